Source: an optimization exercise on an open RTL-to-GDS flow (aim: a short achievable clock period and few clock cycles). Production flows keep margins and buffers that such runs may drop.
Where RTL was checked, it was by simulation tests only, not by an equivalence proof against the original.
Runs are listed by start time; runs that overlapped did not see each other's results, and the first one shown may already differ from the original design.
Some runs may be left out. An edit can pass the tests and still lose a function that they never use.
For run 2, only the layout was checked, not whether the RTL still works.
Power and IR drop assume default switching activity.

==> design/flow/run.sh <==
#!/bin/bash
# synth_recipe.tcl (not shown) runs the flow's synth.tcl, then flattens the netlist and writes it again
# the make line also repeats each setting of config.mk as NAME=value (left out here)
make -C /OpenROAD-flow-scripts/flow DESIGN_CONFIG=/design/flow/config.mk WORK_HOME=/design/flow/orfs CLKGATE_MAP_FILE= SYNTH_SCRIPT=/design/flow/synth_recipe.tcl finish
==> design/flow/config.mk <==
export PLATFORM = sky130hd
export DESIGN_NAME = cpu_top
export DESIGN_NICKNAME = cpu_top
export VERILOG_FILES = /design/flow/design.v
export SDC_FILE = /design/flow/constraint.sdc
export NUM_CORES = 4
export LEC_CHECK = 0
export CAP_MARGIN = 20
export CORE_MARGIN = 2
export CORE_UTILIZATION = 40
export SLEW_MARGIN = 20
==> design/flow/constraint.sdc <==
create_clock -name core_clock -period 10.0 [get_ports {clk}]
set_input_delay 2.0000 -clock core_clock [delete_from_list [all_inputs] [get_ports {clk}]]
set_output_delay 2.0000 -clock core_clock [all_outputs]
set_load 0.01 [all_outputs]
==> design/flow/design.v <==
package cpu_isa_pkg;
    typedef enum logic [6:0] {
        OPC_OP     = 7'b0110011,
        OPC_OP_IMM = 7'b0010011,
        OPC_LOAD   = 7'b0000011,
        OPC_STORE  = 7'b0100011,
        OPC_BRANCH = 7'b1100011
    } opcode_e;
    typedef enum logic [3:0] {
        ALU_ADD, ALU_SUB, ALU_AND, ALU_OR,
        ALU_XOR, ALU_SLL, ALU_SRL, ALU_SRA
    } alu_op_e;
    typedef enum logic [1:0] {
        BR_EQ, BR_NE, BR_LT, BR_GE
    } branch_cond_e;
    localparam logic [2:0] FUNCT3_ADD_SUB = 3'b000;
    localparam logic [2:0] FUNCT3_SLL     = 3'b001;
    localparam logic [2:0] FUNCT3_WORD    = 3'b010;   
    localparam logic [2:0] FUNCT3_XOR     = 3'b100;
    localparam logic [2:0] FUNCT3_SR      = 3'b101;   
    localparam logic [2:0] FUNCT3_OR      = 3'b110;
    localparam logic [2:0] FUNCT3_AND     = 3'b111;
    localparam logic [2:0] FUNCT3_BEQ     = 3'b000;
    localparam logic [2:0] FUNCT3_BNE     = 3'b001;
    localparam logic [2:0] FUNCT3_BLT     = 3'b100;
    localparam logic [2:0] FUNCT3_BGE     = 3'b101;
    localparam logic [6:0] FUNCT7_ALT     = 7'b0100000;   
endpackage
package cpu_pipe_pkg;
    localparam int XLEN    = 32;
    localparam int REG_AW  = 5;
    localparam int DMEM_AW = 15;   
    localparam logic [XLEN-1:0] RESET_PC = '0;
    typedef enum logic [1:0] {
        FWD_NONE,
        FWD_EX_MEM,
        FWD_MEM_WB
    } fwd_sel_e;
endpackage
module alu (
    input  logic [31:0]          a_i,
    input  logic [31:0]          b_i,
    input  cpu_isa_pkg::alu_op_e op_i,
    output logic [31:0]          y_o
);
    always_comb
    begin
        case (op_i)
            cpu_isa_pkg::ALU_ADD: y_o = a_i + b_i;
            cpu_isa_pkg::ALU_SUB: y_o = a_i - b_i;
            cpu_isa_pkg::ALU_AND: y_o = a_i & b_i;
            cpu_isa_pkg::ALU_OR:  y_o = a_i | b_i;
            cpu_isa_pkg::ALU_XOR: y_o = a_i ^ b_i;
            cpu_isa_pkg::ALU_SLL: y_o = a_i << b_i[4:0];
            cpu_isa_pkg::ALU_SRL: y_o = a_i >> b_i[4:0];
            cpu_isa_pkg::ALU_SRA: y_o = $signed(a_i) >>> b_i[4:0];   
            default:              y_o = a_i + b_i;
        endcase
    end
endmodule
module reg_file (
    input  logic                            clk,
    input  logic                            rstn,
    input  logic [cpu_pipe_pkg::REG_AW-1:0] ra1_i,
    input  logic [cpu_pipe_pkg::REG_AW-1:0] ra2_i,
    output logic [cpu_pipe_pkg::XLEN-1:0]   rd1_o,
    output logic [cpu_pipe_pkg::XLEN-1:0]   rd2_o,
    input  logic [cpu_pipe_pkg::REG_AW-1:0] wa_i,
    input  logic [cpu_pipe_pkg::XLEN-1:0]   wd_i,
    input  logic                            we_i
);
    logic [cpu_pipe_pkg::XLEN-1:0] regs [1 << cpu_pipe_pkg::REG_AW];
    always_ff @(posedge clk or negedge rstn)
    begin
        if (!rstn)
        begin
            for (int i = 0; i < (1 << cpu_pipe_pkg::REG_AW); i++)
                regs[i] <= '0;
        end
        else if (we_i && wa_i != '0)
            regs[wa_i] <= wd_i;   
    end
    assign rd1_o = regs[ra1_i];
    assign rd2_o = regs[ra2_i];
endmodule
module fetch_stage (
    input  logic                          clk,
    input  logic                          rstn,
    input  logic                          stall_i,
    input  logic                          branch_taken_i,
    input  logic [cpu_pipe_pkg::XLEN-1:0] branch_target_i,
    input  logic [cpu_pipe_pkg::XLEN-1:0] instr_i,
    output logic [cpu_pipe_pkg::XLEN-1:0] pc_o,
    output logic [cpu_pipe_pkg::XLEN-1:0] if_id_pc_o,
    output logic [cpu_pipe_pkg::XLEN-1:0] if_id_instr_o
);
    always_ff @(posedge clk or negedge rstn)
    begin
        if (!rstn)
            pc_o <= cpu_pipe_pkg::RESET_PC;
        else if (branch_taken_i)
            pc_o <= branch_target_i;   
        else if (!stall_i)
            pc_o <= pc_o + cpu_pipe_pkg::XLEN'(4);
    end
    always_ff @(posedge clk or negedge rstn)
    begin
        if (!rstn)
        begin
            if_id_pc_o    <= '0;
            if_id_instr_o <= '0;
        end
        else if (branch_taken_i)
        begin
            if_id_pc_o    <= '0;
            if_id_instr_o <= '0;   
        end
        else if (!stall_i)
        begin
            if_id_pc_o    <= pc_o;
            if_id_instr_o <= instr_i;
        end
    end
endmodule
module decode_unit (
    input  logic [cpu_pipe_pkg::XLEN-1:0]   instr_i,
    input  logic [cpu_pipe_pkg::XLEN-1:0]   pc_i,
    input  logic [cpu_pipe_pkg::XLEN-1:0]   rs1_val_i,
    input  logic [cpu_pipe_pkg::XLEN-1:0]   rs2_val_i,
    input  logic                            stall_i,
    output logic [cpu_pipe_pkg::REG_AW-1:0] rs1_o,
    output logic [cpu_pipe_pkg::REG_AW-1:0] rs2_o,
    output logic [cpu_pipe_pkg::REG_AW-1:0] rd_o,
    output logic [cpu_pipe_pkg::XLEN-1:0]   imm_o,
    output cpu_isa_pkg::alu_op_e            alu_op_o,
    output logic                            alu_src_imm_o,
    output logic                            reg_write_o,
    output logic                            mem_read_o,
    output logic                            mem_write_o,
    output logic                            uses_rs_early_o,
    output logic                            branch_taken_o,
    output logic [cpu_pipe_pkg::XLEN-1:0]   branch_target_o
);
    logic [2:0]                    funct3;
    logic                          alt;
    logic                          use_rs1;
    logic                          use_rs2;
    logic                          is_branch;
    logic                          cond_ok;
    logic                          cond_true;
    cpu_isa_pkg::branch_cond_e     cond;
    logic [cpu_pipe_pkg::XLEN-1:0] imm_i;
    logic [cpu_pipe_pkg::XLEN-1:0] imm_s;
    logic [cpu_pipe_pkg::XLEN-1:0] imm_b;
    assign funct3 = instr_i[14:12];
    assign alt    = (instr_i[31:25] == cpu_isa_pkg::FUNCT7_ALT);
    assign imm_i  = {{20{instr_i[31]}}, instr_i[31:20]};
    assign imm_s  = {{20{instr_i[31]}}, instr_i[31:25], instr_i[11:7]};
    assign imm_b  = {{19{instr_i[31]}}, instr_i[31], instr_i[7], instr_i[30:25],
                     instr_i[11:8], 1'b0};
    assign rs1_o = use_rs1 ? instr_i[19:15] : '0;
    assign rs2_o = use_rs2 ? instr_i[24:20] : '0;
    assign rd_o  = reg_write_o ? instr_i[11:7] : '0;
    always_comb
    begin
        use_rs1       = 1'b0;
        use_rs2       = 1'b0;
        is_branch     = 1'b0;
        imm_o         = imm_i;
        alu_op_o      = cpu_isa_pkg::ALU_ADD;
        alu_src_imm_o = 1'b0;
        reg_write_o   = 1'b0;
        mem_read_o    = 1'b0;
        mem_write_o   = 1'b0;
        case (instr_i[6:0])
            cpu_isa_pkg::OPC_OP:
            begin
                use_rs1     = 1'b1;
                use_rs2     = 1'b1;
                reg_write_o = 1'b1;
                case (funct3)
                    cpu_isa_pkg::FUNCT3_ADD_SUB:
                        alu_op_o = alt ? cpu_isa_pkg::ALU_SUB : cpu_isa_pkg::ALU_ADD;
                    cpu_isa_pkg::FUNCT3_SLL: alu_op_o = cpu_isa_pkg::ALU_SLL;
                    cpu_isa_pkg::FUNCT3_XOR: alu_op_o = cpu_isa_pkg::ALU_XOR;
                    cpu_isa_pkg::FUNCT3_SR:
                        alu_op_o = alt ? cpu_isa_pkg::ALU_SRA : cpu_isa_pkg::ALU_SRL;
                    cpu_isa_pkg::FUNCT3_OR:  alu_op_o = cpu_isa_pkg::ALU_OR;
                    cpu_isa_pkg::FUNCT3_AND: alu_op_o = cpu_isa_pkg::ALU_AND;
                    default:                 reg_write_o = 1'b0;   
                endcase
            end
            cpu_isa_pkg::OPC_OP_IMM:
            begin
                use_rs1       = 1'b1;
                alu_src_imm_o = 1'b1;
                reg_write_o   = 1'b1;
                case (funct3)
                    cpu_isa_pkg::FUNCT3_ADD_SUB: alu_op_o = cpu_isa_pkg::ALU_ADD;
                    cpu_isa_pkg::FUNCT3_XOR:     alu_op_o = cpu_isa_pkg::ALU_XOR;
                    cpu_isa_pkg::FUNCT3_OR:      alu_op_o = cpu_isa_pkg::ALU_OR;
                    cpu_isa_pkg::FUNCT3_AND:     alu_op_o = cpu_isa_pkg::ALU_AND;
                    default:                     reg_write_o = 1'b0;
                endcase
            end
            cpu_isa_pkg::OPC_LOAD:
            begin
                use_rs1       = (funct3 == cpu_isa_pkg::FUNCT3_WORD);
                alu_src_imm_o = 1'b1;
                reg_write_o   = use_rs1;
                mem_read_o    = use_rs1;   
            end
            cpu_isa_pkg::OPC_STORE:
            begin
                use_rs1       = (funct3 == cpu_isa_pkg::FUNCT3_WORD);
                use_rs2       = use_rs1;
                imm_o         = imm_s;
                alu_src_imm_o = 1'b1;
                mem_write_o   = use_rs1;
            end
            cpu_isa_pkg::OPC_BRANCH:
            begin
                use_rs1   = cond_ok;
                use_rs2   = cond_ok;
                imm_o     = imm_b;
                is_branch = cond_ok;
            end
            default: ;
        endcase
    end
    always_comb
    begin
        cond_ok = 1'b1;
        case (funct3)
            cpu_isa_pkg::FUNCT3_BEQ: cond = cpu_isa_pkg::BR_EQ;
            cpu_isa_pkg::FUNCT3_BNE: cond = cpu_isa_pkg::BR_NE;
            cpu_isa_pkg::FUNCT3_BLT: cond = cpu_isa_pkg::BR_LT;
            cpu_isa_pkg::FUNCT3_BGE: cond = cpu_isa_pkg::BR_GE;
            default:
            begin
                cond    = cpu_isa_pkg::BR_EQ;
                cond_ok = 1'b0;   
            end
        endcase
        case (cond)
            cpu_isa_pkg::BR_EQ: cond_true = (rs1_val_i == rs2_val_i);
            cpu_isa_pkg::BR_NE: cond_true = (rs1_val_i != rs2_val_i);
            cpu_isa_pkg::BR_LT: cond_true = ($signed(rs1_val_i) < $signed(rs2_val_i));
            default:            cond_true = ($signed(rs1_val_i) >= $signed(rs2_val_i));
        endcase
    end
    assign uses_rs_early_o = is_branch;
    assign branch_taken_o  = is_branch & cond_true & ~stall_i;   
    assign branch_target_o = pc_i + imm_b;
endmodule
module hazard_unit (
    input  logic [cpu_pipe_pkg::REG_AW-1:0] id_rs1_i,
    input  logic [cpu_pipe_pkg::REG_AW-1:0] id_rs2_i,
    input  logic                            id_uses_rs_early_i,
    input  logic [cpu_pipe_pkg::REG_AW-1:0] ex_rd_i,
    input  logic                            ex_mem_read_i,
    input  logic                            ex_reg_write_i,
    input  logic [cpu_pipe_pkg::REG_AW-1:0] ex_rs1_i,
    input  logic [cpu_pipe_pkg::REG_AW-1:0] ex_rs2_i,
    input  logic [cpu_pipe_pkg::REG_AW-1:0] mem_rd_i,
    input  logic                            mem_mem_read_i,
    input  logic                            mem_reg_write_i,
    input  logic [cpu_pipe_pkg::REG_AW-1:0] wb_rd_i,
    input  logic                            wb_reg_write_i,
    output logic                            stall_o,
    output cpu_pipe_pkg::fwd_sel_e          fwd_ex_a_o,
    output cpu_pipe_pkg::fwd_sel_e          fwd_ex_b_o,
    output cpu_pipe_pkg::fwd_sel_e          fwd_id_a_o,
    output cpu_pipe_pkg::fwd_sel_e          fwd_id_b_o
);
    logic id_hit_ex;
    logic id_hit_mem;
    function automatic logic hit(input logic [cpu_pipe_pkg::REG_AW-1:0] rd,
                                 input logic [cpu_pipe_pkg::REG_AW-1:0] rs);
        hit = (rd != '0) && (rd == rs);
    endfunction
    function automatic cpu_pipe_pkg::fwd_sel_e pick(input logic [cpu_pipe_pkg::REG_AW-1:0] rs);
        if (mem_reg_write_i && hit(mem_rd_i, rs))
            pick = cpu_pipe_pkg::FWD_EX_MEM;
        else if (wb_reg_write_i && hit(wb_rd_i, rs))
            pick = cpu_pipe_pkg::FWD_MEM_WB;
        else
            pick = cpu_pipe_pkg::FWD_NONE;
    endfunction
    assign id_hit_ex  = hit(ex_rd_i, id_rs1_i) || hit(ex_rd_i, id_rs2_i);
    assign id_hit_mem = hit(mem_rd_i, id_rs1_i) || hit(mem_rd_i, id_rs2_i);
    assign stall_o = (ex_mem_read_i && id_hit_ex)                          
                   || (id_uses_rs_early_i && ex_reg_write_i && id_hit_ex)   
                   || (id_uses_rs_early_i && mem_mem_read_i && id_hit_mem);  
    always_comb
    begin
        fwd_ex_a_o = pick(ex_rs1_i);
        fwd_ex_b_o = pick(ex_rs2_i);
        fwd_id_a_o = pick(id_rs1_i);
        fwd_id_b_o = pick(id_rs2_i);
    end
endmodule
module cpu_top (
    input  logic                             clk,
    input  logic                             rstn,
    output logic [cpu_pipe_pkg::XLEN-1:0]    imem_addr_o,
    input  logic [cpu_pipe_pkg::XLEN-1:0]    imem_data_i,
    output logic [cpu_pipe_pkg::DMEM_AW-1:0] dmem_addr_o,
    output logic [cpu_pipe_pkg::XLEN-1:0]    dmem_wdata_o,
    output logic                             dmem_we_o,
    input  logic [cpu_pipe_pkg::XLEN-1:0]    dmem_rdata_i
);
    logic [cpu_pipe_pkg::XLEN-1:0]   if_id_pc;
    logic [cpu_pipe_pkg::XLEN-1:0]   if_id_instr;
    logic                            stall;
    logic                            branch_taken;
    logic [cpu_pipe_pkg::XLEN-1:0]   branch_target;
    logic [cpu_pipe_pkg::REG_AW-1:0] id_rs1;
    logic [cpu_pipe_pkg::REG_AW-1:0] id_rs2;
    logic [cpu_pipe_pkg::REG_AW-1:0] id_rd;
    logic [cpu_pipe_pkg::XLEN-1:0]   id_imm;
    cpu_isa_pkg::alu_op_e            id_alu_op;
    logic                            id_alu_src_imm;
    logic                            id_reg_write;
    logic                            id_mem_read;
    logic                            id_mem_write;
    logic                            id_uses_rs_early;
    logic [cpu_pipe_pkg::XLEN-1:0]   rf_rd1;
    logic [cpu_pipe_pkg::XLEN-1:0]   rf_rd2;
    logic [cpu_pipe_pkg::XLEN-1:0]   id_rs1_val;
    logic [cpu_pipe_pkg::XLEN-1:0]   id_rs2_val;
    cpu_pipe_pkg::fwd_sel_e          fwd_ex_a;
    cpu_pipe_pkg::fwd_sel_e          fwd_ex_b;
    cpu_pipe_pkg::fwd_sel_e          fwd_id_a;
    cpu_pipe_pkg::fwd_sel_e          fwd_id_b;
    logic                            id_ex_reg_write;
    logic                            id_ex_mem_read;
    logic                            id_ex_mem_write;
    logic [cpu_pipe_pkg::REG_AW-1:0] id_ex_rd;
    logic [cpu_pipe_pkg::REG_AW-1:0] id_ex_rs1;
    logic [cpu_pipe_pkg::REG_AW-1:0] id_ex_rs2;
    cpu_isa_pkg::alu_op_e            id_ex_alu_op;
    logic                            id_ex_alu_src_imm;
    logic [cpu_pipe_pkg::XLEN-1:0]   id_ex_imm;
    logic [cpu_pipe_pkg::XLEN-1:0]   id_ex_rs1_val;
    logic [cpu_pipe_pkg::XLEN-1:0]   id_ex_rs2_val;
    logic [cpu_pipe_pkg::XLEN-1:0]   ex_a;
    logic [cpu_pipe_pkg::XLEN-1:0]   ex_b_reg;
    logic [cpu_pipe_pkg::XLEN-1:0]   ex_b;
    logic [cpu_pipe_pkg::XLEN-1:0]   ex_y;
    logic                            ex_mem_reg_write;
    logic                            ex_mem_mem_read;
    logic                            ex_mem_mem_write;
    logic [cpu_pipe_pkg::REG_AW-1:0] ex_mem_rd;
    logic [cpu_pipe_pkg::XLEN-1:0]   ex_mem_alu_y;
    logic [cpu_pipe_pkg::XLEN-1:0]   ex_mem_wdata;
    logic                            mem_wb_reg_write;
    logic                            mem_wb_mem_read;
    logic [cpu_pipe_pkg::REG_AW-1:0] mem_wb_rd;
    logic [cpu_pipe_pkg::XLEN-1:0]   mem_wb_alu_y;
    logic [cpu_pipe_pkg::XLEN-1:0]   mem_wb_rdata;
    logic [cpu_pipe_pkg::XLEN-1:0]   wb_data;
    function automatic logic [cpu_pipe_pkg::XLEN-1:0] fwd_mux(
        input cpu_pipe_pkg::fwd_sel_e        sel,
        input logic [cpu_pipe_pkg::XLEN-1:0] own,
        input logic [cpu_pipe_pkg::XLEN-1:0] from_mem,
        input logic [cpu_pipe_pkg::XLEN-1:0] from_wb
    );
        case (sel)
            cpu_pipe_pkg::FWD_EX_MEM: fwd_mux = from_mem;
            cpu_pipe_pkg::FWD_MEM_WB: fwd_mux = from_wb;
            default:                  fwd_mux = own;
        endcase
    endfunction
    fetch_stage u_fetch (
        .clk(clk), .rstn(rstn), .stall_i(stall),
        .branch_taken_i(branch_taken), .branch_target_i(branch_target),
        .instr_i(imem_data_i), .pc_o(imem_addr_o),
        .if_id_pc_o(if_id_pc), .if_id_instr_o(if_id_instr)
    );
    decode_unit u_decode (
        .instr_i(if_id_instr), .pc_i(if_id_pc),
        .rs1_val_i(id_rs1_val), .rs2_val_i(id_rs2_val), .stall_i(stall),
        .rs1_o(id_rs1), .rs2_o(id_rs2), .rd_o(id_rd), .imm_o(id_imm),
        .alu_op_o(id_alu_op), .alu_src_imm_o(id_alu_src_imm),
        .reg_write_o(id_reg_write), .mem_read_o(id_mem_read), .mem_write_o(id_mem_write),
        .uses_rs_early_o(id_uses_rs_early),
        .branch_taken_o(branch_taken), .branch_target_o(branch_target)
    );
    reg_file u_rf (
        .clk(clk), .rstn(rstn), .ra1_i(id_rs1), .ra2_i(id_rs2),
        .rd1_o(rf_rd1), .rd2_o(rf_rd2),
        .wa_i(mem_wb_rd), .wd_i(wb_data), .we_i(mem_wb_reg_write)
    );
    hazard_unit u_hazard (
        .id_rs1_i(id_rs1), .id_rs2_i(id_rs2), .id_uses_rs_early_i(id_uses_rs_early),
        .ex_rd_i(id_ex_rd), .ex_mem_read_i(id_ex_mem_read), .ex_reg_write_i(id_ex_reg_write),
        .ex_rs1_i(id_ex_rs1), .ex_rs2_i(id_ex_rs2),
        .mem_rd_i(ex_mem_rd), .mem_mem_read_i(ex_mem_mem_read),
        .mem_reg_write_i(ex_mem_reg_write),
        .wb_rd_i(mem_wb_rd), .wb_reg_write_i(mem_wb_reg_write),
        .stall_o(stall), .fwd_ex_a_o(fwd_ex_a), .fwd_ex_b_o(fwd_ex_b),
        .fwd_id_a_o(fwd_id_a), .fwd_id_b_o(fwd_id_b)
    );
    assign id_rs1_val = fwd_mux(fwd_id_a, rf_rd1, ex_mem_alu_y, wb_data);
    assign id_rs2_val = fwd_mux(fwd_id_b, rf_rd2, ex_mem_alu_y, wb_data);
    always_ff @(posedge clk or negedge rstn)
    begin
        if (!rstn)
        begin
            id_ex_reg_write <= 1'b0;
            id_ex_mem_read  <= 1'b0;
            id_ex_mem_write <= 1'b0;
            id_ex_rd        <= '0;
            id_ex_rs1       <= '0;
            id_ex_rs2       <= '0;
        end
        else
        begin
            id_ex_reg_write <= id_reg_write & ~stall;   
            id_ex_mem_read  <= id_mem_read & ~stall;
            id_ex_mem_write <= id_mem_write & ~stall;
            id_ex_rd        <= stall ? '0 : id_rd;
            id_ex_rs1       <= stall ? '0 : id_rs1;
            id_ex_rs2       <= stall ? '0 : id_rs2;
        end
    end
    always_ff @(posedge clk)
    begin
        id_ex_alu_op      <= id_alu_op;
        id_ex_alu_src_imm <= id_alu_src_imm;
        id_ex_imm         <= id_imm;
        id_ex_rs1_val     <= id_rs1_val;
        id_ex_rs2_val     <= id_rs2_val;
    end
    assign ex_a     = fwd_mux(fwd_ex_a, id_ex_rs1_val, ex_mem_alu_y, wb_data);
    assign ex_b_reg = fwd_mux(fwd_ex_b, id_ex_rs2_val, ex_mem_alu_y, wb_data);
    assign ex_b     = id_ex_alu_src_imm ? id_ex_imm : ex_b_reg;
    alu u_alu (.a_i(ex_a), .b_i(ex_b), .op_i(id_ex_alu_op), .y_o(ex_y));
    always_ff @(posedge clk or negedge rstn)
    begin
        if (!rstn)
        begin
            ex_mem_reg_write <= 1'b0;
            ex_mem_mem_read  <= 1'b0;
            ex_mem_mem_write <= 1'b0;
            ex_mem_rd        <= '0;
            mem_wb_reg_write <= 1'b0;
            mem_wb_mem_read  <= 1'b0;
            mem_wb_rd        <= '0;
        end
        else
        begin
            ex_mem_reg_write <= id_ex_reg_write;
            ex_mem_mem_read  <= id_ex_mem_read;
            ex_mem_mem_write <= id_ex_mem_write;
            ex_mem_rd        <= id_ex_rd;
            mem_wb_reg_write <= ex_mem_reg_write;
            mem_wb_mem_read  <= ex_mem_mem_read;
            mem_wb_rd        <= ex_mem_rd;
        end
    end
    always_ff @(posedge clk)
    begin
        ex_mem_alu_y <= ex_y;
        ex_mem_wdata <= ex_b_reg;   
        mem_wb_alu_y <= ex_mem_alu_y;
        mem_wb_rdata <= dmem_rdata_i;
    end
    assign dmem_addr_o  = ex_mem_alu_y[cpu_pipe_pkg::DMEM_AW+1:2];   
    assign dmem_wdata_o = ex_mem_wdata;
    assign dmem_we_o    = ex_mem_mem_write;
    assign wb_data      = mem_wb_mem_read ? mem_wb_rdata : mem_wb_alu_y;
endmodule
==> results of run 1 <==
[cell families (layout without fill, tap and decap cells)]
kind of cell | Yosys count | after routing | synth area share, %
multiplexers | 175 | 175 | 2.56
buffers and inverters | 884 | 822 | 4.89
AND/OR/NAND/NOR | 2521 | 2521 | 15.3
adder cells (fa/ha/maj) | 163 | 163 | 2.85
XOR/XNOR | 123 | 123 | 1.50
AO/OA/AOI/OAI | 3019 | 3019 | 26.9
flip-flops | 1362 | 1362 | 45.9
other | 0 | 3 | 0
[synthesized netlist by cell type, drive strengths merged (120+ instances only)]
master / n / area share, %
ha: 160 / 2.8
nand3: 193 / 1.3
dfxtp: 209 / 5.8
clkbuf: 619 / 3.2
o21ai: 574 / 4.0
buf: 142 / 1.0
nand4: 196 / 1.7
a21oi: 1002 / 7.0
nor2: 1027 / 5.4
nand2: 779 / 4.1
inv: 120 / 0.63
a22oi: 744 / 7.8
dfrtp: 1153 / 40
[flip-flops by register name (all words and copies together) (netlist names), 13 cells and up]
name / cells
u_fetch.if_id_pc_o: 32
id_ex_rs2_val: 32
mem_wb_rdata: 32
ex_mem_wdata: 32
mem_wb_alu_y: 32
id_ex_rs1_val: 32
ex_mem_alu_y: 32
u_fetch.if_id_instr_o: 32
u_rf.regs: 1024
u_fetch.pc_o: 32
id_ex_imm: 13
[worst paths after layout]
check	endpoint	slack, ns
min reg2reg	ex_mem_mem_write	0.36
min	ex_mem_mem_write	0.36
max in group asynchronous	u_rf.regs[19][15]	6.60
max reg2reg	u_fetch.pc_o[19]	0.99
min in group asynchronous	u_rf.regs[6][2]	1.22
max	u_fetch.pc_o[19]	0.99
[power groups by stage]
| stage | combinational (µW) | clock, µW | sequential [µW] |
|---|---|---|---|
| 2_1_floorplan | 1090 | 0 | 5910 |
| 3_3_place_gp | 1940 | 0 | 6060 |
| 3_5_place_dp | 1950 | 0 | 6060 |
| 4_1_cts | 1960 | 5840 | 5960 |
| 5_1_grt | 2110 | 6050 | 5980 |
| 6_report | 2000 | 5790 | 5960 |
[routing by layer]
| metal | wire length [µm] | part of all wire [%] | vias up |
|---|---|---|---|
| met2 | 139000 | 41 | 5206 |
| met5 | 158 | 0.047 | - |
| li1 | - | - | 29800 |
| met1 | 134000 | 40 | 34200 |
| met4 | 23600 | 7.0 | 22 |
| met3 | 41600 | 12 | 1189 |
[area by class of cell]
type                    count  area share (%)
diodes                      3         0.00917
inverters                 123           0.564
repair buffers            418            4.58
well taps                2355            3.60
multi-input cells        6001            44.7
clock inverters            61           0.741
clock buffers             220            5.50
flip-flops and latches   1362            40.3
[per-stage QoR]
step | util (%) | cell area (µm²) | std cells | setup slack (ns)
3_3_place_gp | 42.9 | 76700 | 10300 | 1.58
2_1_floorplan | - | 71900 | 8247 | 4.00
3_5_place_dp | 43.0 | 76700 | 10300 | 1.50
6_report | 45.9 | 81900 | 10500 | 0.986
5_1_grt | 45.9 | 81900 | 10500 | 0.940
4_1_cts | 45.8 | 81800 | 10500 | 1.45
[worst register-to-register path: cells and delay by family (launching register included)]
| kind | cells | cell delay [ns] |
|---|---|---|
| flip-flops | 1 | 0.49 |
| AND/OR/NAND/NOR | 11 | 4.03 |
| buffers and inverters | 3 | 0.97 |
| AO/OA/AOI/OAI | 10 | 3.06 |
| adder cells (fa/ha/maj) | 1 | 0.30 |
==> out/metrics.cfg, run 1 <==
[status]
status=no timing/DRC/antenna violations

[synth]
synth_area_mm2=0.0719
ys.flop_type=dfrtp_1
postSynthAreaPerCell_um2=8.72
post_synth_num_cell_types=102
ys_seq_elements=1362
syn-num-nets=8475
ys_warn_count=7
ys_seq_area_share_pct=45.9
synth_enable_flop_cells=0
async_flop_share_pct=84.7
synth_cells=8247

[floorplan]
die_x_um=428
die_area_mm2=0.183
rows=155
num_io_pins=146
start_util_pct=40.3
die_y_um=428
core_mm2=0.179

[sta]
timing.hold.ws_ns=0.363
skew_ns=0.0355
relSlewSlack_pct=15.1
timing.final.crit_share_pct=90.1
post-route-min-period_ns=9.01
drv_slew=0
rsz0062_at_grt=false
setup-violations-final=0
max_slew.worst_pin.slew_ns=1.27
fin_setup_tns_ns=0
hold_viol_final=0
max_freq_mhz=111

[critical_path]
worst-path-buf-inv=3
r2r_cells=25
critical_path.slowest_cell=nor2_4
r2r_start=u_fetch.if_id_instr_o[13]
worstPathRequired_ns=10.65
crit_family=simple AND/OR/NAND/NOR gates
worstSetupPathType=flop to flop
critical_path_depth=25
cpPeakStageDelay_ns=0.93
crit_start=u_fetch.if_id_instr_o[13]
critPathMaxFanout=27
start_kind=flop
crit_arrival_ns=9.67
cp_common_cell=a21oi_1
critPathCaptureType=flop

[global_route]
grt_most_used_layer=met2
grt_antenna_before_repair=14
met1_usage_pct=48.8
grt_pass1_wl_um=484000
grt_use_met2_pct=50.7
grt_util_met3_pct=9.82
globalRouteTotalUtil_pct=35.9
overflow=0
grt_max_degree=177
grt_pass1_vias=66700

[drt]
vias_per_cell=6.67
ant_nets=0
dr.pass1.iters=9
drt-total-wl_um=339000
drt_iter0_markers=11800
post_drt_wl_per_cell_um=32.2
drc=0
vias=70400

[power_and_ir_drop]
p_clk_share_pct=42.1
p_sw_uw=4150
powerDensity_mw_per_mm2=168
p_comb_share_pct=14.5
sw_frac_of_total_pct=30.2
p_leak_uw=0.0346
cellInternalPower_uw=9600
power_frac_seq_pct=43.4
fin_total_pwr_uw=13800
ir_worst_vdd_uv=150

[clocking]
cts_resized=0
clock_latency_ns=0.83
numCtsBuffers=152
cts.sinks=1362
clockRootBuffer=clkbuf_16
htreeDepth=4
postCtsSetupRepairBufs=0
hold_buffers=0
clk_pin_slew_ns=0.06
tritoncts=built
clock_path_buffers=3

[placement]
io_buffers=145
globalplace.congestion=1.00
dp_hpwl_um=224000

[finish]
fillers=17000
layout.nets=8286
regArea_mm2=0.0330
drive_above_1_share_pct=9.81
multiInputGateArea_mm2=0.0366
final_common_cell=dfrtp_1
area_growth_pct=13.9
final_cell_mix=dfrtp_1, a21oi_1, nor2_1

[min_path]
holdPathStages=0
hold_class=flop to flop
hp-start=id_ex_mem_write

[flow_run]
drv_cap=0

Testbench counts, summed over its fixed seeds: cycles 185,814.
==> inputs of run 2 (changes only) <==
==> design/flow/design.v (replaced) <==
package cpu_isa_pkg;
    typedef enum logic [6:0] {
        OPC_OP     = 7'b0110011,
        OPC_OP_IMM = 7'b0010011,
        OPC_LOAD   = 7'b0000011,
        OPC_STORE  = 7'b0100011,
        OPC_BRANCH = 7'b1100011
    } opcode_e;
    typedef enum logic [3:0] {
        ALU_ADD, ALU_SUB, ALU_AND, ALU_OR,
        ALU_XOR, ALU_SLL, ALU_SRL, ALU_SRA
    } alu_op_e;
    typedef enum logic [1:0] {
        BR_EQ, BR_NE, BR_LT, BR_GE
    } branch_cond_e;
    localparam logic [2:0] FUNCT3_ADD_SUB = 3'b000;
    localparam logic [2:0] FUNCT3_SLL     = 3'b001;
    localparam logic [2:0] FUNCT3_WORD    = 3'b010;   
    localparam logic [2:0] FUNCT3_XOR     = 3'b100;
    localparam logic [2:0] FUNCT3_SR      = 3'b101;   
    localparam logic [2:0] FUNCT3_OR      = 3'b110;
    localparam logic [2:0] FUNCT3_AND     = 3'b111;
    localparam logic [2:0] FUNCT3_BEQ     = 3'b000;
    localparam logic [2:0] FUNCT3_BNE     = 3'b001;
    localparam logic [2:0] FUNCT3_BLT     = 3'b100;
    localparam logic [2:0] FUNCT3_BGE     = 3'b101;
    localparam logic [6:0] FUNCT7_ALT     = 7'b0100000;   
endpackage
package cpu_pipe_pkg;
    localparam int XLEN    = 32;
    localparam int REG_AW  = 5;
    localparam int DMEM_AW = 15;   
    localparam logic [XLEN-1:0] RESET_PC = '0;
    typedef enum logic [1:0] {
        FWD_NONE,
        FWD_EX_MEM,
        FWD_MEM_WB
    } fwd_sel_e;
endpackage
module alu (
    input  logic [31:0] a_i,
    input  logic [31:0] b_i,
    input  logic [6:0]  op_i,    
    input  logic        sub_i,   
    output logic [31:0] y_o
);
    logic [31:0] sum;
    logic [31:0] sh_r;
    logic [31:0] sh_l;
    assign sum  = a_i + (sub_i ? ~b_i : b_i) + {31'b0, sub_i};
    assign sh_l = a_i << b_i[4:0];
    assign sh_r = 32'($signed({op_i[5] & a_i[31], a_i}) >>> b_i[4:0]);
    assign y_o = ({32{op_i[0]}} & (a_i & b_i))
               | ({32{op_i[1]}} & (a_i | b_i))
               | ({32{op_i[2]}} & (a_i ^ b_i))
               | ({32{op_i[3]}} & sh_l)
               | ({32{op_i[4] | op_i[5]}} & sh_r)
               | ({32{op_i[6]}} & sum);
endmodule
module reg_file (
    input  logic        clk,
    input  logic        rstn,
    input  logic [4:0]  ra1_i,
    input  logic [4:0]  ra2_i,
    output logic [31:0] rd1_o,
    output logic [31:0] rd2_o,
    input  logic [4:0]  wa_i,
    input  logic [31:0] wd_i,
    input  logic        we_i
);
    logic [31:0] regs [32];
    always_ff @(posedge clk or negedge rstn)
    begin
        if (!rstn)
        begin
            for (int i = 1; i < 32; i++)
                regs[i] <= '0;
        end
        else
        begin
            for (int i = 1; i < 32; i++)
                if (we_i && wa_i == 5'(i))
                    regs[i] <= wd_i;
        end
    end
    assign regs[0] = '0;
    assign rd1_o = regs[ra1_i];
    assign rd2_o = regs[ra2_i];
endmodule
module fetch_stage #(
    parameter int NBTB = 8
) (
    input  logic            clk,
    input  logic            rstn,
    input  logic            stall_i,
    input  logic            ex_redirect_i,      
    input  logic [31:0]     ex_target_i,
    input  logic            id_redirect_i,      
    input  logic [31:0]     id_target_i,
    input  logic            btb_ins_i,          
    input  logic [31:0]     btb_ins_pc_i,
    input  logic [31:0]     btb_ins_target_i,
    input  logic [NBTB-1:0] btb_inv_i,          
    input  logic [31:0]     instr_i,
    output logic [31:0]     pc_o,
    output logic            if_id_valid_o,
    output logic [31:0]     if_id_pc_o,
    output logic [31:0]     if_id_instr_o,
    output logic            if_id_pred_o,       
    output logic [31:0]     if_id_pred_target_o,
    output logic [NBTB-1:0] if_id_hit_o
);
    localparam int TW = 12;   
    logic [NBTB-1:0]  btb_valid;
    logic [TW-1:0]    btb_tag [NBTB];
    logic [31:0]      btb_target [NBTB];
    logic [NBTB-1:0]  btb_ptr;       
    logic [NBTB-1:0]  hit;
    logic [NBTB-1:0]  ins_hit;
    logic             pred;
    logic [31:0]      pred_target;
    logic [31:0]      pc_next;
    always_comb
    begin
        pred_target = '0;
        for (int i = 0; i < NBTB; i++)
        begin
            hit[i]     = btb_valid[i] && btb_tag[i] == pc_o[TW+1:2];
            ins_hit[i] = btb_valid[i] && btb_tag[i] == btb_ins_pc_i[TW+1:2];
            pred_target = pred_target | ({32{hit[i]}} & btb_target[i]);
        end
        pred = |hit;
    end
    always_comb
    begin
        if (ex_redirect_i)
            pc_next = ex_target_i;
        else if (id_redirect_i)
            pc_next = id_target_i;
        else if (stall_i)
            pc_next = pc_o;
        else if (pred)
            pc_next = pred_target;
        else
            pc_next = pc_o + 32'd4;
    end
    always_ff @(posedge clk or negedge rstn)
    begin
        if (!rstn)
            pc_o <= cpu_pipe_pkg::RESET_PC;
        else
            pc_o <= pc_next;
    end
    always_ff @(posedge clk or negedge rstn)
    begin
        if (!rstn)
        begin
            if_id_valid_o <= 1'b0;
            if_id_pred_o  <= 1'b0;
        end
        else if (ex_redirect_i || id_redirect_i)
        begin
            if_id_valid_o <= 1'b0;   
            if_id_pred_o  <= 1'b0;
        end
        else if (!stall_i)
        begin
            if_id_valid_o <= 1'b1;
            if_id_pred_o  <= pred;
        end
    end
    always_ff @(posedge clk)
    begin
        if (!stall_i)
        begin
            if_id_pc_o          <= pc_o;
            if_id_instr_o       <= instr_i;
            if_id_pred_target_o <= pred_target;
            if_id_hit_o         <= hit;
        end
    end
    always_ff @(posedge clk or negedge rstn)
    begin
        if (!rstn)
        begin
            btb_valid <= '0;
            btb_ptr   <= NBTB'(1);
        end
        else
        begin
            if (btb_ins_i && ins_hit == '0)
            begin
                btb_valid <= (btb_valid & ~btb_inv_i) | btb_ptr;
                btb_ptr   <= {btb_ptr[NBTB-2:0], btb_ptr[NBTB-1]};
            end
            else
                btb_valid <= btb_valid & ~btb_inv_i;
        end
    end
    always_ff @(posedge clk)
    begin
        for (int i = 0; i < NBTB; i++)
            if (btb_ins_i && ins_hit == '0 && btb_ptr[i])
            begin
                btb_tag[i]    <= btb_ins_pc_i[TW+1:2];
                btb_target[i] <= btb_ins_target_i;
            end
    end
endmodule
module decode_unit (
    input  logic [31:0] instr_i,
    output logic        use_rs1_o,
    output logic        use_rs2_o,
    output logic [4:0]  rd_o,         
    output logic [31:0] imm_o,        
    output logic [31:0] imm_b_o,
    output logic [6:0]  alu_op_o,     
    output logic        alu_sub_o,
    output logic        alu_src_imm_o,
    output logic        mem_read_o,
    output logic        mem_write_o,
    output logic        is_branch_o,
    output logic [3:0]  br_cond_o     
);
    logic [2:0] funct3;
    logic       alt;
    logic       reg_write;
    assign funct3  = instr_i[14:12];
    assign alt     = (instr_i[31:25] == cpu_isa_pkg::FUNCT7_ALT);
    assign imm_b_o = {{19{instr_i[31]}}, instr_i[31], instr_i[7], instr_i[30:25],
                      instr_i[11:8], 1'b0};
    assign rd_o    = reg_write ? instr_i[11:7] : 5'd0;
    always_comb
    begin
        use_rs1_o     = 1'b0;
        use_rs2_o     = 1'b0;
        reg_write     = 1'b0;
        imm_o         = {{20{instr_i[31]}}, instr_i[31:20]};
        alu_op_o      = 7'b1000000;
        alu_sub_o     = 1'b0;
        alu_src_imm_o = 1'b0;
        mem_read_o    = 1'b0;
        mem_write_o   = 1'b0;
        is_branch_o   = 1'b0;
        br_cond_o     = 4'b0000;
        case (instr_i[6:0])
            cpu_isa_pkg::OPC_OP:
            begin
                use_rs1_o = 1'b1;
                use_rs2_o = 1'b1;
                reg_write = 1'b1;
                case (funct3)
                    3'b000: alu_sub_o = alt;
                    3'b001: alu_op_o  = 7'b0001000;
                    3'b100: alu_op_o  = 7'b0000100;
                    3'b101: alu_op_o  = alt ? 7'b0100000 : 7'b0010000;
                    3'b110: alu_op_o  = 7'b0000010;
                    3'b111: alu_op_o  = 7'b0000001;
                    default: reg_write = 1'b0;
                endcase
            end
            cpu_isa_pkg::OPC_OP_IMM:
            begin
                use_rs1_o     = 1'b1;
                alu_src_imm_o = 1'b1;
                reg_write     = 1'b1;
                case (funct3)
                    3'b000: ;
                    3'b100: alu_op_o = 7'b0000100;
                    3'b110: alu_op_o = 7'b0000010;
                    3'b111: alu_op_o = 7'b0000001;
                    default: reg_write = 1'b0;
                endcase
            end
            cpu_isa_pkg::OPC_LOAD:
            begin
                use_rs1_o     = (funct3 == 3'b010);
                alu_src_imm_o = 1'b1;
                reg_write     = use_rs1_o;
                mem_read_o    = use_rs1_o;
            end
            cpu_isa_pkg::OPC_STORE:
            begin
                use_rs1_o     = (funct3 == 3'b010);
                use_rs2_o     = use_rs1_o;
                imm_o         = {{20{instr_i[31]}}, instr_i[31:25], instr_i[11:7]};
                alu_src_imm_o = 1'b1;
                mem_write_o   = use_rs1_o;
            end
            cpu_isa_pkg::OPC_BRANCH:
            begin
                case (funct3)
                    3'b000: br_cond_o = 4'b0001;
                    3'b001: br_cond_o = 4'b0010;
                    3'b100: br_cond_o = 4'b0100;
                    3'b101: br_cond_o = 4'b1000;
                    default: br_cond_o = 4'b0000;
                endcase
                is_branch_o = (br_cond_o != 4'b0000);
                use_rs1_o   = is_branch_o;
                use_rs2_o   = is_branch_o;
            end
            default: ;
        endcase
    end
endmodule
module hazard_unit (
    input  logic       id_valid_i,
    input  logic [4:0] id_rs1_i,
    input  logic [4:0] id_rs2_i,
    input  logic       id_use_rs1_i,
    input  logic       id_use_rs2_i,
    input  logic [4:0] ex_rd_i,         
    input  logic       ex_mem_read_i,
    input  logic [4:0] mem_rd_i,
    input  logic [4:0] wb_rd_i,
    output logic       stall_o,
    output logic       ex_fwd_a_o,      
    output logic       ex_fwd_b_o,
    output logic       id_mem_a_o,      
    output logic       id_mem_b_o,
    output logic       id_wb_a_o,       
    output logic       id_wb_b_o
);
    function automatic logic hit(input logic [4:0] rd, input logic [4:0] rs);
        hit = (rd != 5'd0) && (rd == rs);
    endfunction
    assign ex_fwd_a_o = hit(ex_rd_i, id_rs1_i);
    assign ex_fwd_b_o = hit(ex_rd_i, id_rs2_i);
    assign id_mem_a_o = hit(mem_rd_i, id_rs1_i);
    assign id_mem_b_o = hit(mem_rd_i, id_rs2_i);
    assign id_wb_a_o  = hit(wb_rd_i, id_rs1_i);
    assign id_wb_b_o  = hit(wb_rd_i, id_rs2_i);
    assign stall_o = id_valid_i && ex_mem_read_i
                  && ((id_use_rs1_i && ex_fwd_a_o) || (id_use_rs2_i && ex_fwd_b_o));
endmodule
module cpu_top (
    input  logic                             clk,
    input  logic                             rstn,
    output logic [cpu_pipe_pkg::XLEN-1:0]    imem_addr_o,
    input  logic [cpu_pipe_pkg::XLEN-1:0]    imem_data_i,
    output logic [cpu_pipe_pkg::DMEM_AW-1:0] dmem_addr_o,
    output logic [cpu_pipe_pkg::XLEN-1:0]    dmem_wdata_o,
    output logic                             dmem_we_o,
    input  logic [cpu_pipe_pkg::XLEN-1:0]    dmem_rdata_i
);
    localparam int NBTB = 8;
    logic            if_id_valid;
    logic [31:0]     if_id_pc;
    logic [31:0]     if_id_instr;
    logic            if_id_pred;
    logic [31:0]     if_id_pred_target;
    logic [NBTB-1:0] if_id_hit;
    logic            stall;
    logic            id_redirect;
    logic [31:0]     id_target;
    logic            ex_redirect;
    logic [31:0]     ex_target;
    logic [4:0]      id_rs1;
    logic [4:0]      id_rs2;
    logic            id_use_rs1;
    logic            id_use_rs2;
    logic [4:0]      id_rd;
    logic [31:0]     id_imm;
    logic [31:0]     id_imm_b;
    logic [6:0]      id_alu_op;
    logic            id_alu_sub;
    logic            id_alu_src_imm;
    logic            id_mem_read;
    logic            id_mem_write;
    logic            id_is_branch;
    logic [3:0]      id_br_cond;
    logic            id_back;
    logic            ex_fwd_a;
    logic            ex_fwd_b;
    logic            id_mem_a;
    logic            id_mem_b;
    logic            id_wb_a;
    logic            id_wb_b;
    logic [31:0]     rf_rd1;
    logic [31:0]     rf_rd2;
    logic [31:0]     id_a;
    logic [31:0]     id_b;
    logic            id_bubble;
    logic [4:0]      id_ex_rd;
    logic            id_ex_mem_read;
    logic            id_ex_mem_write;
    logic            id_ex_is_branch;
    logic [3:0]      id_ex_br_cond;
    logic            id_ex_pred;          
    logic            id_ex_btb_pred;      
    logic            id_ex_bad_target;
    logic [NBTB-1:0] id_ex_hit;
    logic            id_ex_fwd_a;
    logic            id_ex_fwd_b;
    logic [6:0]      id_ex_alu_op;
    logic            id_ex_alu_sub;
    logic            id_ex_alu_src_imm;
    logic [31:0]     id_ex_imm;
    logic [31:0]     id_ex_a;
    logic [31:0]     id_ex_b;
    logic [31:0]     id_ex_pc;
    logic [31:0]     id_ex_target;
    logic [31:0]     id_ex_pc4;
    logic [31:0]     ex_a;
    logic [31:0]     ex_b_reg;
    logic [31:0]     ex_b;
    logic [31:0]     ex_y;
    logic            ex_eq;
    logic            ex_lt;
    logic            ex_taken;
    logic [4:0]      ex_mem_rd;
    logic            ex_mem_mem_read;
    logic            ex_mem_mem_write;
    logic [31:0]     ex_mem_y;
    logic [31:0]     ex_mem_wdata;
    logic            ex_mem_btb_ins;
    logic [31:0]     ex_mem_btb_pc;
    logic [31:0]     ex_mem_btb_target;
    logic [NBTB-1:0] ex_mem_btb_inv;
    logic [31:0]     mem_val;
    logic [4:0]      mem_wb_rd;
    logic [31:0]     mem_wb_val;
    fetch_stage #(.NBTB(NBTB)) u_fetch (
        .clk(clk), .rstn(rstn), .stall_i(stall),
        .ex_redirect_i(ex_redirect), .ex_target_i(ex_target),
        .id_redirect_i(id_redirect), .id_target_i(id_target),
        .btb_ins_i(ex_mem_btb_ins), .btb_ins_pc_i(ex_mem_btb_pc),
        .btb_ins_target_i(ex_mem_btb_target), .btb_inv_i(ex_mem_btb_inv),
        .instr_i(imem_data_i), .pc_o(imem_addr_o),
        .if_id_valid_o(if_id_valid), .if_id_pc_o(if_id_pc), .if_id_instr_o(if_id_instr),
        .if_id_pred_o(if_id_pred), .if_id_pred_target_o(if_id_pred_target),
        .if_id_hit_o(if_id_hit)
    );
    decode_unit u_decode (
        .instr_i(if_id_instr),
        .use_rs1_o(id_use_rs1), .use_rs2_o(id_use_rs2), .rd_o(id_rd),
        .imm_o(id_imm), .imm_b_o(id_imm_b),
        .alu_op_o(id_alu_op), .alu_sub_o(id_alu_sub), .alu_src_imm_o(id_alu_src_imm),
        .mem_read_o(id_mem_read), .mem_write_o(id_mem_write),
        .is_branch_o(id_is_branch), .br_cond_o(id_br_cond)
    );
    assign id_rs1  = if_id_instr[19:15];
    assign id_rs2  = if_id_instr[24:20];
    assign id_back = if_id_instr[31];
    hazard_unit u_hazard (
        .id_valid_i(if_id_valid), .id_rs1_i(id_rs1), .id_rs2_i(id_rs2),
        .id_use_rs1_i(id_use_rs1), .id_use_rs2_i(id_use_rs2),
        .ex_rd_i(id_ex_rd), .ex_mem_read_i(id_ex_mem_read),
        .mem_rd_i(ex_mem_rd), .wb_rd_i(mem_wb_rd),
        .stall_o(stall), .ex_fwd_a_o(ex_fwd_a), .ex_fwd_b_o(ex_fwd_b),
        .id_mem_a_o(id_mem_a), .id_mem_b_o(id_mem_b),
        .id_wb_a_o(id_wb_a), .id_wb_b_o(id_wb_b)
    );
    reg_file u_rf (
        .clk(clk), .rstn(rstn), .ra1_i(id_rs1), .ra2_i(id_rs2),
        .rd1_o(rf_rd1), .rd2_o(rf_rd2),
        .wa_i(mem_wb_rd), .wd_i(mem_wb_val), .we_i(1'b1)
    );
    assign mem_val = ex_mem_mem_read ? dmem_rdata_i : ex_mem_y;
    assign id_a = id_mem_a ? mem_val : id_wb_a ? mem_wb_val : rf_rd1;
    assign id_b = id_mem_b ? mem_val : id_wb_b ? mem_wb_val : rf_rd2;
    assign id_target   = if_id_pc + id_imm_b;
    assign id_redirect = if_id_valid && id_is_branch && id_back && !if_id_pred && !stall;
    assign id_bubble   = !if_id_valid || stall || ex_redirect;
    always_ff @(posedge clk or negedge rstn)
    begin
        if (!rstn)
        begin
            id_ex_rd        <= '0;
            id_ex_mem_read  <= 1'b0;
            id_ex_mem_write <= 1'b0;
            id_ex_is_branch <= 1'b0;
            id_ex_pred      <= 1'b0;
            id_ex_btb_pred  <= 1'b0;
        end
        else if (id_bubble)
        begin
            id_ex_rd        <= '0;
            id_ex_mem_read  <= 1'b0;
            id_ex_mem_write <= 1'b0;
            id_ex_is_branch <= 1'b0;
            id_ex_pred      <= 1'b0;
            id_ex_btb_pred  <= 1'b0;
        end
        else
        begin
            id_ex_rd        <= id_rd;
            id_ex_mem_read  <= id_mem_read;
            id_ex_mem_write <= id_mem_write;
            id_ex_is_branch <= id_is_branch;
            id_ex_pred      <= if_id_pred || (id_is_branch && id_back);
            id_ex_btb_pred  <= if_id_pred;
        end
    end
    always_ff @(posedge clk)
    begin
        id_ex_br_cond     <= id_br_cond;
        id_ex_bad_target  <= if_id_pred_target != id_target;
        id_ex_hit         <= if_id_hit;
        id_ex_fwd_a       <= ex_fwd_a;
        id_ex_fwd_b       <= ex_fwd_b;
        id_ex_alu_op      <= id_alu_op;
        id_ex_alu_sub     <= id_alu_sub;
        id_ex_alu_src_imm <= id_alu_src_imm;
        id_ex_imm         <= id_imm;
        id_ex_a           <= id_a;
        id_ex_b           <= id_b;
        id_ex_pc          <= if_id_pc;
        id_ex_target      <= id_target;
        id_ex_pc4         <= if_id_pc + 32'd4;
    end
    assign ex_a     = id_ex_fwd_a ? ex_mem_y : id_ex_a;
    assign ex_b_reg = id_ex_fwd_b ? ex_mem_y : id_ex_b;
    assign ex_b     = id_ex_alu_src_imm ? id_ex_imm : ex_b_reg;
    alu u_alu (.a_i(ex_a), .b_i(ex_b), .op_i(id_ex_alu_op), .sub_i(id_ex_alu_sub), .y_o(ex_y));
    assign ex_eq    = ex_a == ex_b_reg;
    assign ex_lt    = $signed(ex_a) < $signed(ex_b_reg);
    assign ex_taken = id_ex_is_branch
                   && ((id_ex_br_cond[0] && ex_eq) || (id_ex_br_cond[1] && !ex_eq)
                    || (id_ex_br_cond[2] && ex_lt) || (id_ex_br_cond[3] && !ex_lt));
    assign ex_redirect = (ex_taken != id_ex_pred) || (ex_taken && id_ex_btb_pred && id_ex_bad_target);
    assign ex_target   = ex_taken ? id_ex_target : id_ex_pc4;
    always_ff @(posedge clk or negedge rstn)
    begin
        if (!rstn)
        begin
            ex_mem_rd        <= '0;
            ex_mem_mem_read  <= 1'b0;
            ex_mem_mem_write <= 1'b0;
            ex_mem_btb_ins   <= 1'b0;
            ex_mem_btb_inv   <= '0;
            mem_wb_rd        <= '0;
        end
        else
        begin
            ex_mem_rd        <= id_ex_rd;
            ex_mem_mem_read  <= id_ex_mem_read;
            ex_mem_mem_write <= id_ex_mem_write;
            ex_mem_btb_ins   <= ex_taken && !id_ex_btb_pred;
            ex_mem_btb_inv   <= (id_ex_btb_pred && ex_redirect) ? id_ex_hit : '0;
            mem_wb_rd        <= ex_mem_rd;
        end
    end
    always_ff @(posedge clk)
    begin
        ex_mem_y          <= ex_y;
        ex_mem_wdata      <= ex_b_reg;
        ex_mem_btb_pc     <= id_ex_pc;
        ex_mem_btb_target <= id_ex_target;
        mem_wb_val        <= mem_val;
    end
    assign dmem_addr_o  = ex_mem_y[cpu_pipe_pkg::DMEM_AW+1:2];   
    assign dmem_wdata_o = ex_mem_wdata;
    assign dmem_we_o    = ex_mem_mem_write;
endmodule
==> run 2 against run 1 <==
  * Wire length is 15% higher
  * Critical endpoint is now u_fetch.pc_o[30]
  * Critical path type unchanged
  * Sequential power is 43% higher
  * Area after synthesis is 24% higher
  * Setup slack better by 3.0 ns
  * Design area is 24% higher
  * Sequential share of layout area is 6.0 points higher
==> out/metrics.cfg, run 2 <==
[global_route]
grt_pass1_wl_um=542000
globalRouteTotalUtil_pct=33.1
grt_antenna_before_repair=25
grt_pass1_vias=69900
grt_max_degree=160
overflow=0

[clocking]
clk_pin_slew_ns=0.06
cts.sinks=1844
hold_buffers=0
htreeDepth=4
postCtsSetupRepairBufs=0
cts_resized=0
tritoncts=built
clock_path_buffers=3
clock_latency_ns=0.88
numCtsBuffers=190
clockRootBuffer=clkbuf_16

[drt]
vias_per_cell=6.82
dr.pass1.iters=12
ant_nets=0
vias=72700
drt-total-wl_um=389000
post_drt_wl_per_cell_um=36.5
drt_iter0_markers=12900
drc=0

[finish]
final_common_cell=dfrtp_1
regMostFlops=u_rf.regs
top_regs=u_rf.regs: 992 flops, u_fetch.btb_target: 256 flops, u_fetch.btb_tag: 96 flops
regArea_mm2=0.0469
multiInputGateArea_mm2=0.0400
drive_above_1_share_pct=23.3
layout.nets=7728
final_cell_mix=dfrtp_1, mux2_2, edfxtp_1
area_growth_pct=13.3
fillers=20300
largest_reg_flops=992

[sta]
skew_ns=0.0704
timing.final.crit_share_pct=60.1
max_slew.worst_pin.slew_ns=1.30
setup_ws_ns=3.99
hold_viol_final=0
setup-violations-final=0
relSlewSlack_pct=12.9
fin_setup_tns_ns=0
post-route-min-period_ns=6.01
max_freq_mhz=166
rsz0062_at_grt=false
drv_slew=0

[synth]
ys_seq_elements=1844
ys_warn_count=9
synth_top_cells_by_count=dfrtp_1, mux2_2, clkbuf_1, edfxtp_1, a221oi_1
ys_seq_area_share_pct=52.4
async_flop_share_pct=58.2
syn-num-nets=7787
synth.area.top_cells=dfrtp_1, edfxtp_1, mux2_2, dfxtp_1, a221oi_1
ys.flop_type=dfrtp_1
postSynthAreaPerCell_um2=11.8
synth_most_common_cell=dfrtp_1
post_synth_num_cell_types=94
synth_top_area_share_pct=30.0
synth_cells=7560
yosysTopAreaCell=dfrtp_1
synth_area_mm2=0.0894
synth_enable_flop_cells=456

[critical_path]
crit_chain=buf_4 -> mux2i_1 -> inv_1 -> ha_1 -> nand4_1 -> nor3_1 -> nor3b_1 -> nand3_1 -> mux2_2 -> or3_1 -> o311ai_4 -> buf_4 -> mux2_4 -> nor2_1 -> a221oi_2
r2r_start=id_ex_fwd_a
critPathMaxFanout=43
cp_common_cell=buf_4
regToRegSetupSlack_ns=3.99
start_kind=flop
r2r_cells=15
crit_arrival_ns=6.77
cpPeakStageDelay_ns=0.88
worstPathRequired_ns=10.76
reg2reg_to=u_fetch.pc_o[30]
critical_path.slowest_cell=nor3b_1
critPathCaptureType=flop
crit_start=id_ex_fwd_a
worstSetupPathType=flop to flop

[placement]
post-place-ws_ns=4.06
globalplace.congestion=0.976
io_buffers=145
dp_hpwl_um=232000

[min_path]
hp-start=id_ex_pc[12]
hold_end=ex_mem_btb_pc[12]
holdPathStages=0
hold_class=flop to flop

[power_and_ir_drop]
powerDensity_mw_per_mm2=172
ir_worst_vdd_uv=169
p_leak_uw=0.0438

[flow_run]
drv_cap=0

[status]
status=no timing/DRC/antenna violations

[floorplan]
core_mm2=0.222
rows=173
num_io_pins=146
die_x_um=477
die_y_um=477
start_util_pct=40.2
die_area_mm2=0.227

run 2: changes by cell type after synthesis, sizes merged, moves of 403 or more:
cell / before / now
mux2: 59 / 1069
a21oi: 1002 / 260
nor2: 1027 / 304
nand2: 779 / 243
edfxtp: 0 / 456
a22oi: 744 / 341
run 2: worst max-delay path by stage:
stage	to	slack [ns]	cells after the start
after global routing	u_fetch.pc_o[30]	3.76	15
after floorplan	id_ex_rd[0]	4.80	10
after CTS	u_fetch.pc_o[30]	4.05	15
final	u_fetch.pc_o[30]	3.99	15
after detailed placement	u_fetch.pc_o[30]	4.06	15
after global placement	u_fetch.pc_o[30]	4.12	14
run 2: power breakdown:
part	internal [µW]	total (µW)	switching, µW
logic	562	1540	980
registers	8070	8500	431
clock network	4180	7390	3220
run 2: critical path: cells and delay by family, from the launching register on:
kind / cells / cell delay [ns]
AND/OR/NAND/NOR: 6 / 2.06
multiplexers: 3 / 1.49
buffers and inverters: 3 / 1.24
AO/OA/AOI/OAI: 2 / 0.39
flip-flops: 1 / 0.31
adder cells (fa/ha/maj): 1 / 0.31
run 2: final cells by class:
type | instances | area share, %
diodes | 20 | 0.0494
clock buffers | 281 | 5.54
clock inverters | 73 | 0.870
inverters | 201 | 0.748
multi-input cells | 4885 | 39.5
flip-flops and latches | 1844 | 46.3
well taps | 2975 | 3.68
repair buffers | 379 | 3.28
run 2: cells by family after synthesis:
logic type               Yosys count  synth area share (%)
multiplexers                    1215                  15.1
flip-flops                      1844                  52.4
AO/OA/AOI/OAI                   1887                  15.9
adder cells (fa/ha/maj)          161                  2.27
AND/OR/NAND/NOR                 1234                  6.71
XOR/XNOR                         388                  3.85
buffers and inverters            831                  3.69
run 2: stage by stage:
step	utilization, %	cells	total power [µW]	hold WS [ns]	area, µm²
4_1_cts	45.5	10600	17400	0.327	101000
2_1_floorplan	-	7560	9320	0.310	89400
5_1_grt	45.6	10600	17900	0.333	101000
3_3_place_gp	42.6	10300	10100	0.312	94600
6_report	45.6	10700	17400	0.328	101000
3_5_place_dp	42.6	10300	10100	0.312	94600
run 2: per-layer routing:
| metal | GRT usage [%] | vias up | part of all wire (%) |
|---|---|---|---|
| li1 | - | 28700 | - |
| met1 | 42.8 | 36600 | 38 |
| met2 | 47.1 | 5679 | 41 |
| met3 | 12.0 | 1698 | 13 |
| met4 | 19.6 | 30 | 7.6 |
| met5 | 0.399 | - | 0.088 |
==> inputs of run 3 (changes only) <==
--- a/design/flow/design.v
+++ b/design/flow/design.v
@@ -47,7 +47,7 @@
     logic [31:0] sum;
     logic [31:0] sh_r;
     logic [31:0] sh_l;
-    assign sum  = a_i + (sub_i ? ~b_i : b_i) + {31'b0, sub_i};
+    assign sum  = a_i + b_i + {31'b0, sub_i};
     assign sh_l = a_i << b_i[4:0];
     assign sh_r = 32'($signed({op_i[5] & a_i[31], a_i}) >>> b_i[4:0]);
     assign y_o = ({32{op_i[0]}} & (a_i & b_i))
@@ -93,8 +93,8 @@
     input  logic            clk,
     input  logic            rstn,
     input  logic            stall_i,
-    input  logic            ex_redirect_i,      
-    input  logic [31:0]     ex_target_i,
+    input  logic            flush_i,            
+    input  logic [31:0]     flush_target_i,
     input  logic            id_redirect_i,      
     input  logic [31:0]     id_target_i,
     input  logic            btb_ins_i,          
@@ -120,6 +120,7 @@
     logic             pred;
     logic [31:0]      pred_target;
     logic [31:0]      pc_next;
+    logic [31:0]      pc_fetch;
     always_comb
     begin
         pred_target = '0;
@@ -133,17 +134,16 @@
     end
     always_comb
     begin
-        if (ex_redirect_i)
-            pc_next = ex_target_i;
-        else if (id_redirect_i)
-            pc_next = id_target_i;
+        if (id_redirect_i)
+            pc_fetch = id_target_i;
         else if (stall_i)
-            pc_next = pc_o;
+            pc_fetch = pc_o;
         else if (pred)
-            pc_next = pred_target;
+            pc_fetch = pred_target;
         else
-            pc_next = pc_o + 32'd4;
+            pc_fetch = pc_o + 32'd4;
     end
+    assign pc_next = flush_i ? flush_target_i : pc_fetch;
     always_ff @(posedge clk or negedge rstn)
     begin
         if (!rstn)
@@ -158,7 +158,7 @@
             if_id_valid_o <= 1'b0;
             if_id_pred_o  <= 1'b0;
         end
-        else if (ex_redirect_i || id_redirect_i)
+        else if (flush_i || id_redirect_i)
         begin
             if_id_valid_o <= 1'b0;   
             if_id_pred_o  <= 1'b0;
@@ -354,8 +354,6 @@
     logic            stall;
     logic            id_redirect;
     logic [31:0]     id_target;
-    logic            ex_redirect;
-    logic [31:0]     ex_target;
     logic [4:0]      id_rs1;
     logic [4:0]      id_rs2;
     logic            id_use_rs1;
@@ -382,6 +380,10 @@
     logic [31:0]     id_a;
     logic [31:0]     id_b;
     logic            id_bubble;
+    logic            id_valid;
+    logic [31:0]     id_alu_b;
+    logic            flush;               
+    logic [31:0]     flush_target;
     logic [4:0]      id_ex_rd;
     logic            id_ex_mem_read;
     logic            id_ex_mem_write;
@@ -389,19 +391,22 @@
     logic [3:0]      id_ex_br_cond;
     logic            id_ex_pred;          
     logic            id_ex_btb_pred;      
-    logic            id_ex_bad_target;
+    logic            id_ex_redir_t;       
+    logic [31:0]     id_ex_pred_target;
     logic [NBTB-1:0] id_ex_hit;
     logic            id_ex_fwd_a;
     logic            id_ex_fwd_b;
     logic [6:0]      id_ex_alu_op;
     logic            id_ex_alu_sub;
-    logic            id_ex_alu_src_imm;
-    logic [31:0]     id_ex_imm;
+    logic            id_ex_fwd_alu_b;
+    logic [31:0]     id_ex_alu_b;
     logic [31:0]     id_ex_a;
     logic [31:0]     id_ex_b;
     logic [31:0]     id_ex_pc;
     logic [31:0]     id_ex_target;
     logic [31:0]     id_ex_pc4;
+    logic            ex_valid_branch;
+    logic [4:0]      ex_rd;
     logic [31:0]     ex_a;
     logic [31:0]     ex_b_reg;
     logic [31:0]     ex_b;
@@ -409,24 +414,32 @@
     logic            ex_eq;
     logic            ex_lt;
     logic            ex_taken;
+    logic            ex_redir_t;
+    logic            ex_redir_nt;
     logic [4:0]      ex_mem_rd;
     logic            ex_mem_mem_read;
     logic            ex_mem_mem_write;
     logic [31:0]     ex_mem_y;
     logic [31:0]     ex_mem_wdata;
-    logic            ex_mem_btb_ins;
+    logic            ex_mem_taken;
+    logic            ex_mem_btb_pred;
+    logic            ex_mem_redir_t;
+    logic            ex_mem_redir_nt;
+    logic [NBTB-1:0] ex_mem_hit;
     logic [31:0]     ex_mem_btb_pc;
     logic [31:0]     ex_mem_btb_target;
-    logic [NBTB-1:0] ex_mem_btb_inv;
+    logic [31:0]     ex_mem_pc4;
+    logic            mem_btb_ins;
+    logic [NBTB-1:0] mem_btb_inv;
     logic [31:0]     mem_val;
     logic [4:0]      mem_wb_rd;
     logic [31:0]     mem_wb_val;
     fetch_stage #(.NBTB(NBTB)) u_fetch (
         .clk(clk), .rstn(rstn), .stall_i(stall),
-        .ex_redirect_i(ex_redirect), .ex_target_i(ex_target),
+        .flush_i(flush), .flush_target_i(flush_target),
         .id_redirect_i(id_redirect), .id_target_i(id_target),
-        .btb_ins_i(ex_mem_btb_ins), .btb_ins_pc_i(ex_mem_btb_pc),
-        .btb_ins_target_i(ex_mem_btb_target), .btb_inv_i(ex_mem_btb_inv),
+        .btb_ins_i(mem_btb_ins), .btb_ins_pc_i(ex_mem_btb_pc),
+        .btb_ins_target_i(ex_mem_btb_target), .btb_inv_i(mem_btb_inv),
         .instr_i(imem_data_i), .pc_o(imem_addr_o),
         .if_id_valid_o(if_id_valid), .if_id_pc_o(if_id_pc), .if_id_instr_o(if_id_instr),
         .if_id_pred_o(if_id_pred), .if_id_pred_target_o(if_id_pred_target),
@@ -443,10 +456,11 @@
     assign id_rs1  = if_id_instr[19:15];
     assign id_rs2  = if_id_instr[24:20];
     assign id_back = if_id_instr[31];
+    assign id_valid = if_id_valid;
     hazard_unit u_hazard (
-        .id_valid_i(if_id_valid), .id_rs1_i(id_rs1), .id_rs2_i(id_rs2),
+        .id_valid_i(id_valid), .id_rs1_i(id_rs1), .id_rs2_i(id_rs2),
         .id_use_rs1_i(id_use_rs1), .id_use_rs2_i(id_use_rs2),
-        .ex_rd_i(id_ex_rd), .ex_mem_read_i(id_ex_mem_read),
+        .ex_rd_i(ex_rd), .ex_mem_read_i(id_ex_mem_read),
         .mem_rd_i(ex_mem_rd), .wb_rd_i(mem_wb_rd),
         .stall_o(stall), .ex_fwd_a_o(ex_fwd_a), .ex_fwd_b_o(ex_fwd_b),
         .id_mem_a_o(id_mem_a), .id_mem_b_o(id_mem_b),
@@ -461,8 +475,9 @@
     assign id_a = id_mem_a ? mem_val : id_wb_a ? mem_wb_val : rf_rd1;
     assign id_b = id_mem_b ? mem_val : id_wb_b ? mem_wb_val : rf_rd2;
     assign id_target   = if_id_pc + id_imm_b;
-    assign id_redirect = if_id_valid && id_is_branch && id_back && !if_id_pred && !stall;
-    assign id_bubble   = !if_id_valid || stall || ex_redirect;
+    assign id_redirect = id_valid && id_is_branch && id_back && !if_id_pred && !stall;
+    assign id_bubble   = !id_valid || stall || flush;
+    assign id_alu_b    = id_alu_src_imm ? id_imm : (id_alu_sub ? ~id_b : id_b);
     always_ff @(posedge clk or negedge rstn)
     begin
         if (!rstn)
@@ -496,31 +511,53 @@
     always_ff @(posedge clk)
     begin
         id_ex_br_cond     <= id_br_cond;
-        id_ex_bad_target  <= if_id_pred_target != id_target;
+        id_ex_redir_t     <= !(if_id_pred || (id_is_branch && id_back));
+        id_ex_pred_target <= if_id_pred_target;
         id_ex_hit         <= if_id_hit;
         id_ex_fwd_a       <= ex_fwd_a;
         id_ex_fwd_b       <= ex_fwd_b;
+        id_ex_fwd_alu_b   <= ex_fwd_b && !id_alu_src_imm;
         id_ex_alu_op      <= id_alu_op;
         id_ex_alu_sub     <= id_alu_sub;
-        id_ex_alu_src_imm <= id_alu_src_imm;
-        id_ex_imm         <= id_imm;
         id_ex_a           <= id_a;
         id_ex_b           <= id_b;
+        id_ex_alu_b       <= id_alu_b;
         id_ex_pc          <= if_id_pc;
         id_ex_target      <= id_target;
         id_ex_pc4         <= if_id_pc + 32'd4;
     end
+    assign ex_valid_branch = id_ex_is_branch;
+    assign ex_rd           = id_ex_rd;
     assign ex_a     = id_ex_fwd_a ? ex_mem_y : id_ex_a;
     assign ex_b_reg = id_ex_fwd_b ? ex_mem_y : id_ex_b;
-    assign ex_b     = id_ex_alu_src_imm ? id_ex_imm : ex_b_reg;
+    assign ex_b     = id_ex_fwd_alu_b ? (ex_mem_y ^ {32{id_ex_alu_sub}}) : id_ex_alu_b;
     alu u_alu (.a_i(ex_a), .b_i(ex_b), .op_i(id_ex_alu_op), .sub_i(id_ex_alu_sub), .y_o(ex_y));
-    assign ex_eq    = ex_a == ex_b_reg;
-    assign ex_lt    = $signed(ex_a) < $signed(ex_b_reg);
-    assign ex_taken = id_ex_is_branch
+    always_comb
+    begin
+        case ({id_ex_fwd_a, id_ex_fwd_b})
+            2'b00: begin
+                ex_eq = id_ex_a == id_ex_b;
+                ex_lt = $signed(id_ex_a) < $signed(id_ex_b);
+            end
+            2'b10: begin
+                ex_eq = ex_mem_y == id_ex_b;
+                ex_lt = $signed(ex_mem_y) < $signed(id_ex_b);
+            end
+            2'b01: begin
+                ex_eq = id_ex_a == ex_mem_y;
+                ex_lt = $signed(id_ex_a) < $signed(ex_mem_y);
+            end
+            default: begin
+                ex_eq = 1'b1;
+                ex_lt = 1'b0;
+            end
+        endcase
+    end
+    assign ex_taken = ex_valid_branch
                    && ((id_ex_br_cond[0] && ex_eq) || (id_ex_br_cond[1] && !ex_eq)
                     || (id_ex_br_cond[2] && ex_lt) || (id_ex_br_cond[3] && !ex_lt));
-    assign ex_redirect = (ex_taken != id_ex_pred) || (ex_taken && id_ex_btb_pred && id_ex_bad_target);
-    assign ex_target   = ex_taken ? id_ex_target : id_ex_pc4;
+    assign ex_redir_t   = id_ex_redir_t || (id_ex_btb_pred && id_ex_pred_target != id_ex_target);
+    assign ex_redir_nt  = id_ex_pred;
     always_ff @(posedge clk or negedge rstn)
     begin
         if (!rstn)
@@ -528,17 +565,34 @@
             ex_mem_rd        <= '0;
             ex_mem_mem_read  <= 1'b0;
             ex_mem_mem_write <= 1'b0;
-            ex_mem_btb_ins   <= 1'b0;
-            ex_mem_btb_inv   <= '0;
+            ex_mem_taken     <= 1'b0;
+            ex_mem_btb_pred  <= 1'b0;
+            ex_mem_redir_t   <= 1'b0;
+            ex_mem_redir_nt  <= 1'b0;
             mem_wb_rd        <= '0;
         end
         else
         begin
-            ex_mem_rd        <= id_ex_rd;
-            ex_mem_mem_read  <= id_ex_mem_read;
-            ex_mem_mem_write <= id_ex_mem_write;
-            ex_mem_btb_ins   <= ex_taken && !id_ex_btb_pred;
-            ex_mem_btb_inv   <= (id_ex_btb_pred && ex_redirect) ? id_ex_hit : '0;
+            if (flush)
+            begin   
+                ex_mem_rd        <= '0;
+                ex_mem_mem_read  <= 1'b0;
+                ex_mem_mem_write <= 1'b0;
+                ex_mem_taken     <= 1'b0;
+                ex_mem_btb_pred  <= 1'b0;
+                ex_mem_redir_t   <= 1'b0;
+                ex_mem_redir_nt  <= 1'b0;
+            end
+            else
+            begin
+                ex_mem_rd        <= ex_rd;
+                ex_mem_mem_read  <= id_ex_mem_read;
+                ex_mem_mem_write <= id_ex_mem_write;
+                ex_mem_taken     <= ex_taken;
+                ex_mem_btb_pred  <= id_ex_btb_pred;
+                ex_mem_redir_t   <= ex_redir_t;
+                ex_mem_redir_nt  <= ex_redir_nt;
+            end
             mem_wb_rd        <= ex_mem_rd;
         end
     end
@@ -546,10 +600,17 @@
     begin
         ex_mem_y          <= ex_y;
         ex_mem_wdata      <= ex_b_reg;
+        ex_mem_hit        <= id_ex_hit;
         ex_mem_btb_pc     <= id_ex_pc;
         ex_mem_btb_target <= id_ex_target;
+        ex_mem_pc4        <= id_ex_pc4;
         mem_wb_val        <= mem_val;
     end
+    assign flush        = ex_mem_taken ? ex_mem_redir_t : ex_mem_redir_nt;
+    assign flush_target = ex_mem_taken ? ex_mem_btb_target : ex_mem_pc4;
+    assign mem_btb_ins = ex_mem_taken && !ex_mem_btb_pred;
+    assign mem_btb_inv = (ex_mem_btb_pred && (ex_mem_taken ? ex_mem_redir_t : ex_mem_redir_nt))
+                       ? ex_mem_hit : '0;
     assign dmem_addr_o  = ex_mem_y[cpu_pipe_pkg::DMEM_AW+1:2];   
     assign dmem_wdata_o = ex_mem_wdata;
     assign dmem_we_o    = ex_mem_mem_write;
==> design/flow/flow/run.sh (new file) <==
#!/bin/bash
# Standard ORFS layout (standard.sh, unchanged synthesis and steps), with
# the resizer's setup repair aimed past the clock constraint: it keeps working
# until the setup slack reaches SETUP_SLACK_MARGIN ns. The full make output goes
# to standard_finish.log.
set -euo pipefail
bash standard.sh SETUP_SLACK_MARGIN=7 finish > standard_finish.log 2>&1
==> design/flow/standard.sh (new file) <==
#!/bin/bash
# synth_recipe.tcl (not shown) runs the flow's synth.tcl, then flattens the netlist and writes it again
# the make line also repeats each setting of config.mk as NAME=value (left out here)
make -C /OpenROAD-flow-scripts/flow DESIGN_CONFIG=/design/flow/config.mk WORK_HOME=/design/flow/orfs CLKGATE_MAP_FILE= SYNTH_SCRIPT=/design/flow/synth_recipe.tcl "${@:-finish}"
removed: design/flow/run.sh
==> run 3 against run 2 <==
  * Area after synthesis is 3.4% higher
  * Largest power group unchanged
  * Wire length increased by 11%
  * Setup slack improved by 2.4 ns
  * Sequential share of layout area down 4.1 points
  * Flip-flop and latch count rose by 86
  * Die area up 3.3%
  * Sequential power rose by 3.4%
  * Synthesized cell count increased by 4.8%
  * Critical path type is now flop to output pin
==> out/metrics.cfg, run 3 <==
[sta]
max_slew.worst_pin.slew_ns=1.21
max_freq_mhz=279
relSlewSlack_pct=19.6
post-route-min-period_ns=3.58
rsz0062_at_grt=true
skew_ns=0.0683
hold_viol_final=0
fin_setup_tns_ns=0
drv_slew=0
timing.hold.ws_ns=0.293
timing.final.crit_share_pct=35.8
setup-violations-final=0

[finish]
final_common_cell=dfrtp_1
regMostFlops=u_rf.regs
layout.nets=8695
largest_reg_flops=992
area_growth_pct=25.1
drive_above_1_share_pct=33.9
fillers=19700
top_regs=u_rf.regs: 992 flops, u_fetch.btb_target: 256 flops, u_fetch.btb_tag: 96 flops
final_cell_mix=dfrtp_1, mux2_2, a22oi_1

[global_route]
grt_antenna_before_repair=34
overflow=0
grt_pass1_vias=75200
grt_max_degree=118
grt_pass1_wl_um=584000
globalRouteTotalUtil_pct=34.8

[synth]
synth_top_area_share_pct=28.9
synth_most_common_cell=dfrtp_1
synth_enable_flop_cells=456
yosys.area_share.simple_pct=7.48
synth_comb_area_leader=compound AO/OA/AOI/OAI gates
synth_cells=7926
async_flop_share_pct=55.3
synth.area.mux_share_pct=13.8
yosysTopAreaCell=dfrtp_1
synth_compound_area_share_pct=15.9
synth_xor_area_share_pct=3.93
post_synth_num_cell_types=93
synth_top_cells_by_count=dfrtp_1, mux2_2, a22oi_1, edfxtp_1, dfxtp_1
synthAdderAreaFrac_pct=2.68
ys_seq_area_share_pct=52.6
synth.area.top_cells=dfrtp_1, edfxtp_1, mux2_2, dfxtp_1, a22oi_1
synth_area_mm2=0.0924
ys.flop_type=dfrtp_1
ys_seq_elements=1930
ys_warn_count=9
postSynthAreaPerCell_um2=11.7
syn-num-nets=8188

[critical_path]
reg2reg_to=ex_mem_y[26]
r2r_start=id_ex_alu_sub
crit_arrival_ns=1.58
critical_path_depth=1
critical_path.slowest_cell=dfrtp_4
cp-endpoint=imem_addr_o[4]
r2r_cells=18
worstPathRequired_ns=8.00
regToRegSetupSlack_ns=6.48
worst-path-buf-inv=1
crit_chain=buf_6
worstSetupPathType=flop to output pin
cpPeakStageDelay_ns=0.54
crit_family=flip-flops
critPathCaptureType=output pin
start_kind=flop
critPathMaxFanout=2
crit_start=u_fetch.pc_o[4]

[clocking]
clockRootBuffer=clkbuf_16
clk_pin_slew_ns=0.06
clock_path_buffers=3
htreeDepth=4
cts.sinks=1930
numCtsBuffers=199
tritoncts=built
clock_latency_ns=0.90

[floorplan]
die_x_um=485
num_io_pins=146
start_util_pct=40.2
core_mm2=0.230
die_y_um=485
die_area_mm2=0.235
rows=176

[min_path]
hold_class=flop to flop

[placement]
dp_hpwl_um=221000
io_buffers=145
globalplace.congestion=0.967

[flow_run]
drv_cap=0

[drt]
post_drt_wl_per_cell_um=37.2
vias=79700
drt-total-wl_um=434000
vias_per_cell=6.85
ant_nets=0
dr.pass1.iters=11
drt_iter0_markers=14000
drc=0

[power_and_ir_drop]
p_leak_uw=0.0488
powerDensity_mw_per_mm2=158
ir_worst_vdd_uv=169

[status]
status=no timing/DRC/antenna violations

==> run 3: changes by cell type in the layout (fill, tap and decap cells not counted), sizes merged, moves of 28 or more <==
cell	previous run	this run
buf	235	838
a22oi	341	658
a22o	344	196
a221oi	350	204
nand2	243	361
o21ai	198	291
dfxtp	315	406
a211oi	121	41
clkdlybuf4s50	144	64
nor3	116	48
mux2	1069	1007
or4	5	54
ha	159	193
nand3	243	271
==> run 3: cell families (layout without fill, tap and decap cells) <==
logic type,count (synthesis),after routing
AND/OR/NAND/NOR,1391,1395
multiplexers,1146,1146
adder cells (fa/ha/maj),196,196
XOR/XNOR,414,414
flip-flops,1930,1930
AO/OA/AOI/OAI,2019,2019
other,0,20
buffers and inverters,830,1501
==> run 3: where the power goes <==
group / total, µW / internal, µW / switching [µW] / leakage, µW
sequential: 8790 / 8410 / 376 / 0.0226
clock: 7690 / 4260 / 3430 / 0.00329
combinational: 1730 / 700 / 1030 / 0.0230
==> run 3: layout make-up <==
class	count	area, µm²	area share (%)
Clock buffer	276	5650	4.90
Antenna cell	20	50.0	0.0433
Timing Repair inverter	2	16.3	0.0141
Multi-Input combinational cell	5170	44100	38.1
Sequential cell	1930	48800	42.2
Clock inverter	93	1050	0.913
Tap cell	3026	3790	3.28
Inverter	196	764	0.662
Timing Repair Buffer	934	11300	9.81
==> run 3: worst min path at each step <==
stage | start | endpoint | slack (ns) | cells after the start
after global routing | u_fetch.if_id_pred_target_o[1] | id_ex_pred_target[1] | 0.30 | 0
final | u_fetch.if_id_pred_target_o[17] | id_ex_pred_target[17] | 0.29 | 0
after detailed placement | id_ex_pc[9] | ex_mem_btb_pc[9] | 0.31 | 0
after global placement | id_ex_pc4[12] | ex_mem_pc4[12] | 0.31 | 0
after floorplan | id_ex_pc[10] | ex_mem_btb_pc[10] | 0.31 | 0
after CTS | u_fetch.if_id_pred_target_o[1] | id_ex_pred_target[1] | 0.29 | 0
==> run 3: timing repair <==
action | in CTS | in global routing
resized for setup | 1108 | 483
hold buffers | 0 | 0
setup endpoints to repair | 1299 | 1096
gates cloned | 47 | 15
setup buffers | 355 | 193
pin swaps | 187 | 268
hold endpoints to repair | 0 | 0
==> run 3: stage by stage <==
stage | total power [µW] | worst slack [ns] | utilization (%) | instances | area [µm²]
2_1_floorplan | 9530 | 6.56 | - | 7926 | 92800
3_3_place_gp | 10200 | 5.13 | 42.4 | 10600 | 97500
3_5_place_dp | 10200 | 5.17 | 42.4 | 10600 | 97500
4_1_cts | 18000 | 6.40 | 48.5 | 11400 | 111000
5_1_grt | 18600 | 6.39 | 50.3 | 11600 | 115000
6_report | 18200 | 6.42 | 50.3 | 11600 | 115000
==> run 3: per-layer routing <==
| metal | routed length, µm | global-route usage [%] | share of wire, % | vias to the layer above |
|---|---|---|---|---|
| met4 | 36700 | 22.2 | 8.5 | 34 |
| met3 | 63100 | 14.4 | 15 | 2139 |
| li1 | - | - | - | 31100 |
| met5 | 643 | 1.74 | 0.15 | - |
| met1 | 157000 | 43.3 | 36 | 39600 |
| met2 | 176000 | 49.3 | 41 | 6777 |
Testbench counts for the RTL of run 3, summed over its fixed seeds: cycles 174,028.
==> inputs of run 4 (changes only) <==
==> design/flow/run.sh (new file) <==
#!/bin/bash
# synth_recipe.tcl (not shown) runs the flow's synth.tcl, then flattens the netlist and writes it again
# the make line also repeats each setting of config.mk as NAME=value (left out here)
make -C /OpenROAD-flow-scripts/flow DESIGN_CONFIG=/design/flow/config.mk WORK_HOME=/design/flow/orfs CLKGATE_MAP_FILE= SYNTH_SCRIPT=/design/flow/synth_recipe.tcl finish
--- a/design/flow/config.mk
+++ b/design/flow/config.mk
@@ -8,4 +8,5 @@
 export CAP_MARGIN = 20
 export CORE_MARGIN = 2
 export CORE_UTILIZATION = 40
+export SETUP_SLACK_MARGIN = 5
 export SLEW_MARGIN = 20
removed: design/flow/flow/run.sh
removed: design/flow/standard.sh
==> run 4 against run 3 <==
  * Total power down 2.8%
  * Sequential power up 0.7%
  * Synthesized cell count unchanged
  * Utilization down 5.0 points
  * Global-route usage down 2.9 points
  * Worst hold slack better by 0.014 ns
  * Critical endpoint is now ex_mem_y[14]
  * Highest routed layer unchanged
==> out/metrics.cfg, run 4 <==
[global_route]
grt_antenna_before_repair=22
overflow=0
globalRouteTotalUtil_pct=31.9
grt_pass1_wl_um=541000
grt_max_degree=171
grt_pass1_vias=71200

[sta]
skew_ns=0.0511
hold_viol_final=0
timing.final.crit_share_pct=47.7
max_freq_mhz=210
fin_setup_tns_ns=0
drv_slew=0
setup-violations-final=0
relSlewSlack_pct=17.4
post-route-min-period_ns=4.77
rsz0062_at_grt=false
setup_ws_ns=5.23
max_slew.worst_pin.slew_ns=1.24

[clocking]
clk_pin_slew_ns=0.07
clock_path_buffers=3
tritoncts=built
cts.sinks=1930
clockRootBuffer=clkbuf_16
clock_latency_ns=0.88
numCtsBuffers=196
hold_buffers=0
htreeDepth=4

[status]
status=no timing/DRC/antenna violations

[min_path]
hold_class=flop to flop

[critical_path]
critPathCaptureType=flop
critPathMaxFanout=64
crit_arrival_ns=5.48
start_kind=flop
worstSetupPathType=flop to flop
worstPathRequired_ns=10.71

[finish]
drive_above_1_share_pct=21.2
final_cell_mix=dfrtp_1, mux2_2, a22oi_1
layout.nets=8091
utilization_pct=45.3
fin_area_mm2=0.104
regMostFlops=u_rf.regs
largest_reg_flops=992
final_common_cell=dfrtp_1
top_regs=u_rf.regs: 992 flops, u_fetch.btb_target: 256 flops, u_fetch.btb_tag: 96 flops
area_growth_pct=12.7

[synth]
synth_enable_flop_cells=456
synth.area.top_cells=dfrtp_1, edfxtp_1, mux2_2, dfxtp_1, a22oi_1
ys_seq_area_share_pct=52.6
ys_seq_elements=1930
synth_cells=7926
synth_area_mm2=0.0924
ys_warn_count=9
synth_most_common_cell=dfrtp_1
ys.flop_type=dfrtp_1
syn-num-nets=8188
async_flop_share_pct=55.3
synth_top_area_share_pct=28.9
yosysTopAreaCell=dfrtp_1
synth_top_cells_by_count=dfrtp_1, mux2_2, a22oi_1, edfxtp_1, dfxtp_1
postSynthAreaPerCell_um2=11.7
post_synth_num_cell_types=93

[drt]
drt_iter0_markers=13900
ant_nets=0
vias=74900
post_drt_wl_per_cell_um=35.0
vias_per_cell=6.78
dr.pass1.iters=12
drc=0
drt-total-wl_um=387000

[flow_run]
drv_cap=0

[floorplan]
core_mm2=0.230
rows=176
start_util_pct=40.2
die_y_um=485
num_io_pins=146
die_x_um=485
die_area_mm2=0.235

[placement]
place_area_mm2=0.0973
globalplace.congestion=1.00
dp_hpwl_um=228000
io_buffers=145
post-place-ws_ns=5.00

[power_and_ir_drop]
powerDensity_mw_per_mm2=170
p_leak_uw=0.0440
ir_worst_vdd_uv=161

## run 4: power breakdown
group	total, µW	switching (µW)	leakage, µW	internal (µW)
sequential	8850	456	0.0226	8400
combinational	1250	769	0.0181	479
clock	7590	3290	0.00325	4300
total	17700	4520	0.0440	13200
## run 4: final timing paths
| check | startpoint | endpoint | slack, ns | depth (start not counted) |
|---|---|---|---|---|
| worst min register to register | id_ex_pc4[31] | ex_mem_pc4[31] | 0.31 | 0 |
| max in group asynchronous | rstn | u_fetch.btb_ptr[4] | 6.60 | 3 |
| worst max-delay path | id_ex_fwd_alu_b | ex_mem_y[14] | 5.23 | 12 |
| worst min-delay path | id_ex_pc4[31] | ex_mem_pc4[31] | 0.31 | 0 |
| worst max register to register | id_ex_fwd_alu_b | ex_mem_y[14] | 5.23 | 12 |
| min in group asynchronous | rstn | u_rf.regs[16][25] | 1.19 | 1 |
## run 4: repair_timing
| item | in CTS | in global routing |
|---|---|---|
| setup endpoints to repair | 1 | 6 |
| resized for setup | 2 | 3 |
| setup buffers | 0 | 0 |
## run 4: cell families after synthesis
| family | count (synthesis) | share of synthesized area, % |
|---|---|---|
| compound gates | 2019 | 15.9 |
| flops | 1930 | 52.6 |
| simple gates | 1391 | 7.48 |
| mux | 1146 | 13.8 |
| buf+inv | 830 | 3.65 |
| xor+xnor | 414 | 3.93 |
| fa+ha+maj | 196 | 2.68 |
## run 4: metrics by stage
stage / hold slack (ns) / power [µW] / instances
5_1_grt: 0.298 / 18200 / 11000
6_report: 0.308 / 17700 / 11000
3_3_place_gp: 0.310 / 10200 / 10700
2_1_floorplan: 0.310 / 9520 / 7926
3_5_place_dp: 0.312 / 10200 / 10700
4_1_cts: 0.294 / 17700 / 11000
## run 4: critical path, cell delays in order, from the launching register on
cell      delay [ns]
dfxtp_2         0.32
buf_6           0.40
nor2_1          0.17
a21oi_4         0.14
buf_4           0.54
inv_2           0.43
ha_1            0.38
mux2i_1         0.55
nor2_1          0.08
a21oi_1         0.64
o21ai_0         0.50
a21oi_1         0.26
o221ai_1        0.13
## run 4: layer usage
metal  routed length, µm  track usage, %  part of all wire, %  up-vias
li1                    -               -                    -    29800
met1              145000            40.9                   38    37300
met2              159000            45.1                   41     6010
met3               54800            12.7                   14     1690
met4               27600            18.4                  7.1       24
met5                 494           0.796                 0.13        -
## run 4: final cells by class
type                    count  area, µm²
multi-input cells        5166      41300
repair buffers            339       3040
fillers                 20800     126000
clock inverters            82        900
clock buffers             289       5740
flip-flops and latches   1930      48600
well taps                3026       3790
diodes                     11       27.5
inverters                 196        738
==> inputs of run 5 (changes only) <==
--- a/design/flow/design.v
+++ b/design/flow/design.v
@@ -60,8 +60,8 @@
 module reg_file (
     input  logic        clk,
     input  logic        rstn,
-    input  logic [4:0]  ra1_i,
-    input  logic [4:0]  ra2_i,
+    input  logic [31:0] ra1_i,    
+    input  logic [31:0] ra2_i,    
     output logic [31:0] rd1_o,
     output logic [31:0] rd2_o,
     input  logic [4:0]  wa_i,
@@ -84,8 +84,16 @@
         end
     end
     assign regs[0] = '0;
-    assign rd1_o = regs[ra1_i];
-    assign rd2_o = regs[ra2_i];
+    always_comb
+    begin
+        rd1_o = '0;
+        rd2_o = '0;
+        for (int i = 1; i < 32; i++)
+        begin
+            rd1_o = rd1_o | ({32{ra1_i[i]}} & regs[i]);
+            rd2_o = rd2_o | ({32{ra2_i[i]}} & regs[i]);
+        end
+    end
 endmodule
 module fetch_stage #(
     parameter int NBTB = 8
@@ -108,7 +116,9 @@
     output logic [31:0]     if_id_instr_o,
     output logic            if_id_pred_o,       
     output logic [31:0]     if_id_pred_target_o,
-    output logic [NBTB-1:0] if_id_hit_o
+    output logic [NBTB-1:0] if_id_hit_o,
+    output logic [31:0]     if_id_rs1_sel_o,    
+    output logic [31:0]     if_id_rs2_sel_o
 );
     localparam int TW = 12;   
     logic [NBTB-1:0]  btb_valid;
@@ -120,13 +130,14 @@
     logic             pred;
     logic [31:0]      pred_target;
     logic [31:0]      pc_next;
+    logic [31:0]      pc;
     logic [31:0]      pc_fetch;
     always_comb
     begin
         pred_target = '0;
         for (int i = 0; i < NBTB; i++)
         begin
-            hit[i]     = btb_valid[i] && btb_tag[i] == pc_o[TW+1:2];
+            hit[i]     = btb_valid[i] && btb_tag[i] == pc[TW+1:2];
             ins_hit[i] = btb_valid[i] && btb_tag[i] == btb_ins_pc_i[TW+1:2];
             pred_target = pred_target | ({32{hit[i]}} & btb_target[i]);
         end
@@ -137,20 +148,22 @@
         if (id_redirect_i)
             pc_fetch = id_target_i;
         else if (stall_i)
-            pc_fetch = pc_o;
+            pc_fetch = pc;
         else if (pred)
             pc_fetch = pred_target;
         else
-            pc_fetch = pc_o + 32'd4;
+            pc_fetch = pc + 32'd4;
     end
     assign pc_next = flush_i ? flush_target_i : pc_fetch;
     always_ff @(posedge clk or negedge rstn)
     begin
         if (!rstn)
-            pc_o <= cpu_pipe_pkg::RESET_PC;
+            pc <= cpu_pipe_pkg::RESET_PC;
         else
-            pc_o <= pc_next;
+            pc <= pc_next;
     end
+    always_ff @(posedge clk)
+        pc_o <= rstn ? pc_next : cpu_pipe_pkg::RESET_PC;
     always_ff @(posedge clk or negedge rstn)
     begin
         if (!rstn)
@@ -173,10 +186,12 @@
     begin
         if (!stall_i)
         begin
-            if_id_pc_o          <= pc_o;
+            if_id_pc_o          <= pc;
             if_id_instr_o       <= instr_i;
             if_id_pred_target_o <= pred_target;
             if_id_hit_o         <= hit;
+            if_id_rs1_sel_o     <= 32'b1 << instr_i[19:15];
+            if_id_rs2_sel_o     <= 32'b1 << instr_i[24:20];
         end
     end
     always_ff @(posedge clk or negedge rstn)
@@ -379,6 +394,9 @@
     logic [31:0]     rf_rd2;
     logic [31:0]     id_a;
     logic [31:0]     id_b;
+    logic [31:0]     id_b_rest;
+    logic [31:0]     id_rs1_sel;
+    logic [31:0]     id_rs2_sel;
     logic            id_bubble;
     logic            id_valid;
     logic [31:0]     id_alu_b;
@@ -394,11 +412,8 @@
     logic            id_ex_redir_t;       
     logic [31:0]     id_ex_pred_target;
     logic [NBTB-1:0] id_ex_hit;
-    logic            id_ex_fwd_a;
-    logic            id_ex_fwd_b;
     logic [6:0]      id_ex_alu_op;
     logic            id_ex_alu_sub;
-    logic            id_ex_fwd_alu_b;
     logic [31:0]     id_ex_alu_b;
     logic [31:0]     id_ex_a;
     logic [31:0]     id_ex_b;
@@ -432,6 +447,7 @@
     logic            mem_btb_ins;
     logic [NBTB-1:0] mem_btb_inv;
     logic [31:0]     mem_val;
+    logic [cpu_pipe_pkg::DMEM_AW-1:0] dmem_addr_q;
     logic [4:0]      mem_wb_rd;
     logic [31:0]     mem_wb_val;
     fetch_stage #(.NBTB(NBTB)) u_fetch (
@@ -443,7 +459,7 @@
         .instr_i(imem_data_i), .pc_o(imem_addr_o),
         .if_id_valid_o(if_id_valid), .if_id_pc_o(if_id_pc), .if_id_instr_o(if_id_instr),
         .if_id_pred_o(if_id_pred), .if_id_pred_target_o(if_id_pred_target),
-        .if_id_hit_o(if_id_hit)
+        .if_id_hit_o(if_id_hit), .if_id_rs1_sel_o(id_rs1_sel), .if_id_rs2_sel_o(id_rs2_sel)
     );
     decode_unit u_decode (
         .instr_i(if_id_instr),
@@ -467,17 +483,19 @@
         .id_wb_a_o(id_wb_a), .id_wb_b_o(id_wb_b)
     );
     reg_file u_rf (
-        .clk(clk), .rstn(rstn), .ra1_i(id_rs1), .ra2_i(id_rs2),
+        .clk(clk), .rstn(rstn), .ra1_i(id_rs1_sel), .ra2_i(id_rs2_sel),
         .rd1_o(rf_rd1), .rd2_o(rf_rd2),
         .wa_i(mem_wb_rd), .wd_i(mem_wb_val), .we_i(1'b1)
     );
     assign mem_val = ex_mem_mem_read ? dmem_rdata_i : ex_mem_y;
-    assign id_a = id_mem_a ? mem_val : id_wb_a ? mem_wb_val : rf_rd1;
-    assign id_b = id_mem_b ? mem_val : id_wb_b ? mem_wb_val : rf_rd2;
+    assign id_a = ex_fwd_a ? ex_y : id_mem_a ? mem_val : id_wb_a ? mem_wb_val : rf_rd1;
+    assign id_b_rest = id_mem_b ? mem_val : id_wb_b ? mem_wb_val : rf_rd2;
+    assign id_b      = ex_fwd_b ? ex_y : id_b_rest;
     assign id_target   = if_id_pc + id_imm_b;
     assign id_redirect = id_valid && id_is_branch && id_back && !if_id_pred && !stall;
     assign id_bubble   = !id_valid || stall || flush;
-    assign id_alu_b    = id_alu_src_imm ? id_imm : (id_alu_sub ? ~id_b : id_b);
+    assign id_alu_b    = id_alu_src_imm ? id_imm
+                       : ex_fwd_b ? (ex_y ^ {32{id_alu_sub}}) : (id_b_rest ^ {32{id_alu_sub}});
     always_ff @(posedge clk or negedge rstn)
     begin
         if (!rstn)
@@ -514,9 +532,6 @@
         id_ex_redir_t     <= !(if_id_pred || (id_is_branch && id_back));
         id_ex_pred_target <= if_id_pred_target;
         id_ex_hit         <= if_id_hit;
-        id_ex_fwd_a       <= ex_fwd_a;
-        id_ex_fwd_b       <= ex_fwd_b;
-        id_ex_fwd_alu_b   <= ex_fwd_b && !id_alu_src_imm;
         id_ex_alu_op      <= id_alu_op;
         id_ex_alu_sub     <= id_alu_sub;
         id_ex_a           <= id_a;
@@ -528,31 +543,12 @@
     end
     assign ex_valid_branch = id_ex_is_branch;
     assign ex_rd           = id_ex_rd;
-    assign ex_a     = id_ex_fwd_a ? ex_mem_y : id_ex_a;
-    assign ex_b_reg = id_ex_fwd_b ? ex_mem_y : id_ex_b;
-    assign ex_b     = id_ex_fwd_alu_b ? (ex_mem_y ^ {32{id_ex_alu_sub}}) : id_ex_alu_b;
+    assign ex_a     = id_ex_a;
+    assign ex_b_reg = id_ex_b;
+    assign ex_b     = id_ex_alu_b;
     alu u_alu (.a_i(ex_a), .b_i(ex_b), .op_i(id_ex_alu_op), .sub_i(id_ex_alu_sub), .y_o(ex_y));
-    always_comb
-    begin
-        case ({id_ex_fwd_a, id_ex_fwd_b})
-            2'b00: begin
-                ex_eq = id_ex_a == id_ex_b;
-                ex_lt = $signed(id_ex_a) < $signed(id_ex_b);
-            end
-            2'b10: begin
-                ex_eq = ex_mem_y == id_ex_b;
-                ex_lt = $signed(ex_mem_y) < $signed(id_ex_b);
-            end
-            2'b01: begin
-                ex_eq = id_ex_a == ex_mem_y;
-                ex_lt = $signed(id_ex_a) < $signed(ex_mem_y);
-            end
-            default: begin
-                ex_eq = 1'b1;
-                ex_lt = 1'b0;
-            end
-        endcase
-    end
+    assign ex_eq = id_ex_a == id_ex_b;
+    assign ex_lt = $signed(id_ex_a) < $signed(id_ex_b);
     assign ex_taken = ex_valid_branch
                    && ((id_ex_br_cond[0] && ex_eq) || (id_ex_br_cond[1] && !ex_eq)
                     || (id_ex_br_cond[2] && ex_lt) || (id_ex_br_cond[3] && !ex_lt));
@@ -611,7 +607,10 @@
     assign mem_btb_ins = ex_mem_taken && !ex_mem_btb_pred;
     assign mem_btb_inv = (ex_mem_btb_pred && (ex_mem_taken ? ex_mem_redir_t : ex_mem_redir_nt))
                        ? ex_mem_hit : '0;
-    assign dmem_addr_o  = ex_mem_y[cpu_pipe_pkg::DMEM_AW+1:2];   
+    always_ff @(posedge clk)
+        dmem_addr_q <= (id_ex_mem_read || id_ex_mem_write)
+                     ? ex_y[cpu_pipe_pkg::DMEM_AW+1:2] : '0;   
+    assign dmem_addr_o  = dmem_addr_q;
     assign dmem_wdata_o = ex_mem_wdata;
     assign dmem_we_o    = ex_mem_mem_write;
 endmodule
==> design/flow/flow/run.sh (new file) <==
#!/bin/bash
# Standard ORFS layout (standard.sh, unchanged synthesis and steps), with
# the resizer's setup repair aimed past the clock constraint: it keeps working
# until the setup slack reaches SETUP_SLACK_MARGIN ns. The full make output goes
# to standard_finish.log.
set -euo pipefail
bash standard.sh SETUP_SLACK_MARGIN=7 finish > standard_finish.log 2>&1
==> design/flow/standard.sh (new file) <==
#!/bin/bash
# synth_recipe.tcl (not shown) runs the flow's synth.tcl, then flattens the netlist and writes it again
# the make line also repeats each setting of config.mk as NAME=value (left out here)
make -C /OpenROAD-flow-scripts/flow DESIGN_CONFIG=/design/flow/config.mk WORK_HOME=/design/flow/orfs CLKGATE_MAP_FILE= SYNTH_SCRIPT=/design/flow/synth_recipe.tcl "${@:-finish}"
--- a/design/flow/config.mk
+++ b/design/flow/config.mk
@@ -8,5 +8,4 @@
 export CAP_MARGIN = 20
 export CORE_MARGIN = 2
 export CORE_UTILIZATION = 40
-export SETUP_SLACK_MARGIN = 5
 export SLEW_MARGIN = 20
removed: design/flow/run.sh
==> run 5 against run 4 <==
  * Die area increased by 3.0%
  * Maximum frequency up 40%
  * Sequential power up 4.7%
  * Total power grew 9.1%
  * Via count rose by 8.5%
  * Largest power group unchanged
  * Still clean on timing, DRC and antenna
  * Setup slack better by 1.4 ns
  * Largest cell class unchanged
==> out/metrics.cfg, run 5 <==
[global_route]
grt_antenna_before_repair=47
grt_pass1_vias=76300
grt_max_degree=176
grt_pass1_wl_um=607000
globalRouteTotalUtil_pct=35.3
overflow=0

[finish]
drive_above_1_share_pct=33.8
final_common_cell=dfrtp_1
utilization_pct=49.1
regMostFlops=u_rf.regs
area_growth_pct=22.4
layout.nets=8487
largest_reg_flops=992
final_cell_mix=dfrtp_1, mux2_2, edfxtp_1
layoutNonFillerInstCount=11700
top_regs=u_rf.regs: 992 flops, u_fetch.btb_target: 256 flops, u_fetch.btb_tag: 96 flops

[clocking]
clk_pin_slew_ns=0.06
numCtsBuffers=206
clock_path_buffers=3
clock_latency_ns=0.91
tritoncts=built
htreeDepth=4
cts.sinks=2036
clockRootBuffer=clkbuf_16
hold_buffers=0

[sta]
hold_viol_final=0
fin_setup_tns_ns=0
drv_slew=0
rsz0062_at_grt=true
max_slew.worst_pin.slew_ns=1.23
setup-violations-final=0
setup_ws_ns=6.59
timing.final.crit_share_pct=34.1
post-route-min-period_ns=3.41
relSlewSlack_pct=18.1
max_freq_mhz=294
skew_ns=0.0796

[power_and_ir_drop]
ir_worst_vdd_uv=169
fin_total_pwr_uw=19300
p_clk_share_pct=42.4
p_comb_share_pct=9.6
p_sw_uw=5020
powerDensity_mw_per_mm2=166
sw_frac_of_total_pct=26.0
p_leak_uw=0.0486
power_frac_seq_pct=48.0
cellInternalPower_uw=14300

[drt]
top_layer=met5
vias=81200
wl_met1_um=163000
drt_iter0_markers=15000
drc=0
vias_per_cell=6.97
met2WireLength_um=182000
dr.pass1.iters=11
ant_nets=0
post_drt_wl_per_cell_um=38.3
drt-total-wl_um=447000
wl_met3_um=65100

[floorplan]
die_area_mm2=0.242
die_y_um=492
core_mm2=0.237
num_io_pins=146
start_util_pct=40.1
rows=179
die_x_um=492

[synth]
ys_warn_count=9
postSynthAreaPerCell_um2=12.0
async_flop_share_pct=52.5
synth_cells=7897
synth.area.top_cells=dfrtp_1, edfxtp_1, mux2_2, dfxtp_1, a22oi_1
synth_top_area_share_pct=28.1
synth_area_mm2=0.0951
ys_seq_area_share_pct=53.9
synth_top_cells_by_count=dfrtp_1, mux2_2, edfxtp_1, dfxtp_1, clkbuf_1
ys.flop_type=dfrtp_1
yosysTopAreaCell=dfrtp_1
synth_most_common_cell=dfrtp_1
synth_enable_flop_cells=518
ys_seq_elements=2036
syn-num-nets=8095
post_synth_num_cell_types=86

[min_path]
holdPathStages=0
hold_end=ex_mem_pc4[24]
hold_class=flop to flop
hp-start=id_ex_pc4[24]

[critical_path]
critPathCaptureType=output pin
worstPathRequired_ns=8.00
r2r_start=u_fetch.if_id_rs2_sel_o[13]
cpPeakStageDelay_ns=0.40
crit_family=flip-flops
worst-path-buf-inv=1
regToRegSetupSlack_ns=6.60
worstSetupPathType=flop to output pin
r2r_cells=12
start_kind=flop
critical_path.slowest_cell=dfxtp_4
critPathMaxFanout=1
reg2reg_to=id_ex_alu_b[19]
crit_chain=buf_6
crit_arrival_ns=1.41

[placement]
globalplace.congestion=0.985
dp_hpwl_um=249000
dpl.cell_count=10800
io_buffers=145
post-place-ws_ns=4.70

[status]
status=no timing/DRC/antenna violations

[flow_run]
drv_cap=0

## run 5: cell count changes after synthesis, moves of 62 or more
cell,previous run,this run
a22oi_1,658,440
a221oi_1,203,314
nand4_1,152,222
nor3_1,46,128
ha_1,193,129
nand3_1,269,159
o21ai_0,277,163
mux4_2,2,73
edfxtp_1,456,518
a22o_1,196,304
## run 5: layer usage
| metal | vias to the layer above | global-route usage (%) |
|---|---|---|
| met5 | - | 1.45 |
| met4 | 45 | 22.1 |
| met3 | 2185 | 13.5 |
| met2 | 7310 | 49.5 |
| met1 | 40700 | 45.4 |
| li1 | 31100 | - |
## run 5: power by group through the flow
stage	clock [µW]	combinational, µW	sequential [µW]
6_report	8190	1840	9270
5_1_grt	8560	1910	9290
4_1_cts	8200	1500	9280
3_5_place_dp	0	1200	9520
3_3_place_gp	0	1180	9510
2_1_floorplan	0	821	9210
## run 5: what timing repair did
item                                     CTS  global route
cloned                                    31             7
gates resized for setup                 1020           444
endpoints found under the setup margin  1222           567
setup buffers                            262           126
pin swaps                                141           196
## run 5: worst max-delay path by stage
stage | cells past startpoint | end | startpoint
finish | 1 | imem_addr_o[1] | u_fetch.pc_o[1]
global route | 12 | u_fetch.pc_o[31] | u_fetch.if_id_instr_o[27]
CTS | 1 | imem_addr_o[1] | u_fetch.pc_o[1]
detailed placement | 13 | u_fetch.pc_o[25] | id_ex_rd[0]
global placement | 13 | u_fetch.pc_o[25] | id_ex_rd[1]
floorplan | 11 | u_fetch.pc_o[0] | u_fetch.if_id_instr_o[22]
## run 5: layout make-up
class,instances,area (µm²)
Timing Repair Buffer,806,8580
Fill cell,20600,121000
Inverter,190,778
Antenna cell,24,60.1
Multi-Input combinational cell,5045,44300
Sequential cell,2036,51600
Tap cell,3167,3960
Clock inverter,97,1170
Timing Repair inverter,4,43.8
Clock buffer,294,5950
## run 5: logic make-up (layout without fill, tap and decap cells)
family | Yosys count | after routing | synth area share [%]
AO/OA/AOI/OAI | 1935 | 1935 | 15.4
XOR/XNOR | 326 | 326 | 3.00
adder cells (fa/ha/maj) | 132 | 132 | 1.76
buffers and inverters | 819 | 1391 | 3.40
flip-flops | 2036 | 2036 | 53.9
multiplexers | 1198 | 1198 | 14.9
other | 0 | 24 | 0
AND/OR/NAND/NOR | 1451 | 1454 | 7.58
## run 5: stage by stage
stage,hold WS (ns),instance area [µm²]
6_report,0.286,116000
2_1_floorplan,0.310,95500
5_1_grt,0.287,116000
3_3_place_gp,0.311,100000
4_1_cts,0.276,113000
3_5_place_dp,0.312,100000
Testbench counts for the RTL of run 5, summed over its fixed seeds: cycles 174,028.
==> inputs of run 6 (changes only) <==
--- a/design/flow/design.v
+++ b/design/flow/design.v
@@ -101,8 +101,11 @@
     input  logic            clk,
     input  logic            rstn,
     input  logic            stall_i,
-    input  logic            flush_i,            
-    input  logic [31:0]     flush_target_i,
+    input  logic            ex_taken_i,         
+    input  logic            ex_redir_t_i,       
+    input  logic            ex_redir_nt_i,      
+    input  logic [31:0]     ex_target_t_i,
+    input  logic [31:0]     ex_target_nt_i,
     input  logic            id_redirect_i,      
     input  logic [31:0]     id_target_i,
     input  logic            btb_ins_i,          
@@ -130,6 +133,8 @@
     logic             pred;
     logic [31:0]      pred_target;
     logic [31:0]      pc_next;
+    logic [31:0]      pc_if_t;
+    logic [31:0]      pc_if_nt;
     logic [31:0]      pc;
     logic [31:0]      pc_fetch;
     always_comb
@@ -154,7 +159,9 @@
         else
             pc_fetch = pc + 32'd4;
     end
-    assign pc_next = flush_i ? flush_target_i : pc_fetch;
+    assign pc_if_t  = ex_redir_t_i ? ex_target_t_i : pc_fetch;
+    assign pc_if_nt = ex_redir_nt_i ? ex_target_nt_i : pc_fetch;
+    assign pc_next  = ex_taken_i ? pc_if_t : pc_if_nt;
     always_ff @(posedge clk or negedge rstn)
     begin
         if (!rstn)
@@ -163,7 +170,8 @@
             pc <= pc_next;
     end
     always_ff @(posedge clk)
-        pc_o <= rstn ? pc_next : cpu_pipe_pkg::RESET_PC;
+        pc_o <= ex_taken_i ? (rstn ? pc_if_t : cpu_pipe_pkg::RESET_PC)
+                           : (rstn ? pc_if_nt : cpu_pipe_pkg::RESET_PC);
     always_ff @(posedge clk or negedge rstn)
     begin
         if (!rstn)
@@ -171,7 +179,7 @@
             if_id_valid_o <= 1'b0;
             if_id_pred_o  <= 1'b0;
         end
-        else if (flush_i || id_redirect_i)
+        else if (id_redirect_i)
         begin
             if_id_valid_o <= 1'b0;   
             if_id_pred_o  <= 1'b0;
@@ -400,8 +408,8 @@
     logic            id_bubble;
     logic            id_valid;
     logic [31:0]     id_alu_b;
-    logic            flush;               
-    logic [31:0]     flush_target;
+    logic            ex_redirect;         
+    logic            kill;                
     logic [4:0]      id_ex_rd;
     logic            id_ex_mem_read;
     logic            id_ex_mem_write;
@@ -443,7 +451,6 @@
     logic [NBTB-1:0] ex_mem_hit;
     logic [31:0]     ex_mem_btb_pc;
     logic [31:0]     ex_mem_btb_target;
-    logic [31:0]     ex_mem_pc4;
     logic            mem_btb_ins;
     logic [NBTB-1:0] mem_btb_inv;
     logic [31:0]     mem_val;
@@ -452,7 +459,8 @@
     logic [31:0]     mem_wb_val;
     fetch_stage #(.NBTB(NBTB)) u_fetch (
         .clk(clk), .rstn(rstn), .stall_i(stall),
-        .flush_i(flush), .flush_target_i(flush_target),
+        .ex_taken_i(ex_taken), .ex_redir_t_i(ex_redir_t), .ex_redir_nt_i(ex_redir_nt),
+        .ex_target_t_i(id_ex_target), .ex_target_nt_i(id_ex_pc4),
         .id_redirect_i(id_redirect), .id_target_i(id_target),
         .btb_ins_i(mem_btb_ins), .btb_ins_pc_i(ex_mem_btb_pc),
         .btb_ins_target_i(ex_mem_btb_target), .btb_inv_i(mem_btb_inv),
@@ -472,7 +480,7 @@
     assign id_rs1  = if_id_instr[19:15];
     assign id_rs2  = if_id_instr[24:20];
     assign id_back = if_id_instr[31];
-    assign id_valid = if_id_valid;
+    assign id_valid = if_id_valid && !kill;
     hazard_unit u_hazard (
         .id_valid_i(id_valid), .id_rs1_i(id_rs1), .id_rs2_i(id_rs2),
         .id_use_rs1_i(id_use_rs1), .id_use_rs2_i(id_use_rs2),
@@ -493,7 +501,7 @@
     assign id_b      = ex_fwd_b ? ex_y : id_b_rest;
     assign id_target   = if_id_pc + id_imm_b;
     assign id_redirect = id_valid && id_is_branch && id_back && !if_id_pred && !stall;
-    assign id_bubble   = !id_valid || stall || flush;
+    assign id_bubble   = !id_valid || stall;
     assign id_alu_b    = id_alu_src_imm ? id_imm
                        : ex_fwd_b ? (ex_y ^ {32{id_alu_sub}}) : (id_b_rest ^ {32{id_alu_sub}});
     always_ff @(posedge clk or negedge rstn)
@@ -541,8 +549,8 @@
         id_ex_target      <= id_target;
         id_ex_pc4         <= if_id_pc + 32'd4;
     end
-    assign ex_valid_branch = id_ex_is_branch;
-    assign ex_rd           = id_ex_rd;
+    assign ex_valid_branch = id_ex_is_branch && !kill;
+    assign ex_rd           = kill ? 5'd0 : id_ex_rd;
     assign ex_a     = id_ex_a;
     assign ex_b_reg = id_ex_b;
     assign ex_b     = id_ex_alu_b;
@@ -553,11 +561,13 @@
                    && ((id_ex_br_cond[0] && ex_eq) || (id_ex_br_cond[1] && !ex_eq)
                     || (id_ex_br_cond[2] && ex_lt) || (id_ex_br_cond[3] && !ex_lt));
     assign ex_redir_t   = id_ex_redir_t || (id_ex_btb_pred && id_ex_pred_target != id_ex_target);
-    assign ex_redir_nt  = id_ex_pred;
+    assign ex_redir_nt  = id_ex_pred && !kill;
+    assign ex_redirect  = ex_taken ? ex_redir_t : ex_redir_nt;
     always_ff @(posedge clk or negedge rstn)
     begin
         if (!rstn)
         begin
+            kill             <= 1'b0;
             ex_mem_rd        <= '0;
             ex_mem_mem_read  <= 1'b0;
             ex_mem_mem_write <= 1'b0;
@@ -569,7 +579,8 @@
         end
         else
         begin
-            if (flush)
+            kill <= ex_redirect;
+            if (kill)
             begin   
                 ex_mem_rd        <= '0;
                 ex_mem_mem_read  <= 1'b0;
@@ -599,11 +610,8 @@
         ex_mem_hit        <= id_ex_hit;
         ex_mem_btb_pc     <= id_ex_pc;
         ex_mem_btb_target <= id_ex_target;
-        ex_mem_pc4        <= id_ex_pc4;
         mem_wb_val        <= mem_val;
     end
-    assign flush        = ex_mem_taken ? ex_mem_redir_t : ex_mem_redir_nt;
-    assign flush_target = ex_mem_taken ? ex_mem_btb_target : ex_mem_pc4;
     assign mem_btb_ins = ex_mem_taken && !ex_mem_btb_pred;
     assign mem_btb_inv = (ex_mem_btb_pred && (ex_mem_taken ? ex_mem_redir_t : ex_mem_redir_nt))
                        ? ex_mem_hit : '0;
==> run 6 against run 5 <==
  * Clock-buffer cell count increased by 5
  * Register-to-register slack got worse by 0.23 ns
  * Via count decreased by 1.7%
  * Clock power about the same
  * Wire length decreased by 3.7%
  * Synthesized cell count decreased by 0.24%
  * Combinational power decreased by 8%
  * Clock skew increased by 0.020 ns
  * Design area decreased by 1.3%
  * Maximum frequency decreased by 6.2%
  * Critical path type is now flop to flop
  * Critical endpoint is now u_fetch.pc_o[24]
  * Largest cell class unchanged
==> out/metrics.cfg, run 6 <==
[sta]
rsz0062_at_grt=true
setup_ws_ns=6.37
drv_slew=0
setup-violations-final=0
post-route-min-period_ns=3.63
fin_setup_tns_ns=0
relSlewSlack_pct=16.2
max_slew.worst_pin.slew_ns=1.26
timing.final.crit_share_pct=36.3
hold_viol_final=0
skew_ns=0.0998
max_freq_mhz=275

[critical_path]
critPathCaptureType=flop
worstPathRequired_ns=10.85
worstSetupPathType=flop to flop
critPathMaxFanout=7
start_kind=flop
crit_arrival_ns=4.48

[global_route]
grt_util_met3_pct=12.4
grt_use_met2_pct=49.6
grt_max_degree=160
met1_usage_pct=44.8
grt_most_used_layer=met2
grt_pass1_vias=76400
overflow=0
grt_antenna_before_repair=21
globalRouteTotalUtil_pct=34.8
grt_pass1_wl_um=592000

[clocking]
numCtsBuffers=207
hold_buffers=0
tritoncts=built
htreeDepth=4
clock_latency_ns=0.93
clock_path_buffers=3
clockRootBuffer=clkbuf_16
cts.sinks=2006
clk_pin_slew_ns=0.07

[power_and_ir_drop]
ir_worst_vdd_uv=155
p_leak_uw=0.0481
powerDensity_mw_per_mm2=167

[placement]
post-place-ws_ns=4.81
dpl.cell_count=10800
io_buffers=145
dp_hpwl_um=241000
globalplace.congestion=0.985

[drt]
dr.pass1.iters=13
drt-total-wl_um=430000
drc=0
vias=79900
ant_nets=0
vias_per_cell=6.90
post_drt_wl_per_cell_um=37.1
drt_iter0_markers=14700

[finish]
regMostFlops=u_rf.regs
drive_above_1_share_pct=33.5
largest_reg_flops=992
top_regs=u_rf.regs: 992 flops, u_fetch.btb_target: 256 flops, u_fetch.btb_tag: 96 flops
layout.nets=8423
utilization_pct=49.0
final_cell_mix=dfrtp_1, mux2_2, edfxtp_1
area_growth_pct=22.0
final_common_cell=dfrtp_1
layoutNonFillerInstCount=11600

[synth]
synth_area_mm2=0.0941
yosysTopAreaCell=dfrtp_1
async_flop_share_pct=53.3
ys_warn_count=9
postSynthAreaPerCell_um2=11.9
synth_enable_flop_cells=518
ys_seq_elements=2006
synth_top_cells_by_count=dfrtp_1, mux2_2, edfxtp_1, a22oi_1, clkbuf_1
ys_seq_area_share_pct=53.9
synth_most_common_cell=dfrtp_1
ys.flop_type=dfrtp_1
synth_top_area_share_pct=28.4
synth.area.top_cells=dfrtp_1, edfxtp_1, mux2_2, dfxtp_1, a22oi_1
post_synth_num_cell_types=91
synth_cells=7878
syn-num-nets=8076

[floorplan]
die_x_um=489
start_util_pct=40.1
die_area_mm2=0.239
num_io_pins=146
rows=178
die_y_um=489
core_mm2=0.235

[flow_run]
drv_cap=0

[status]
status=no timing/DRC/antenna violations

[min_path]
hold_class=flop to flop

==> run 6: changes by cell type after synthesis, sizes merged, moves of 15 or more <==
cell / delta
mux4: -27
xnor2: +24
mux2i: +26
o211ai: +15
dfxtp: -31
o21ai: +33
nor2: -37
a211oi: -44
and3: +16
a31oi: +22
o21a: -25
inv: +24
==> run 6: cells by family after synthesis <==
| logic type | count (synthesis) | share of synthesized area (%) |
|---|---|---|
| flip-flops | 2006 | 53.9 |
| AO/OA/AOI/OAI | 1944 | 15.5 |
| AND/OR/NAND/NOR | 1416 | 7.46 |
| multiplexers | 1199 | 14.7 |
| buffers and inverters | 833 | 3.45 |
| XOR/XNOR | 348 | 3.24 |
| adder cells (fa/ha/maj) | 132 | 1.78 |
==> run 6: final cells by class <==
class	instances	area, µm²
tap	3150	3940
timing repair buffer	756	7950
sequential	2006	51100
antenna	22	55.1
inverter	212	885
clock buffer	299	6040
multi-input combinational	5040	43700
clock inverter	95	1200
timing repair inverter	2	27.5
fill	20600	120000
==> run 6: through the flow <==
stage               hold WS (ns)  power [µW]  cell area, µm²
floorplan                  0.310        9990           94700
global placement           0.311       10700           99700
detailed placement         0.312       10700           99700
CTS                        0.313       19100          113000
global route               0.317       19700          115000
finish                     0.307       19200          115000
==> run 6: worst paths after layout <==
check | from | end | slack [ns] | cells after the start
setup reg to reg | id_ex_a[15] | u_fetch.pc_o[24] | 6.37 | 14
max in group asynchronous | rstn | u_rf.regs[20][13] | 7.10 | 3
hold reg to reg | u_fetch.if_id_pred_target_o[12] | id_ex_pred_target[12] | 0.31 | 0
setup / recovery | id_ex_a[15] | u_fetch.pc_o[24] | 6.37 | 14
hold / removal | u_fetch.if_id_pred_target_o[12] | id_ex_pred_target[12] | 0.31 | 0
min in group asynchronous | rstn | u_fetch.pc[11] | 1.07 | 1
==> run 6: timing repair <==
item,4_1_cts,5_1_grt
gates resized for setup,1228,296
pin swaps,160,156
cloned,24,7
setup buffers,248,98
endpoints found under the setup margin,1590,858
==> run 6: worst max-delay path: stages (launching register included) <==
cell	delay, ns
dfxtp_4	0.39
ha_4	0.27
nand4_1	0.09
buf_6	0.16
nor4_4	0.47
nand4_1	0.27
mux2i_1	0.25
nand2b_1	0.21
o31ai_4	0.31
a211o_4	0.24
buf_6	0.15
buf_12	0.12
mux2_4	0.31
a31oi_4	0.16
and2_1	0.14
==> run 6: layer usage <==
layer	share of wire, %	vias up	wire, µm
met5	0.036	-	155
met4	8.0	14	34600
met3	14	1995	59500
met2	41	6848	177000
met1	37	40200	159000
li1	-	30900	-
==> run 6: power breakdown <==
group	switching, µW	internal, µW
Clock	3570	4630
Combinational	987	705
Sequential	542	8780
Total	5100	14100
Testbench counts for the RTL of run 6, summed over its fixed seeds: cycles 169,041.
==> inputs of run 7 (changes only) <==
==> design/flow/design.v: back to that of run 5 <==
--- a/design/flow/config.mk
+++ b/design/flow/config.mk
@@ -7,5 +7,5 @@
 export LEC_CHECK = 0
 export CAP_MARGIN = 20
 export CORE_MARGIN = 2
-export CORE_UTILIZATION = 40
+export CORE_UTILIZATION = 35
 export SLEW_MARGIN = 20
==> run 7 against run 6 <==
  * Sequential power is essentially flat
  * Register-to-register slack gained 0.31 ns
  * Setup slack improved by 0.21 ns
  * Design area rose by 1.7%
  * Combinational power fell by 3%
  * Die area rose by 15%
  * Maximum frequency grew 6.1%
  * Global-route usage fell by 4.0 points
  * Sequential share of layout area decreased by 0.23 points
  * Highest routed layer unchanged
==> out/metrics.cfg, run 7 <==
[placement]
post-place-ws_ns=5.32
dp_hpwl_um=255000
io_buffers=145
globalplace.congestion=0.975

[global_route]
grt_max_degree=162
globalRouteTotalUtil_pct=30.8
grt_pass1_vias=75900
overflow=0
grt_pass1_wl_um=608000
grt_antenna_before_repair=38

[sta]
setup_ws_ns=6.58
timing.hold.ws_ns=0.256
setup-violations-final=0
hold_viol_final=0
max_slew.worst_pin.slew_ns=1.24
rsz0062_at_grt=true
fin_setup_tns_ns=0
drv_slew=0
skew_ns=0.0930
post-route-min-period_ns=3.42
timing.final.crit_share_pct=34.2
relSlewSlack_pct=17.5
max_freq_mhz=292

[finish]
largest_reg_flops=992
drive_above_1_share_pct=33.7
area_growth_pct=22.8
layout.nets=8446
final_common_cell=dfrtp_1
regArea_mm2=0.0516
fillers=24600
top_regs=u_rf.regs: 992 flops, u_fetch.btb_target: 256 flops, u_fetch.btb_tag: 96 flops
regMostFlops=u_rf.regs
multiInputGateArea_mm2=0.0442
final_cell_mix=dfrtp_1, mux2_2, edfxtp_1

[drt]
post_drt_wl_per_cell_um=37.1
ant_nets=0
vias=81000
vias_per_cell=6.74
drc=0
drt_iter0_markers=14900
drt-total-wl_um=446000
dr.pass1.iters=12

[min_path]
hold_end=id_ex_pred_target[22]
hp-start=u_fetch.if_id_pred_target_o[22]
holdPathStages=0
hold_class=flop to flop

[clocking]
tritoncts=built
cts.sinks=2036
clk_pin_slew_ns=0.07
clock_path_buffers=3
htreeDepth=4
hold_buffers=0
clockRootBuffer=clkbuf_16
clock_latency_ns=0.91
numCtsBuffers=205

[synth]
synth.area.top_cells=dfrtp_1, edfxtp_1, mux2_2, dfxtp_1, a22oi_1
synth_area_mm2=0.0951
ys_warn_count=9
async_flop_share_pct=52.5
synth_top_cells_by_count=dfrtp_1, mux2_2, edfxtp_1, dfxtp_1, clkbuf_1
synth_top_area_share_pct=28.1
post_synth_num_cell_types=86
yosysTopAreaCell=dfrtp_1
ys_seq_area_share_pct=53.9
syn-num-nets=8095
ys.flop_type=dfrtp_1
ys_seq_elements=2036
synth_most_common_cell=dfrtp_1
postSynthAreaPerCell_um2=12.0
synth_cells=7897
synth_enable_flop_cells=518

[power_and_ir_drop]
p_leak_uw=0.0482
powerDensity_mw_per_mm2=165
ir_worst_vdd_uv=165

[floorplan]
num_io_pins=146
die_x_um=525
die_area_mm2=0.276
die_y_um=525
start_util_pct=35.2
rows=191
core_mm2=0.271

[critical_path]
critPathCaptureType=output pin
crit_family=flip-flops
crit_chain=buf_6
worstSetupPathType=flop to output pin
r2r_cells=16
r2r_start=u_fetch.if_id_instr_o[8]
regToRegSetupSlack_ns=6.68
cpPeakStageDelay_ns=0.39
reg2reg_to=u_fetch.pc_o[31]
worstPathRequired_ns=8.00
critPathMaxFanout=1
critical_path.slowest_cell=dfxtp_4
crit_arrival_ns=1.42
start_kind=flop
worst-path-buf-inv=1

[flow_run]
drv_cap=0

[status]
status=no timing/DRC/antenna violations

run 7: cell types whose count changed after synthesis, moves of 15 or more:
cell	change
a211oi_1	+42
and3_1	-16
xnor2_1	-24
dfxtp_1	+31
inv_1	-23
mux4_2	+27
a31oi_1	-22
mux2i_1	-26
o211ai_1	-15
buf_1	-17
nor2_1	+37
o21a_1	+25
buf_2	+16
o21ai_0	-40
run 7: what timing repair did:
action | 4_1_cts | 5_1_grt
pin swaps | 157 | 203
setup endpoints to repair | 1408 | 902
setup buffers | 188 | 159
cloned | 27 | 5
resized for setup | 1098 | 469
run 7: worst max path at each step:
stage / depth (start not counted) / to / slack, ns / from
floorplan: 11 / u_fetch.pc_o[0] / 5.05 / u_fetch.if_id_instr_o[22]
global placement: 12 / id_ex_alu_b[25] / 5.31 / id_ex_alu_b[3]
detailed placement: 12 / id_ex_alu_b[25] / 5.32 / id_ex_alu_b[3]
CTS: 1 / dmem_we_o / 6.53 / ex_mem_mem_write
global route: 1 / dmem_we_o / 6.54 / ex_mem_mem_write
finish: 1 / imem_addr_o[15] / 6.58 / u_fetch.pc_o[15]
run 7: cells by family (layout without fill, tap and decap cells):
| family | Yosys count | count (layout) | synth area share, % |
|---|---|---|---|
| compound gates | 1935 | 1935 | 15.4 |
| xor+xnor | 326 | 326 | 3.00 |
| fa+ha+maj | 132 | 132 | 1.76 |
| buf+inv | 819 | 1352 | 3.40 |
| flops | 2036 | 2036 | 53.9 |
| mux | 1198 | 1198 | 14.9 |
| other cells | 0 | 24 | 0 |
| simple gates | 1451 | 1453 | 7.58 |
run 7: final cells by class:
class,instances,area share (%)
well taps,3570,3.83
clock inverters,94,1.10
inverters,190,0.680
repair inverters,3,0.0375
multi-input cells,5044,37.8
repair buffers,768,7.18
flip-flops and latches,2036,44.2
diodes,24,0.0514
clock buffers,297,5.09
run 7: per-stage QoR:
step	area, µm²	std cells	total power, µW	utilization (%)
after floorplan	95500	7897	10000	-
final	117000	12000	19200	43.2
after CTS	113000	11800	19000	41.9
after global routing	117000	12000	19700	43.1
after detailed placement	101000	11200	10700	37.3
after global placement	101000	11200	10700	37.3
run 7: report_power, final:
group	switching (µW)	internal [µW]	leakage, µW
Combinational	970	675	0.0210
Clock	3590	4650	0.00351
Sequential	448	8890	0.0238
run 7: metal layers:
metal / track usage (%) / wire length, µm / up-vias
li1: - / - / 31000
met5: 0.312 / 451 / -
met2: 42.7 / 179000 / 7205
met1: 39.4 / 164000 / 40800
met3: 14.1 / 69000 / 2072
met4: 17.4 / 32800 / 34
Testbench counts for the RTL of run 7, summed over its fixed seeds: cycles 174,028.

[re-timing with driven ports]
The flow's constraints put no driver on any port. The routed layouts listed below were extracted and timed again, unchanged, in two steps.
Step 1, drivers: a clkbuf_16 drives clk and a buf_2 each remaining input, both assumed.
Step 2 adds t to the input delays and takes it off the output delays; t is the mean of the earliest and latest rising clock arrival at the registers after step 1. Input paths then give back, and output paths get back, about the clock's delay inside the block.
a / b / c = no drivers / after step 1 / after step 2; a / b = the first two.
| run | shift t [ns] | setup WS [ns] | clock arrival spread, ns |
|---|---|---|---|
| run 1 | 0.907 | 0.986 / 0.986 / 0.986 | 0.039 / 0.039 |
| run 2 | 0.928 | 3.991 / 3.991 / 3.991 | 0.083 / 0.084 |
| run 3 | 0.968 | 6.417 / 6.322 / 5.998 | 0.082 / 0.081 |
| run 4 | 0.946 | 5.234 / 5.220 / 5.234 | 0.052 / 0.052 |
| run 5 | 0.961 | 6.594 / 6.502 / 5.797 | 0.088 / 0.088 |
| run 6 | 0.955 | 6.369 / 6.369 / 5.791 | 0.107 / 0.106 |
| run 7 | 0.960 | 6.579 / 6.483 / 6.032 | 0.096 / 0.096 |
After both steps every run listed still meets setup and hold. For run 5, which loses most, drivers alone change the setup slack by -0.092 ns; drivers and shift together by -0.797 ns.
